Source: an optimization exercise on an open RTL-to-GDS flow (aim: small area). Production flows keep margins and buffers that such runs may drop. In this exercise RTL edits were held to simulation tests only and were not proved equivalent to the original. Order is by start time. A run may have started before the one above it ended, and the first run may already hold edits. Not every run is shown, and edits may drop behaviour that the tests do not exercise. Power and IR drop assume default switching activity.

File: flow/config.mk
export PLATFORM = sky130hd
export DESIGN_NAME = decode_stage
export DESIGN_NICKNAME = decode_stage
export VERILOG_FILES = /design/flow/design.v
export SDC_FILE = /design/flow/constraint.sdc
export NUM_CORES = 4
export LEC_CHECK = 0
export CAP_MARGIN = 20
export CELL_PAD_IN_SITES_DETAIL_PLACEMENT = 1
export CELL_PAD_IN_SITES_GLOBAL_PLACEMENT = 2
export CORE_MARGIN = 2
export CORE_UTILIZATION = 30
export SETUP_SLACK_MARGIN = 0.5
export SLEW_MARGIN = 20
File: flow/constraint.sdc
create_clock -name core_clock -period 10.0 [get_ports {clk}]
set_input_delay 2.0000 -clock core_clock [delete_from_list [all_inputs] [get_ports {clk}]]
set_output_delay 2.0000 -clock core_clock [all_outputs]
set_load 0.01 [all_outputs]
File: flow/design.v
package decode_pkg;
	typedef logic [31:0] data_t;       
	typedef logic [4:0]  reg_addr_t;   
	typedef logic [31:0] instr_t;
	typedef logic [5:0]  opcode_t;     
	typedef logic [3:0]  alu_op_t;
	typedef logic [10:0] exec_ctrl_t;
	typedef logic [8:0]  mem_ctrl_t;
	typedef logic [1:0]  wb_ctrl_t;
	localparam int num_regs = 32;
	localparam opcode_t op_rtype = 6'd0;
	localparam opcode_t op_j     = 6'd2;
	localparam opcode_t op_jal   = 6'd3;
	localparam opcode_t op_beq   = 6'd4;
	localparam opcode_t op_addi  = 6'd8;
	localparam opcode_t op_lw    = 6'd35;
	localparam opcode_t op_sw    = 6'd43;
	localparam opcode_t fn_sll = 6'd0;
	localparam opcode_t fn_jr  = 6'd8;
	localparam opcode_t fn_add = 6'd32;
	localparam opcode_t fn_sub = 6'd34;
	localparam opcode_t fn_and = 6'd36;
	localparam opcode_t fn_or  = 6'd37;
	localparam alu_op_t alu_add = 4'd0;
	localparam alu_op_t alu_sub = 4'd1;
	localparam alu_op_t alu_and = 4'd2;
	localparam alu_op_t alu_or  = 4'd3;
	localparam alu_op_t alu_sll = 4'd4;
	localparam int ex_alu_op_lsb   = 7;   
	localparam int ex_reg_dst_bit  = 6;
	localparam int ex_jump_bit     = 5;
	localparam int ex_jump_reg_bit = 4;
	localparam int ex_alu_src_bit  = 3;
	localparam int ex_branch_bit   = 2;
	localparam int ex_shift_bit    = 1;
	localparam int ex_link_bit     = 0;
	localparam int mem_write_bit = 0;
	localparam int mem_read_bit  = 1;
	localparam int mem_word_bit  = 4;
	localparam int wb_reg_write_bit  = 1;
	localparam int wb_mem_to_reg_bit = 0;
endpackage
`timescale 1ns/1ps
module control_decoder
(
	input  decode_pkg::instr_t     instr,
	output decode_pkg::exec_ctrl_t ctrl_exec,
	output decode_pkg::mem_ctrl_t  ctrl_mem,
	output decode_pkg::wb_ctrl_t   ctrl_wb
);
	decode_pkg::opcode_t    opcode;
	decode_pkg::opcode_t    funct;
	decode_pkg::exec_ctrl_t exec_c;
	decode_pkg::mem_ctrl_t  mem_c;
	decode_pkg::wb_ctrl_t   wb_c;
	assign opcode = instr[31:26];
	assign funct  = instr[5:0];
	always_comb
	begin
		exec_c = '0;   
		mem_c  = '0;
		wb_c   = '0;
		case (opcode)
			decode_pkg::op_rtype:
			begin
				exec_c[decode_pkg::ex_reg_dst_bit]   = 1'b1;
				wb_c[decode_pkg::wb_reg_write_bit]   = 1'b1;
				case (funct)
					decode_pkg::fn_add: exec_c[decode_pkg::ex_alu_op_lsb +: 4] = decode_pkg::alu_add;
					decode_pkg::fn_sub: exec_c[decode_pkg::ex_alu_op_lsb +: 4] = decode_pkg::alu_sub;
					decode_pkg::fn_and: exec_c[decode_pkg::ex_alu_op_lsb +: 4] = decode_pkg::alu_and;
					decode_pkg::fn_or:  exec_c[decode_pkg::ex_alu_op_lsb +: 4] = decode_pkg::alu_or;
					decode_pkg::fn_sll:
					begin
						exec_c[decode_pkg::ex_alu_op_lsb +: 4] = decode_pkg::alu_sll;
						exec_c[decode_pkg::ex_shift_bit] = 1'b1;   
					end
					decode_pkg::fn_jr:
					begin
						exec_c = '0;
						wb_c   = '0;   
						exec_c[decode_pkg::ex_jump_reg_bit] = 1'b1;
					end
					default:
					begin
						exec_c = '0;
						wb_c   = '0;
					end
				endcase
			end
			decode_pkg::op_addi:
			begin
				exec_c[decode_pkg::ex_alu_op_lsb +: 4] = decode_pkg::alu_add;
				exec_c[decode_pkg::ex_alu_src_bit] = 1'b1;
				wb_c[decode_pkg::wb_reg_write_bit] = 1'b1;
			end
			decode_pkg::op_lw:
			begin
				exec_c[decode_pkg::ex_alu_op_lsb +: 4] = decode_pkg::alu_add;   
				exec_c[decode_pkg::ex_alu_src_bit]  = 1'b1;
				mem_c[decode_pkg::mem_read_bit]     = 1'b1;
				mem_c[decode_pkg::mem_word_bit]     = 1'b1;
				wb_c[decode_pkg::wb_reg_write_bit]  = 1'b1;
				wb_c[decode_pkg::wb_mem_to_reg_bit] = 1'b1;
			end
			decode_pkg::op_sw:
			begin
				exec_c[decode_pkg::ex_alu_op_lsb +: 4] = decode_pkg::alu_add;
				exec_c[decode_pkg::ex_alu_src_bit] = 1'b1;
				mem_c[decode_pkg::mem_write_bit]   = 1'b1;
				mem_c[decode_pkg::mem_word_bit]    = 1'b1;
			end
			decode_pkg::op_beq:
			begin
				exec_c[decode_pkg::ex_alu_op_lsb +: 4] = decode_pkg::alu_sub;   
				exec_c[decode_pkg::ex_branch_bit] = 1'b1;
			end
			decode_pkg::op_j: exec_c[decode_pkg::ex_jump_bit] = 1'b1;
			decode_pkg::op_jal:
			begin
				exec_c[decode_pkg::ex_alu_op_lsb +: 4] = decode_pkg::alu_add;
				exec_c[decode_pkg::ex_jump_bit]    = 1'b1;
				exec_c[decode_pkg::ex_link_bit]    = 1'b1;   
				wb_c[decode_pkg::wb_reg_write_bit] = 1'b1;
			end
			default: ;
		endcase
	end
	assign ctrl_exec = exec_c;
	assign ctrl_mem  = mem_c;
	assign ctrl_wb   = wb_c;
endmodule
`timescale 1ns/1ps
module register_file
(
	input  logic                  clk,
	input  logic                  reset,
	input  logic                  reg_write,
	input  decode_pkg::reg_addr_t write_addr,
	input  decode_pkg::data_t     write_data,
	input  decode_pkg::reg_addr_t rs_addr,
	input  decode_pkg::reg_addr_t rt_addr,
	input  decode_pkg::reg_addr_t debug_addr,
	output decode_pkg::data_t     rs_data,
	output decode_pkg::data_t     rt_data,
	output decode_pkg::data_t     debug_data
);
	decode_pkg::data_t regs [decode_pkg::num_regs];
	always_ff @(posedge clk or posedge reset)
	begin
		if (reset)
		begin
			for (int i = 0; i < decode_pkg::num_regs; i++)
			begin
				regs[i] <= '0;
			end
		end
		else if (reg_write && (write_addr != '0))   
		begin
			regs[write_addr] <= write_data;
		end
	end
	assign rs_data    = regs[rs_addr];
	assign rt_data    = regs[rt_addr];
	assign debug_data = regs[debug_addr];   
endmodule
`timescale 1ns/1ps
module id_ex_latch
(
	input  logic                   clk,
	input  logic                   reset,
	input  decode_pkg::instr_t     instr,
	input  decode_pkg::data_t      pc_plus4,
	input  logic                   flush,
	input  logic                   halt,
	input  decode_pkg::exec_ctrl_t ctrl_exec,
	input  decode_pkg::mem_ctrl_t  ctrl_mem,
	input  decode_pkg::wb_ctrl_t   ctrl_wb,
	input  decode_pkg::data_t      rs_data,
	input  decode_pkg::data_t      rt_data,
	output decode_pkg::reg_addr_t  rs_addr,
	output decode_pkg::reg_addr_t  rt_addr,
	output decode_pkg::data_t      ex_pc_plus4,
	output decode_pkg::data_t      ex_imm,
	output decode_pkg::reg_addr_t  ex_rs,
	output decode_pkg::reg_addr_t  ex_rt,
	output decode_pkg::reg_addr_t  ex_rd,
	output decode_pkg::reg_addr_t  ex_shamt,
	output decode_pkg::exec_ctrl_t ex_exec,
	output decode_pkg::mem_ctrl_t  ex_mem,
	output decode_pkg::wb_ctrl_t   ex_wb,
	output decode_pkg::data_t      ex_rs_data,
	output decode_pkg::data_t      ex_rt_data,
	output logic                   ex_halt,
	output logic                   jump,
	output logic                   jump_reg,
	output decode_pkg::data_t      jump_target,
	output decode_pkg::data_t      jump_reg_target,
	output logic                   stall
);
	decode_pkg::reg_addr_t rd_field;
	decode_pkg::reg_addr_t shamt_field;
	decode_pkg::data_t     imm_ext;
	logic      load_use;
	assign rs_addr     = instr[25:21];
	assign rt_addr     = instr[20:16];
	assign rd_field    = instr[15:11];
	assign shamt_field = instr[10:6];
	assign imm_ext     = {{16{instr[15]}}, instr[15:0]};   
	assign load_use = ex_mem[decode_pkg::mem_read_bit] && ((ex_rt == rs_addr) || (ex_rt == rt_addr));
	assign stall    = load_use && !flush;
	assign jump            = !flush && ctrl_exec[decode_pkg::ex_jump_bit];
	assign jump_reg        = !flush && ctrl_exec[decode_pkg::ex_jump_reg_bit];
	assign jump_target     = flush ? '0 : {pc_plus4[31:28], instr[25:0], 2'b00};
	assign jump_reg_target = flush ? '0 : rs_data;
	always_ff @(posedge clk or posedge reset)
	begin
		if (reset)
		begin
			ex_pc_plus4 <= '0;
			ex_imm      <= '0;
			ex_rs       <= '0;
			ex_rt       <= '0;
			ex_rd       <= '0;
			ex_shamt    <= '0;
			ex_exec     <= '0;
			ex_mem      <= '0;
			ex_wb       <= '0;
			ex_rs_data  <= '0;
			ex_rt_data  <= '0;
			ex_halt     <= 1'b0;
		end
		else
		begin
			ex_halt <= halt;   
			if (flush)
			begin
				ex_pc_plus4 <= '0;
				ex_imm      <= '0;
				ex_rs       <= '0;
				ex_rt       <= '0;
				ex_rd       <= '0;
				ex_shamt    <= '0;
				ex_exec     <= '0;
				ex_mem      <= '0;
				ex_wb       <= '0;
				ex_rs_data  <= '0;
				ex_rt_data  <= '0;
			end
			else
			begin
				ex_pc_plus4 <= pc_plus4;
				ex_imm      <= imm_ext;
				ex_rs       <= rs_addr;
				ex_rt       <= rt_addr;
				ex_rd       <= rd_field;
				ex_shamt    <= shamt_field;
				ex_rs_data  <= rs_data;
				ex_rt_data  <= rt_data;
				ex_exec <= stall ? '0 : ctrl_exec;
				ex_mem  <= stall ? '0 : ctrl_mem;
				ex_wb   <= stall ? '0 : ctrl_wb;
			end
		end
	end
endmodule
`timescale 1ns/1ps
module decode_stage
(
	input  logic                   clk,
	input  logic                   reset,
	input  decode_pkg::instr_t     instr,
	input  decode_pkg::data_t      pc_plus4,
	input  logic                   flush,
	input  logic                   halt,
	input  logic                   reg_write,
	input  decode_pkg::reg_addr_t  write_addr,
	input  decode_pkg::data_t      write_data,
	input  decode_pkg::reg_addr_t  debug_addr,
	output decode_pkg::data_t      ex_pc_plus4,
	output decode_pkg::data_t      ex_imm,
	output decode_pkg::reg_addr_t  ex_rs,
	output decode_pkg::reg_addr_t  ex_rt,
	output decode_pkg::reg_addr_t  ex_rd,
	output decode_pkg::reg_addr_t  ex_shamt,
	output decode_pkg::exec_ctrl_t ex_exec,
	output decode_pkg::mem_ctrl_t  ex_mem,
	output decode_pkg::wb_ctrl_t   ex_wb,
	output decode_pkg::data_t      ex_rs_data,
	output decode_pkg::data_t      ex_rt_data,
	output logic                   ex_halt,
	output logic                   jump,
	output logic                   jump_reg,
	output decode_pkg::data_t      jump_target,
	output decode_pkg::data_t      jump_reg_target,
	output logic                   stall,
	output decode_pkg::data_t      debug_data
);
	decode_pkg::reg_addr_t rs_addr;
	decode_pkg::reg_addr_t rt_addr;
	decode_pkg::data_t     rs_data;
	decode_pkg::data_t     rt_data;
	decode_pkg::exec_ctrl_t ctrl_exec;
	decode_pkg::mem_ctrl_t  ctrl_mem;
	decode_pkg::wb_ctrl_t   ctrl_wb;
	control_decoder u_control_decoder
	(
		.instr (instr),
		.ctrl_exec (ctrl_exec),
		.ctrl_mem  (ctrl_mem),
		.ctrl_wb   (ctrl_wb)
	);
	register_file u_register_file
	(
		.clk        (clk),
		.reset      (reset),
		.reg_write  (reg_write),
		.write_addr (write_addr),
		.write_data (write_data),
		.rs_addr    (rs_addr),
		.rt_addr    (rt_addr),
		.debug_addr (debug_addr),
		.rs_data    (rs_data),
		.rt_data    (rt_data),
		.debug_data (debug_data)
	);
	id_ex_latch u_id_ex_latch
	(
		.clk             (clk),
		.reset           (reset),
		.instr           (instr),
		.pc_plus4        (pc_plus4),
		.flush           (flush),
		.halt            (halt),
		.ctrl_exec       (ctrl_exec),
		.ctrl_mem        (ctrl_mem),
		.ctrl_wb         (ctrl_wb),
		.rs_data         (rs_data),
		.rt_data         (rt_data),
		.rs_addr         (rs_addr),
		.rt_addr         (rt_addr),
		.ex_pc_plus4     (ex_pc_plus4),
		.ex_imm          (ex_imm),
		.ex_rs           (ex_rs),
		.ex_rt           (ex_rt),
		.ex_rd           (ex_rd),
		.ex_shamt        (ex_shamt),
		.ex_exec         (ex_exec),
		.ex_mem          (ex_mem),
		.ex_wb           (ex_wb),
		.ex_rs_data      (ex_rs_data),
		.ex_rt_data      (ex_rt_data),
		.ex_halt         (ex_halt),
		.jump            (jump),
		.jump_reg        (jump_reg),
		.jump_target     (jump_target),
		.jump_reg_target (jump_reg_target),
		.stall           (stall)
	);
endmodule
File: flow/run.sh
#!/bin/bash
# synth_recipe.tcl (not shown) runs the flow's synth.tcl, then flattens the netlist and writes it again
# the make line also repeats each setting of config.mk as NAME=value (left out here)
make -C /OpenROAD-flow-scripts/flow DESIGN_CONFIG=/design/flow/config.mk WORK_HOME=/design/flow/orfs CLKGATE_MAP_FILE= SYNTH_SCRIPT=/design/flow/synth_recipe.tcl finish
==> results of run 1 <==
==> layout by cell type, fill, tap and decap left out, drive strengths merged, types with 113 or more instances in the layout <==
cell	synthesis	final
clkbuf	277	203
mux2	1014	1014
a22oi	1219	1219
nor2	273	273
nand2	368	368
buf	342	319
nor3	113	113
nand4	146	146
dfrtp	1161	1161
clkdlybuf4s50	0	337
==> routing by layer <==
| metal | global-route usage | vias to the layer above | wire length (µm) |
|---|---|---|---|
| met5 | 0.00253 | - | 362 |
| met4 | 0.327 | 42 | 43300 |
| met3 | 0.159 | 2069 | 60300 |
| met2 | 0.594 | 6243 | 185000 |
| met1 | 0.541 | 33200 | 177000 |
| li1 | - | 22500 | - |
==> how the worst max path moves through the flow <==
stage | from | cells past startpoint | endpoint | slack, ps
finish | instr[25] | 9 | jump_reg_target[18] | 1050
global route | instr[25] | 9 | jump_reg_target[18] | 1190
global placement | instr[25] | 8 | jump_reg_target[15] | 1010
floorplan | reset | 1 | u_id_ex_latch.ex_exec[0] | -8030
CTS | instr[25] | 9 | jump_reg_target[18] | 1290
detailed placement | instr[25] | 9 | jump_reg_target[18] | 1280
==> flip-flops by register name (all words and copies together), names as in the netlist <==
signal and count:
u_register_file.regs 1024, u_id_ex_latch.ex_pc_plus4 32, u_id_ex_latch.ex_rs_data 32, u_id_ex_latch.ex_rt_data 32, u_id_ex_latch.ex_imm 16, u_id_ex_latch.ex_exec 10, u_id_ex_latch.ex_rs 5, u_id_ex_latch.ex_rt 5
u_id_ex_latch.ex_mem 2, u_id_ex_latch.ex_wb 2, u_id_ex_latch.ex_halt 1
==> metrics by stage <==
stage / hold slack (ps) / cells / setup slack, ps / power (mW) / setup TNS (ps)
after global placement: 415 / 8470 / 1010 / 9.03 / 0
after CTS: 430 / 8739 / 1290 / 14.8 / 0
after detailed placement: 416 / 8474 / 1280 / 9.08 / 0
after global routing: 448 / 8743 / 1190 / 15.3 / 0
final: 436 / 8770 / 1050 / 14.9 / 0
after floorplan: 473 / 5733 / -8030 / 7.56 / -9323090
==> final cells by class <==
class                   count  area (µm²)
multi-input cells        3943       31100
well taps                2704        3380
diodes                     31        77.6
clock buffers             203        4330
repair buffers            656        6090
fillers                 22300      132000
clock inverters            62         774
flip-flops and latches   1161       29100
inverters                  10        41.3
==> power by group <==
group | internal, mW | total (mW) | switching, mW
Clock | 3.38 | 5.74 | 2.36
Combinational | 1.06 | 2.29 | 1.23
Sequential | 5.52 | 6.90 | 1.38
==> worst register-to-register path, stage by stage, from the launching register on <==
cell                       delay, ps
sky130_fd_sc_hd__dfrtp_1         680
sky130_fd_sc_hd__a21oi_1         140
sky130_fd_sc_hd__o21ai_0        1030
sky130_fd_sc_hd__nor3_1          180
sky130_fd_sc_hd__a211oi_1        620
==> kinds of logic (layout without fill, tap and decap cells) <==
group,after synthesis,after routing,synth area share
AND/OR/NAND/NOR,1234,1234,0.0985
flip-flops,1161,1161,0.467
XOR/XNOR,10,10,0.00141
AO/OA/AOI/OAI,1645,1645,0.197
buffers and inverters,629,931,0.0466
other,1,40,0.0000603
multiplexers,1045,1045,0.189
==> run_results.csv, run 1 <==
group,metric,value,unit
placed_design,place_hpwl,295,mm
setup_path,setup.reg_to_reg.worst_slack,7190,ps
timing,max_slew_margin,0.115,
setup_path,timing.critical_path.max_delay_family,"buffers and inverters",
timing,report.final.slew_viol_count,0,
yosys,most_frequently_used_cell_type_in_the_post_synthesis_netlist,"sky130_fd_sc_hd__a22oi_1",
yosys,synth-edff-count,0,
floorplan,placeableCoreArea,206000,µm²
yosys,ys_async_sr_fraction,1.00,
global_route,initial_antenna_violation_count,60,
setup_path,cpMaxStageDelayCell,"sky130_fd_sc_hd__nor2_4",
clocking,htree_num_levels,4,
routing,vias,64100,
global_route,grt_pass1_wl,607,mm
setup_path,worst_r2r_startpoint,"u_register_file.regs[7][29]",
hold_path,worst_hold_path_type,"reg2reg",
timing,finalHoldViolCount,0,
yosys,synthTopCellsByCount,"sky130_fd_sc_hd__a22oi_1, sky130_fd_sc_hd__dfrtp_1, sky130_fd_sc_hd__mux2_2",
setup_path,crit_arrival,6950,ps
routing,wl_per_cell,53.1,µm
timing,post-route-min-period,8950,ps
finish,final_core_utilization,0.363,
finish,final_nets,6031,
floorplan,io_pins,381,
routing,firstDrtPassIters,8,
clocking,cts_tree,"done",
yosys,synth-seq-area-share,0.467,
global_route,grtUsageTotal,0.430,
finish,area.growth.synth_to_final,20.4,%
hold_path,holdCritStartpoint,"u_register_file.regs[0][31]",
global_route,first_global_vias,61100,
floorplan,initial_core_utilization,0.301,
floorplan,fp.dieArea,211000,µm²
timing,setup-violations-final,0,
yosys,top_cell_type_s_share_of_synthesized_area,0.467,
setup_path,path_buf_inv,3,
setup_path,critical_path.max_fanout,13,
routing,first_iter_violations,11200,
timing,timing.final.crit_share,0.895,
timing,maxClockFrequency,112,MHz
yosys,syn-cell-area,62200,µm²
yosys,synth_top_cell_by_area,"sky130_fd_sc_hd__dfrtp_1",
yosys,synth_top_flop_cell,"sky130_fd_sc_hd__dfrtp_1",
routing,drt_drc_violations_left,0,
finish,final_layout_size_suffix_gt1_frac,0.286,
clocking,postCtsHoldBufs,0,
clocking,cts_resized,0,
clocking,cts_made_buffers,148,
yosys,netlist_top_cells_area,"sky130_fd_sc_hd__dfrtp_1, sky130_fd_sc_hd__mux2_2, sky130_fd_sc_hd__a22oi_1",
placed_design,port-buffer-count,371,
global_route,grt.overflow.total,0,
setup_path,path_common_cell,"sky130_fd_sc_hd__clkdlybuf4s50_1",
global_route,pin_count_of_the_biggest_net_entering_global_routing,159,
floorplan,die_y,459,µm
setup_path,cp-end-kind,"output port",
timing,worst_tran_pin_value,1330,ps
power_and_ir_drop,static-leakage-power,31.6,nW
yosys,flops_latches_synth,1161,
setup_path,worst_ep_required_time,8000,ps
power_and_ir_drop,vdd_ir_drop_max,0.000218,V
setup_path,slowest_delay,930,ps
clocking,clock_sink_count,1161,
clocking,clk_latency,880,ps
hold_path,whs_endpoint,"u_register_file.regs[0][31]",
setup_path,reg2reg_depth,4,
yosys,synthesis_warning_total,4,
timing,clock-skew-final,31.9,ps
setup_path,criticalPathCategory,"in2out",
routing,route.antenna.remaining_nets,0,
routing,routed_wirelength,466,mm
flow_run,drv.max_cap_violation_count,0,
yosys,ys_types,75,
run_status,run_status,"no timing/DRC/antenna violations",
clocking,clock-root-buffer,"sky130_fd_sc_hd__clkbuf_16",
timing,unrepaired_setup_endpoints_after_global_routing,"false",
placed_design,postPlaceCellArea,69800,µm²
setup_path,timing.critical_path.cells,"clkdlybuf4s50_1, or2_1, nor2_4, buf_4, a22oi_1, o21ai_0, nor4_1, a211oi_1, clkdlybuf4s50_1",
power_and_ir_drop,power.density_cell_area,199,nW/µm²
setup_path,regToRegEndpoint,"u_id_ex_latch.ex_rs_data[29]",
floorplan,fp-row-count,167,
routing,detail_route.vias_per_cell,7.31,
yosys,post_synth.cell_area_avg,10.9,µm²
yosys,syn-instance-count,5725,
floorplan,fp.dieW,459,µm
placed_design,gp_congestion,1.03,
setup_path,worstSetupStartpointType,"input pin",
clocking,postCtsSetupRepairBufs,0,
finish,fin_area,74900,µm²
hold_path,timing.hold.worst_path_depth,0,
clocking,path_clk_slew,60,ps
clocking,cts.path.max_buffers,3,
==> run 2: changes to the inputs <==
==> flow/design.v (replaced) <==
package decode_pkg;
	typedef logic [31:0] data_t;       
	typedef logic [4:0]  reg_addr_t;   
	typedef logic [31:0] instr_t;
	typedef logic [5:0]  opcode_t;     
	typedef logic [3:0]  alu_op_t;
	typedef logic [10:0] exec_ctrl_t;
	typedef logic [8:0]  mem_ctrl_t;
	typedef logic [1:0]  wb_ctrl_t;
	localparam int num_regs = 32;
	localparam opcode_t op_rtype = 6'd0;
	localparam opcode_t op_j     = 6'd2;
	localparam opcode_t op_jal   = 6'd3;
	localparam opcode_t op_beq   = 6'd4;
	localparam opcode_t op_addi  = 6'd8;
	localparam opcode_t op_lw    = 6'd35;
	localparam opcode_t op_sw    = 6'd43;
	localparam opcode_t fn_sll = 6'd0;
	localparam opcode_t fn_jr  = 6'd8;
	localparam opcode_t fn_add = 6'd32;
	localparam opcode_t fn_sub = 6'd34;
	localparam opcode_t fn_and = 6'd36;
	localparam opcode_t fn_or  = 6'd37;
	localparam alu_op_t alu_add = 4'd0;
	localparam alu_op_t alu_sub = 4'd1;
	localparam alu_op_t alu_and = 4'd2;
	localparam alu_op_t alu_or  = 4'd3;
	localparam alu_op_t alu_sll = 4'd4;
	localparam int ex_alu_op_lsb   = 7;   
	localparam int ex_reg_dst_bit  = 6;
	localparam int ex_jump_bit     = 5;
	localparam int ex_jump_reg_bit = 4;
	localparam int ex_alu_src_bit  = 3;
	localparam int ex_branch_bit   = 2;
	localparam int ex_shift_bit    = 1;
	localparam int ex_link_bit     = 0;
	localparam int mem_write_bit = 0;
	localparam int mem_read_bit  = 1;
	localparam int mem_word_bit  = 4;
	localparam int wb_reg_write_bit  = 1;
	localparam int wb_mem_to_reg_bit = 0;
	localparam logic [3:0] cls_none = 4'd0;
	localparam logic [3:0] cls_add  = 4'd1;
	localparam logic [3:0] cls_sub  = 4'd2;
	localparam logic [3:0] cls_and  = 4'd3;
	localparam logic [3:0] cls_or   = 4'd4;
	localparam logic [3:0] cls_sll  = 4'd5;
	localparam logic [3:0] cls_jr   = 4'd6;
	localparam logic [3:0] cls_addi = 4'd7;
	localparam logic [3:0] cls_lw   = 4'd8;
	localparam logic [3:0] cls_sw   = 4'd9;
	localparam logic [3:0] cls_beq  = 4'd10;
	localparam logic [3:0] cls_j    = 4'd11;
	localparam logic [3:0] cls_jal  = 4'd12;
endpackage
`timescale 1ns/1ps
module control_decoder
(
	input  decode_pkg::instr_t instr,
	output logic [3:0]         cls,
	output logic               is_jump,   
	output logic               is_jr
);
	logic [5:0] opcode;
	logic [5:0] funct;
	assign opcode = instr[31:26];
	assign funct  = instr[5:0];
	always_comb
	begin
		cls = decode_pkg::cls_none;
		case (opcode)
			decode_pkg::op_rtype:
				case (funct)
					decode_pkg::fn_add: cls = decode_pkg::cls_add;
					decode_pkg::fn_sub: cls = decode_pkg::cls_sub;
					decode_pkg::fn_and: cls = decode_pkg::cls_and;
					decode_pkg::fn_or:  cls = decode_pkg::cls_or;
					decode_pkg::fn_sll: cls = decode_pkg::cls_sll;
					decode_pkg::fn_jr:  cls = decode_pkg::cls_jr;
					default:            cls = decode_pkg::cls_none;
				endcase
			decode_pkg::op_addi: cls = decode_pkg::cls_addi;
			decode_pkg::op_lw:   cls = decode_pkg::cls_lw;
			decode_pkg::op_sw:   cls = decode_pkg::cls_sw;
			decode_pkg::op_beq:  cls = decode_pkg::cls_beq;
			decode_pkg::op_j:    cls = decode_pkg::cls_j;
			decode_pkg::op_jal:  cls = decode_pkg::cls_jal;
			default:             cls = decode_pkg::cls_none;
		endcase
	end
	assign is_jump = (opcode == decode_pkg::op_j) || (opcode == decode_pkg::op_jal);
	assign is_jr   = (opcode == decode_pkg::op_rtype) && (funct == decode_pkg::fn_jr);
endmodule
`timescale 1ns/1ps
module rf_write_bit
(
	input  logic we,
	input  logic nwe,
	input  logic wd,
	input  logic q,
	output logic d
);
	assign d = (we & wd) | (nwe & q);
endmodule
module register_read_bit
(
	input  logic [31:1] s,
	input  logic [31:1] d,
	output logic        y
);
	logic [10:0] t;   
	for (genvar g = 0; g < 10; g++)
	begin : g_grp
		rf_aoi3 u_aoi (.s(s[3*g+3:3*g+1]), .d(d[3*g+3:3*g+1]), .yn(t[g]));
	end
	assign t[10] = ~(s[31] & d[31]);
	assign y     = ~&t;
endmodule
module rf_aoi3
(
	input  logic [2:0] s,
	input  logic [2:0] d,
	output logic       yn
);
	assign yn = ~|(s & d);
endmodule
`timescale 1ns/1ps
module control_expand
(
	input  logic [3:0]             cls,
	output decode_pkg::exec_ctrl_t ctrl_exec,
	output decode_pkg::mem_ctrl_t  ctrl_mem,
	output decode_pkg::wb_ctrl_t   ctrl_wb,
	output logic                   is_load
);
	decode_pkg::exec_ctrl_t exec_c;
	decode_pkg::mem_ctrl_t  mem_c;
	decode_pkg::wb_ctrl_t   wb_c;
	always_comb
	begin
		exec_c = '0;
		mem_c  = '0;
		wb_c   = '0;
		case (cls)
			decode_pkg::cls_add, decode_pkg::cls_sub, decode_pkg::cls_and,
			decode_pkg::cls_or, decode_pkg::cls_sll:
			begin
				exec_c[decode_pkg::ex_reg_dst_bit] = 1'b1;
				wb_c[decode_pkg::wb_reg_write_bit] = 1'b1;
				case (cls)
					decode_pkg::cls_sub: exec_c[decode_pkg::ex_alu_op_lsb +: 4] = decode_pkg::alu_sub;
					decode_pkg::cls_and: exec_c[decode_pkg::ex_alu_op_lsb +: 4] = decode_pkg::alu_and;
					decode_pkg::cls_or:  exec_c[decode_pkg::ex_alu_op_lsb +: 4] = decode_pkg::alu_or;
					decode_pkg::cls_sll:
					begin
						exec_c[decode_pkg::ex_alu_op_lsb +: 4] = decode_pkg::alu_sll;
						exec_c[decode_pkg::ex_shift_bit] = 1'b1;
					end
					default: exec_c[decode_pkg::ex_alu_op_lsb +: 4] = decode_pkg::alu_add;
				endcase
			end
			decode_pkg::cls_jr: exec_c[decode_pkg::ex_jump_reg_bit] = 1'b1;
			decode_pkg::cls_addi:
			begin
				exec_c[decode_pkg::ex_alu_src_bit] = 1'b1;
				wb_c[decode_pkg::wb_reg_write_bit] = 1'b1;
			end
			decode_pkg::cls_lw:
			begin
				exec_c[decode_pkg::ex_alu_src_bit]  = 1'b1;
				mem_c[decode_pkg::mem_read_bit]     = 1'b1;
				mem_c[decode_pkg::mem_word_bit]     = 1'b1;
				wb_c[decode_pkg::wb_reg_write_bit]  = 1'b1;
				wb_c[decode_pkg::wb_mem_to_reg_bit] = 1'b1;
			end
			decode_pkg::cls_sw:
			begin
				exec_c[decode_pkg::ex_alu_src_bit] = 1'b1;
				mem_c[decode_pkg::mem_write_bit]   = 1'b1;
				mem_c[decode_pkg::mem_word_bit]    = 1'b1;
			end
			decode_pkg::cls_beq:
			begin
				exec_c[decode_pkg::ex_alu_op_lsb +: 4] = decode_pkg::alu_sub;
				exec_c[decode_pkg::ex_branch_bit] = 1'b1;
			end
			decode_pkg::cls_j: exec_c[decode_pkg::ex_jump_bit] = 1'b1;
			decode_pkg::cls_jal:
			begin
				exec_c[decode_pkg::ex_jump_bit]    = 1'b1;
				exec_c[decode_pkg::ex_link_bit]    = 1'b1;
				wb_c[decode_pkg::wb_reg_write_bit] = 1'b1;
			end
			default: ;
		endcase
	end
	assign ctrl_exec = exec_c;
	assign ctrl_mem  = mem_c;
	assign ctrl_wb   = wb_c;
	assign is_load   = (cls == decode_pkg::cls_lw);
endmodule
`timescale 1ns/1ps
module decode_stage
(
	input  logic                   clk,
	input  logic                   reset,
	input  decode_pkg::instr_t     instr,
	input  decode_pkg::data_t      pc_plus4,
	input  logic                   flush,
	input  logic                   halt,
	input  logic                   reg_write,
	input  decode_pkg::reg_addr_t  write_addr,
	input  decode_pkg::data_t      write_data,
	input  decode_pkg::reg_addr_t  debug_addr,
	output decode_pkg::data_t      ex_pc_plus4,
	output decode_pkg::data_t      ex_imm,
	output decode_pkg::reg_addr_t  ex_rs,
	output decode_pkg::reg_addr_t  ex_rt,
	output decode_pkg::reg_addr_t  ex_rd,
	output decode_pkg::reg_addr_t  ex_shamt,
	output decode_pkg::exec_ctrl_t ex_exec,
	output decode_pkg::mem_ctrl_t  ex_mem,
	output decode_pkg::wb_ctrl_t   ex_wb,
	output decode_pkg::data_t      ex_rs_data,
	output decode_pkg::data_t      ex_rt_data,
	output logic                   ex_halt,
	output logic                   jump,
	output logic                   jump_reg,
	output decode_pkg::data_t      jump_target,
	output decode_pkg::data_t      jump_reg_target,
	output logic                   stall,
	output decode_pkg::data_t      debug_data
);
	logic [4:0] rs_addr;
	logic [4:0] rt_addr;
	assign rs_addr = instr[25:21];
	assign rt_addr = instr[20:16];
	logic [31:1][31:0] rf;
	logic [31:1]       rf_valid;
	logic [31:1]       we;
	logic [31:1]       nwe;
	always_comb
	begin
		for (int i = 1; i < 32; i++)
			we[i] = reg_write && (write_addr == i);
	end
	assign nwe = ~we;
	always_ff @(posedge clk or posedge reset)
	begin
		if (reset)
			rf_valid <= '0;
		else
			rf_valid <= rf_valid | we;
	end
	for (genvar i = 1; i < 32; i++)
	begin : g_row
		logic [31:0] d;
		for (genvar b = 0; b < 32; b++)
		begin : g_bit
			rf_write_bit u_w (.we(we[i]), .nwe(nwe[i]), .wd(write_data[b]), .q(rf[i][b]), .d(d[b]));
		end
		always_ff @(posedge clk)
			rf[i] <= d;
	end
	logic [31:1] sel_rs;
	logic [31:1] sel_rt;
	logic [31:1] sel_dbg;
	always_comb
	begin
		for (int i = 1; i < 32; i++)
		begin
			sel_rs[i]  = rf_valid[i] && !flush && (rs_addr == i);
			sel_rt[i]  = rf_valid[i] && !flush && (rt_addr == i);
			sel_dbg[i] = rf_valid[i] && (debug_addr == i);
		end
	end
	logic [31:0] rs_data_g;   
	logic [31:0] rt_data_g;   
	for (genvar b = 0; b < 32; b++)
	begin : g_col
		logic [31:1] col;
		for (genvar i = 1; i < 32; i++)
		begin : g_c
			assign col[i] = rf[i][b];
		end
		register_read_bit u_rs  (.s(sel_rs),  .d(col), .y(rs_data_g[b]));
		register_read_bit u_rt  (.s(sel_rt),  .d(col), .y(rt_data_g[b]));
		register_read_bit u_dbg (.s(sel_dbg), .d(col), .y(debug_data[b]));
	end
	logic [3:0] cls;
	logic       is_jump;
	logic       is_jr;
	control_decoder u_control_decoder
	(
		.instr   (instr),
		.cls     (cls),
		.is_jump (is_jump),
		.is_jr   (is_jr)
	);
	logic [3:0]  ex_cls;
	logic [25:0] ex_fields;   
	logic        ex_load;
	assign stall = ex_load && ((ex_fields[20:16] == rs_addr) || (ex_fields[20:16] == rt_addr)) && !flush;
	assign jump            = !flush && is_jump;
	assign jump_reg        = !flush && is_jr;
	assign jump_target     = flush ? '0 : {pc_plus4[31:28], instr[25:0], 2'b00};
	assign jump_reg_target = rs_data_g;
	always_ff @(posedge clk or posedge reset)
	begin
		if (reset)
		begin
			ex_pc_plus4 <= '0;
			ex_fields   <= '0;
			ex_cls      <= '0;
			ex_rs_data  <= '0;
			ex_rt_data  <= '0;
			ex_halt     <= 1'b0;
		end
		else
		begin
			ex_halt     <= halt;   
			ex_pc_plus4 <= flush ? '0 : pc_plus4;
			ex_fields   <= flush ? '0 : instr[25:0];
			ex_rs_data  <= rs_data_g;
			ex_rt_data  <= rt_data_g;
			ex_cls      <= (flush || stall) ? '0 : cls;
		end
	end
	assign ex_rs    = ex_fields[25:21];
	assign ex_rt    = ex_fields[20:16];
	assign ex_rd    = ex_fields[15:11];
	assign ex_shamt = ex_fields[10:6];
	assign ex_imm   = {{16{ex_fields[15]}}, ex_fields[15:0]};
	control_expand u_control_expand
	(
		.cls       (ex_cls),
		.ctrl_exec (ex_exec),
		.ctrl_mem  (ex_mem),
		.ctrl_wb   (ex_wb),
		.is_load   (ex_load)
	);
endmodule
--- a/flow/config.mk
+++ b/flow/config.mk
@@ -12,3 +12,4 @@
 export CORE_UTILIZATION = 30
 export SETUP_SLACK_MARGIN = 0.5
 export SLEW_MARGIN = 20
+export SYNTH_HIERARCHICAL = 1
==> run 2 against run 1 <==
Non-clock buffer count is 87 lower. Clock power is 4.0% lower. Still clean. Area after synthesis is 24% lower. Critical endpoint is now jump_reg_target[5]. Flip-flop and latch count is 11 lower. Final cell count is 23% lower.
==> run_results.csv, run 2 <==
group,metric,value,unit
clocking,clock_sink_count,1150,
timing,finalHoldViolCount,0,
setup_path,cp-end-kind,"output port",
floorplan,fp.dieArea,161000,µm²
global_route,groute.layer.met1.usage,0.472,
finish,layout.cells.non_filler,6776,
yosys,syn-instance-count,3933,
yosys,top_cell_type_s_share_of_synthesized_area,0.419,
run_status,run_status,"no timing/DRC/antenna violations",
floorplan,initial_core_utilization,0.303,
floorplan,io_pins,381,
timing,report.final.slew_viol_count,0,
floorplan,fp-row-count,145,
power_and_ir_drop,power.net_switching,3.83,mW
yosys,syn-cell-area,47400,µm²
finish,fin_area,60000,µm²
power_and_ir_drop,p_clk_frac,0.410,
global_route,grt_pass1_wl,428,mm
setup_path,worst_r2r_startpoint,"rf_valid[25]",
clocking,cts_made_buffers,137,
setup_path,worstSetupStartpointType,"input pin",
finish,layout_common_cells,"sky130_fd_sc_hd__a22o_1, sky130_fd_sc_hd__dfxtp_1, sky130_fd_sc_hd__a222oi_1, sky130_fd_sc_hd__clkdlybuf4s50_1, sky130_fd_sc_hd__buf_4",
finish,final_core_utilization,0.383,
floorplan,fp.dieW,402,µm
hold_path,worst_hold_path_type,"reg2reg",
yosys,synthTopCellsByCount,"sky130_fd_sc_hd__a22o_1, sky130_fd_sc_hd__dfxtp_1, sky130_fd_sc_hd__a222oi_1",
global_route,first_global_vias,50600,
clocking,cts_tree,"done",
finish,fillCellCount,16700,
finish,final_layout_size_suffix_gt1_frac,0.125,
placed_design,postPlaceCellArea,55100,µm²
yosys,flops_latches_synth,1150,
global_route,global_route.usage.met2,0.550,
routing,first_iter_violations,12400,
yosys,netlist_top_cells_area,"sky130_fd_sc_hd__dfxtp_1, sky130_fd_sc_hd__a222oi_1, sky130_fd_sc_hd__a22o_1",
global_route,met3_usage,0.141,
power_and_ir_drop,vdd_ir_drop_max,0.000182,V
global_route,grtUsageTotal,0.378,
placed_design,place_hpwl,191,mm
power_and_ir_drop,power.density_cell_area,224,nW/µm²
timing,maxClockFrequency,121,MHz
yosys,ys_types,47,
global_route,grt-busiest-layer,"met2",
floorplan,placeableCoreArea,157000,µm²
routing,firstDrtPassIters,12,
clocking,postCtsHoldBufs,0,
routing,wl_per_cell,47.2,µm
setup_path,regToRegEndpoint,"ex_rs_data[5]",
flow_run,drv.max_cap_violation_count,0,
setup_path,critical_path.max_fanout,21,
hold_path,holdCritStartpoint,"rf_valid[1]",
setup_path,reg2reg_depth,5,
routing,route.antenna.remaining_nets,0,
power_and_ir_drop,static-leakage-power,24.5,nW
yosys,post_synth.cell_area_avg,12.1,µm²
yosys,ys_async_sr_fraction,0.137,
power_and_ir_drop,seqPwrFrac,0.476,
setup_path,setup.reg_to_reg.worst_slack,6780,ps
clocking,cts.path.max_buffers,3,
timing,clock-skew-final,26.1,ps
hold_path,timing.hold.worst_path_depth,1,
timing,whs,508,ps
finish,area.growth.synth_to_final,26.5,%
finish,flip_flop_count_of_the_largest_register_all_copies_and_words_added,992,
timing,max_slew_margin,0.129,
clocking,cts_resized,0,
timing,tns,0,ps
power_and_ir_drop,comb_power_share,0.113,
yosys,synth_top_cell_by_area,"sky130_fd_sc_hd__dfxtp_1",
placed_design,port-buffer-count,371,
global_route,pin_count_of_the_biggest_net_entering_global_routing,80,
yosys,synth-seq-area-share,0.502,
clocking,clk_latency,790,ps
placed_design,pre_cts_slack,2040,ps
yosys,synth_top_flop_cell,"sky130_fd_sc_hd__dfxtp_1",
timing,timing.final.crit_share,0.828,
clocking,path_clk_slew,50,ps
setup_path,worst_ep_required_time,8000,ps
routing,drt_drc_violations_left,0,
power_and_ir_drop,intPower,9.60,mW
yosys,synthesis_warning_total,9,
power_and_ir_drop,p_total,13.4,mW
hold_path,whs_endpoint,"rf_valid[1]",
setup_path,criticalPathCategory,"in2out",
timing,unrepaired_setup_endpoints_after_global_routing,"false",
global_route,initial_antenna_violation_count,12,
placed_design,gp_congestion,0.934,
routing,vias,53000,
timing,post-route-min-period,8280,ps
setup_path,crit_arrival,6280,ps
yosys,synth-edff-count,0,
clocking,postCtsSetupRepairBufs,0,
timing,timing.final.ws_setup,1720,ps
floorplan,die_y,402,µm
timing,worst_tran_pin_value,1310,ps
clocking,htree_num_levels,4,
finish,final_nets,4707,
clocking,clock-root-buffer,"sky130_fd_sc_hd__clkbuf_16",
timing,setup-violations-final,0,
global_route,grt.overflow.total,0,
power_and_ir_drop,fraction_of_power_spent_switching_nets,0.285,
placed_design,place_inst,6515,
routing,routed_wirelength,320,mm
routing,detail_route.vias_per_cell,7.82,
finish,registers.top_by_ff_count,"rf",
[run 2: cell count changes in the layout (fill, tap and decap cells not counted), sizes merged, moves of 923 or more]
cell and change:
a222oi +923, a22o +955, a22oi -1219, dfrtp -1003, dfxtp +992, mux2 -1014
[run 2: cells by family (layout without fill, tap and decap cells)]
group	Yosys count	after routing	share of synthesized area
other cells	2	18	0.000158
simple gates	616	616	0.0743
compound gates	2068	2068	0.411
flops	1150	1150	0.502
buf+inv	87	856	0.0102
xor+xnor	10	10	0.00185
[run 2: cell type report]
class | count | area [µm²] | area share
Antenna cell | 9 | 22.5 | 0.000375
Clock buffer | 204 | 4190 | 0.0698
Clock inverter | 48 | 714 | 0.0119
Inverter | 35 | 139 | 0.00231
Multi-Input combinational cell | 2703 | 23400 | 0.389
Sequential cell | 1150 | 23800 | 0.397
Tap cell | 2058 | 2570 | 0.0429
Timing Repair Buffer | 569 | 5190 | 0.0866
[run 2: layer usage]
layer  vias to the layer above  share of wire  routed length (µm)
met5                         -        0.00017                  55
met2                      5081           0.41              132000
met1                     26700           0.37              119000
met4                         8          0.071               22700
li1                      20000              -                   -
met3                      1281           0.14               45700
[run 2: worst max-delay path by stage]
stage	from	endpoint	slack, ps	depth (start not counted)
floorplan	reset	ex_cls[0]	3740	1
global placement	instr[22]	jump_reg_target[5]	2030	8
detailed placement	instr[22]	jump_reg_target[9]	2040	9
CTS	instr[22]	jump_reg_target[5]	2020	8
global route	instr[24]	jump_reg_target[5]	1740	9
finish	instr[23]	jump_reg_target[5]	1720	9
[run 2: power groups by stage]
stage	clock [mW]	sequential (mW)	combinational, mW
2_1_floorplan	0	6.15	0.870
5_1_grt	5.74	6.49	1.61
6_report	5.51	6.40	1.52
3_3_place_gp	0	6.42	1.45
3_5_place_dp	0	6.42	1.49
4_1_cts	5.55	6.34	1.50
[run 2: per-module statistics from Yosys (local to each module, per instance)]
module | cells inside | times used
rf_aoi3 | 1 | 960
register_read_bit | 4 | 96
control_decoder | 39 | 1
decode_stage | 1521 | 1
rf_write_bit | 1 | 992
control_expand | 37 | 1
[run 2: critical path, cell delays in order]
cell                              delay, ps
sky130_fd_sc_hd__clkdlybuf4s50_1        680
sky130_fd_sc_hd__nor2b_1                180
sky130_fd_sc_hd__nor2b_1                200
sky130_fd_sc_hd__and3_2                 570
sky130_fd_sc_hd__buf_4                  380
sky130_fd_sc_hd__a222oi_1               970
sky130_fd_sc_hd__nand4_1                280
sky130_fd_sc_hd__a2111o_1               460
sky130_fd_sc_hd__clkdlybuf4s50_1        530
==> run 3: changes to the inputs <==
==> flow/flow/run.sh (new file) <==
#!/bin/bash
# The standard layout (standard.sh, unchanged synthesis, floorplan, power grid
# and tap cells), with two settings changed:
#  - the port buffers are buf_1 cells instead of the resizer's default choice;
#  - clock tree synthesis uses small leaf buffers over small clusters and no
#    dummy loads.
set -euo pipefail
export BUFFER_PORTS_ARGS="-buffer_cell sky130_fd_sc_hd__buf_1"
export CTS_ARGS="-sink_clustering_enable -repair_clock_nets -dont_use_dummy_load -root_buf sky130_fd_sc_hd__clkbuf_16 -buf_list sky130_fd_sc_hd__clkbuf_4 -sink_clustering_size 8 -sink_clustering_max_diameter 40"
bash standard.sh finish > standard_flow.log 2>&1
==> flow/standard.sh (new file) <==
#!/bin/bash
# synth_recipe.tcl (not shown) runs the flow's synth.tcl, then flattens the netlist and writes it again
# the make line also repeats each setting of config.mk as NAME=value (left out here)
make -C /OpenROAD-flow-scripts/flow DESIGN_CONFIG=/design/flow/config.mk WORK_HOME=/design/flow/orfs CLKGATE_MAP_FILE= SYNTH_SCRIPT=/design/flow/synth_recipe.tcl "${@:-finish}"
removed: flow/run.sh
==> run 3 against run 2 <==
Global-route usage fell by 0.53 points. Utilization fell by 3.6 points. Final cell count fell by 0.72%. Flip-flop and latch count did not move. Die area did not move. First-iteration DRC count fell by 0.77%. Synthesized cell count did not move. Register-to-register slack improved by 410 ps. Design area fell by 9.4%.
==> run_results.csv, run 3 <==
group,metric,value,unit
run_status,run_status,"no timing/DRC/antenna violations",
clocking,cts_resized,0,
setup_path,timing.critical_path.cells,"buf_1, and2_1, nor3b_1, and3_2, buf_4, a222oi_1, nand2_1, a2111o_1, buf_1",
yosys,syn-instance-count,3933,
timing,worst_tran_pin_value,1270,ps
setup_path,cp-end-kind,"output port",
power_and_ir_drop,static-leakage-power,22.1,nW
global_route,grtUsageTotal,0.373,
global_route,grt.overflow.total,0,
routing,route.antenna.remaining_nets,0,
timing,max_slew_margin,0.153,
yosys,synth-seq-area-share,0.502,
placed_design,port-buffer-count,371,
timing,maxClockFrequency,138,MHz
setup_path,slowest_delay,880,ps
power_and_ir_drop,vdd_ir_drop_max,0.000159,V
timing,clock-skew-final,137,ps
finish,fillCellCount,17300,
floorplan,fp.dieW,402,µm
routing,vias,52900,
yosys,synthesis_warning_total,9,
timing,tns,0,ps
setup_path,path_common_cell,"sky130_fd_sc_hd__buf_1",
routing,drt_drc_violations_left,0,
clocking,cts_tree,"done",
hold_path,worst_hold_path_type,"reg2reg",
finish,registers.top_by_ff_count,"rf",
power_and_ir_drop,comb_power_share,0.131,
floorplan,fp-row-count,145,
power_and_ir_drop,p_clk_frac,0.262,
yosys,ys_async_sr_fraction,0.137,
clocking,postCtsHoldBufs,0,
timing,unrepaired_setup_endpoints_after_global_routing,"false",
floorplan,fp.dieArea,161000,µm²
yosys,synth-edff-count,0,
clocking,cts_made_buffers,213,
yosys,top_cell_type_s_share_of_synthesized_area,0.419,
yosys,netlist_top_cells_area,"sky130_fd_sc_hd__dfxtp_1, sky130_fd_sc_hd__a222oi_1, sky130_fd_sc_hd__a22o_1",
clocking,postCtsSetupRepairBufs,0,
placed_design,gp_congestion,0.903,
routing,firstDrtPassIters,14,
power_and_ir_drop,power.density_cell_area,194,nW/µm²
routing,wl_per_cell,47.0,µm
yosys,synth_top_flop_cell,"sky130_fd_sc_hd__dfxtp_1",
setup_path,cpMaxStageDelayCell,"sky130_fd_sc_hd__and3_2",
yosys,syn-cell-area,47400,µm²
setup_path,worst_ep_required_time,8000,ps
timing,whs,527,ps
global_route,grt_pass1_wl,424,mm
finish,area.growth.synth_to_final,14.6,%
yosys,flops_latches_synth,1150,
clocking,path_clk_slew,50,ps
power_and_ir_drop,power.net_switching,3.41,mW
global_route,pin_count_of_the_biggest_net_entering_global_routing,92,
routing,first_iter_violations,12300,
finish,final_nets,4775,
yosys,synth_top_cell_by_area,"sky130_fd_sc_hd__dfxtp_1",
power_and_ir_drop,fraction_of_power_spent_switching_nets,0.324,
floorplan,initial_core_utilization,0.303,
power_and_ir_drop,intPower,7.11,mW
flow_run,drv.max_cap_violation_count,0,
clocking,cts.path.max_buffers,3,
finish,multiInputGateArea,23400,µm²
placed_design,postPlaceCellArea,52700,µm²
setup_path,crit_arrival,5230,ps
setup_path,critical_path.max_fanout,18,
finish,layout_common_cells,"sky130_fd_sc_hd__a22o_1, sky130_fd_sc_hd__dfxtp_1, sky130_fd_sc_hd__a222oi_1, sky130_fd_sc_hd__buf_1, sky130_fd_sc_hd__clkbuf_4",
timing,finalHoldViolCount,0,
finish,flip_flop_count_of_the_largest_register_all_copies_and_words_added,992,
timing,post-route-min-period,7230,ps
setup_path,worstSetupStartpointType,"input pin",
setup_path,criticalPathCategory,"in2out",
clocking,clk_latency,900,ps
clocking,clock-root-buffer,"sky130_fd_sc_hd__clkbuf_16",
finish,final_layout_size_suffix_gt1_frac,0.123,
global_route,initial_antenna_violation_count,15,
power_and_ir_drop,seqPwrFrac,0.606,
floorplan,placeableCoreArea,157000,µm²
routing,detail_route.vias_per_cell,7.86,
floorplan,die_y,402,µm
timing,timing.final.crit_share,0.723,
floorplan,io_pins,381,
finish,register_cell_area_after_layout,23800,µm²
placed_design,place_hpwl,179,mm
finish,fin_area,54400,µm²
timing,setup-violations-final,0,
yosys,synthTopCellsByCount,"sky130_fd_sc_hd__a22o_1, sky130_fd_sc_hd__dfxtp_1, sky130_fd_sc_hd__a222oi_1",
global_route,first_global_vias,50300,
yosys,ys_types,47,
clocking,htree_num_levels,4,
timing,report.final.slew_viol_count,0,
routing,routed_wirelength,316,mm
clocking,clock_sink_count,1150,
yosys,post_synth.cell_area_avg,12.1,µm²
==> run 3: Yosys stat by module (local to each module, per instance) <==
module / cell area [µm²] / cells inside / copies in the design
register_read_bit: 27.5 / 4 / 96
control_expand: 262 / 37 / 1
decode_stage: 26000 / 1521 / 1
control_decoder: 243 / 39 / 1
rf_write_bit: 8.76 / 1 / 992
rf_aoi3: 10.0 / 1 / 960
==> run 3: logic make-up (layout without fill, tap and decap cells) <==
logic type,Yosys count,in the layout,share of synthesized area
compound gates,2068,2068,0.411
buf+inv,87,809,0.0102
flops,1150,1150,0.502
xor+xnor,10,10,0.00185
simple gates,616,616,0.0743
other cells,2,16,0.000158
==> run 3: worst max-delay path, delay by kind of cell <==
family / cells / cell delay [ps]
compound gates: 2 / 440
buf+inv: 3 / 990
simple gates: 4 / 1770
==> run 3: power groups by stage <==
stage / sequential (mW) / combinational [mW] / clock [mW]
2_1_floorplan: 6.15 / 0.870 / 0
5_1_grt: 6.48 / 1.47 / 2.99
4_1_cts: 6.32 / 1.36 / 2.81
6_report: 6.38 / 1.38 / 2.76
3_5_place_dp: 6.41 / 1.36 / 0
3_3_place_gp: 6.40 / 1.32 / 0
==> run 3: final timing paths <==
| path | start | slack, ps | to | cells after the start |
|---|---|---|---|---|
| max in group asynchronous | reset | 7100 | ex_rs_data[17] | 3 |
| worst min-delay path | rf[672] | 530 | rf[672] | 1 |
| worst max register to register | rf_valid[7] | 7190 | ex_rt_data[8] | 5 |
| min in group asynchronous | reset | 1230 | ex_halt | 2 |
| worst max-delay path | instr[22] | 2770 | jump_reg_target[8] | 9 |
| worst min register to register | rf[672] | 530 | rf[672] | 1 |
==> run 3: final cells by class <==
cell class,instances,area share
timing repair buffer,561,0.0522
clock buffer,213,0.0297
multi-input combinational,2703,0.430
inverter,35,0.00255
antenna,7,0.000322
tap,2058,0.0474
sequential,1150,0.438
==> run 3: layer usage <==
metal / track usage / wire (µm) / vias up
met2: 0.535 / 129000 / 5046
met4: 0.212 / 21600 / 12
li1: - / - / 20000
met1: 0.475 / 120000 / 26500
met5: 0.00654 / 146 / -
met3: 0.141 / 45800 / 1297
==> run 3: through the flow <==
stage,cells,setup slack [ps],util,total power [mW]
floorplan,3940,3740,-,7.02
global placement,6506,3040,0.337,7.72
detailed placement,6506,2980,0.337,7.77
CTS,6719,2990,0.347,10.5
global route,6726,2670,0.347,11.0
finish,6727,2770,0.347,10.5
==> run 4: changes to the inputs <==
--- a/flow/design.v
+++ b/flow/design.v
@@ -40,18 +40,18 @@
 	localparam int wb_reg_write_bit  = 1;
 	localparam int wb_mem_to_reg_bit = 0;
 	localparam logic [3:0] cls_none = 4'd0;
-	localparam logic [3:0] cls_add  = 4'd1;
-	localparam logic [3:0] cls_sub  = 4'd2;
-	localparam logic [3:0] cls_and  = 4'd3;
-	localparam logic [3:0] cls_or   = 4'd4;
-	localparam logic [3:0] cls_sll  = 4'd5;
-	localparam logic [3:0] cls_jr   = 4'd6;
-	localparam logic [3:0] cls_addi = 4'd7;
+	localparam logic [3:0] cls_add  = 4'd14;
+	localparam logic [3:0] cls_sub  = 4'd6;
+	localparam logic [3:0] cls_and  = 4'd10;
+	localparam logic [3:0] cls_or   = 4'd5;
+	localparam logic [3:0] cls_sll  = 4'd3;
+	localparam logic [3:0] cls_jr   = 4'd15;
+	localparam logic [3:0] cls_addi = 4'd12;
 	localparam logic [3:0] cls_lw   = 4'd8;
-	localparam logic [3:0] cls_sw   = 4'd9;
-	localparam logic [3:0] cls_beq  = 4'd10;
-	localparam logic [3:0] cls_j    = 4'd11;
-	localparam logic [3:0] cls_jal  = 4'd12;
+	localparam logic [3:0] cls_sw   = 4'd2;
+	localparam logic [3:0] cls_beq  = 4'd11;
+	localparam logic [3:0] cls_j    = 4'd9;
+	localparam logic [3:0] cls_jal  = 4'd4;
 endpackage
 `timescale 1ns/1ps
 module control_decoder
==> flow/flow/run.sh (replaced) <==
#!/bin/bash
# The standard layout (standard.sh: unchanged synthesis, floorplan, power grid
# and tap cells), with these steps changed:
#  - the port buffers are buf_1 cells instead of the resizer's default choice;
#  - before the post-placement repair_design, the buffers that timing-driven
#    placement put on internal nets are removed (pre_resize.tcl), so that
#    repair_design redoes those nets, sizing drivers up where that is enough;
#  - clock tree synthesis uses small leaf buffers over small clusters and no
#    dummy loads.
set -euo pipefail
here=$(pwd)
export BUFFER_PORTS_ARGS="-buffer_cell sky130_fd_sc_hd__buf_1"
export PRE_RESIZE_TCL="$here/flow/pre_resize.tcl"
export CTS_ARGS="-sink_clustering_enable -repair_clock_nets -dont_use_dummy_load -root_buf sky130_fd_sc_hd__clkbuf_16 -buf_list sky130_fd_sc_hd__clkbuf_4 -sink_clustering_size 8 -sink_clustering_max_diameter 40"
bash standard.sh finish > standard_flow.log 2>&1
==> flow/flow/pre_resize.tcl (new file) <==
# Runs in ORFS's resize step (3_4), before its repair_design. Timing-driven
# global placement leaves buffers on the high-fanout internal nets; remove
# them (but not the port buffers, named input*/output*) so that
# repair_design fixes those nets again from scratch, sizing up their drivers
# where that is enough.
set place_bufs {}
foreach inst [get_cells place*] {
  if {[get_property [get_lib_cells -of_objects $inst] is_buffer]} {
    lappend place_bufs [get_full_name $inst]
  }
}
puts "pre_resize: removing [llength $place_bufs] placement buffers"
if {[llength $place_bufs] > 0} {
  remove_buffers {*}$place_bufs
}
--- a/flow/config.mk
+++ b/flow/config.mk
@@ -5,11 +5,11 @@
 export SDC_FILE = /design/flow/constraint.sdc
 export NUM_CORES = 4
 export LEC_CHECK = 0
-export CAP_MARGIN = 20
+export CAP_MARGIN = 10
 export CELL_PAD_IN_SITES_DETAIL_PLACEMENT = 1
 export CELL_PAD_IN_SITES_GLOBAL_PLACEMENT = 2
 export CORE_MARGIN = 2
 export CORE_UTILIZATION = 30
 export SETUP_SLACK_MARGIN = 0.5
-export SLEW_MARGIN = 20
+export SLEW_MARGIN = 10
 export SYNTH_HIERARCHICAL = 1
==> run 4 against run 3 <==
Now fails the layout checks on capacitance limit, slew limit. Combinational power about the same. Maximum frequency fell by 7.0%. Utilization down 0.45 points. Critical path depth fell by 1. Die area hardly changed. Via count decreased by 2.4%. Clock skew rose by 33 ps. Sequential share of layout area up 0.57 points. Setup slack got worse by 550 ps. Critical path type unchanged.
==> run_results.csv, run 4 <==
group,metric,value,unit
timing,post-route-min-period,7780,ps
clocking,clk_latency,910,ps
global_route,grtUsageTotal,0.364,
clocking,cts_made_buffers,219,
yosys,ys_async_sr_fraction,0.137,
clocking,cts_resized,0,
routing,detail_route.vias_per_cell,7.86,
hold_path,worst_hold_path_type,"reg2reg",
setup_path,cpMaxStageDelayCell,"sky130_fd_sc_hd__and3_2",
finish,flip_flop_count_of_the_largest_register_all_copies_and_words_added,992,
timing,unrepaired_setup_endpoints_after_global_routing,"false",
clocking,postCtsHoldBufs,0,
timing,timing.final.crit_share,0.778,
yosys,synth-edff-count,0,
timing,maxClockFrequency,129,MHz
placed_design,port-buffer-count,371,
finish,layout.cells.non_filler,6563,
routing,wl_per_cell,47.0,µm
yosys,post_synth.cell_area_avg,12.1,µm²
finish,layout_common_cells,"sky130_fd_sc_hd__a22o_1, sky130_fd_sc_hd__dfxtp_1, sky130_fd_sc_hd__a222oi_1, sky130_fd_sc_hd__buf_1, sky130_fd_sc_hd__clkbuf_4",
routing,first_iter_violations,11700,
floorplan,initial_core_utilization,0.303,
timing,finalHoldViolCount,0,
floorplan,fp.dieW,402,µm
timing,worst_tran_pin_value,1570,ps
clocking,htree_num_levels,4,
yosys,synth_top_cell_by_area,"sky130_fd_sc_hd__dfxtp_1",
setup_path,criticalPathCategory,"in2out",
run_status,run_status,"failed layout checks",
clocking,cts.path.max_buffers,3,
power_and_ir_drop,vdd_ir_drop_max,0.000146,V
timing,max_slew_margin,-0.0468,
yosys,synth-seq-area-share,0.502,
yosys,top_cell_type_s_share_of_synthesized_area,0.419,
yosys,syn-cell-area,47500,µm²
yosys,synth_top_flop_cell,"sky130_fd_sc_hd__dfxtp_1",
floorplan,io_pins,381,
yosys,synthesis_warning_total,9,
finish,final_nets,4611,
setup_path,cp-end-kind,"output port",
global_route,grt_pass1_wl,416,mm
floorplan,fp.dieArea,161000,µm²
routing,routed_wirelength,309,mm
timing,clock-skew-final,170,ps
finish,multiInputGateArea,23600,µm²
finish,final_layout_size_suffix_gt1_frac,0.0969,
floorplan,placeableCoreArea,157000,µm²
yosys,ys_types,47,
routing,vias,51600,
finish,fillCellCount,17200,
global_route,initial_antenna_violation_count,14,
placed_design,place_inst,6329,
setup_path,timing.critical_path.cells,"buf_1, and2b_1, nor3b_1, and3_2, a222oi_1, nand4_1, a2111o_1, buf_1",
setup_path,critical_path.max_fanout,32,
finish,final_core_utilization,0.343,
placed_design,postPlaceCellArea,51800,µm²
flow_run,drv.max_cap_violation_count,4,
setup_path,worst_ep_required_time,8000,ps
timing,report.final.slew_viol_count,186,
timing,whs,512,ps
finish,fin_area,53700,µm²
placed_design,gp_congestion,0.905,
power_and_ir_drop,power.density_cell_area,196,nW/µm²
placed_design,pre_cts_slack,2460,ps
timing,setup-violations-final,0,
timing,tns,0,ps
yosys,syn-instance-count,3935,
finish,registers.top_by_ff_count,"rf",
clocking,cts_tree,"done",
finish,area.growth.synth_to_final,13.1,%
yosys,flops_latches_synth,1150,
yosys,synthTopCellsByCount,"sky130_fd_sc_hd__a22o_1, sky130_fd_sc_hd__dfxtp_1, sky130_fd_sc_hd__a222oi_1",
timing,timing.final.ws_setup,2220,ps
power_and_ir_drop,static-leakage-power,21.6,nW
finish,register_cell_area_after_layout,23800,µm²
clocking,path_clk_slew,70,ps
setup_path,crit_arrival,5780,ps
routing,drt_drc_violations_left,0,
routing,route.antenna.remaining_nets,0,
setup_path,worstSetupStartpointType,"input pin",
global_route,pin_count_of_the_biggest_net_entering_global_routing,159,
run_status,check-failures,"capacitance limit, slew limit",
setup_path,path_common_cell,"sky130_fd_sc_hd__buf_1",
routing,firstDrtPassIters,15,
setup_path,slowest_delay,1180,ps
floorplan,die_y,402,µm
power_and_ir_drop,p_total,10.5,mW
floorplan,fp-row-count,145,
clocking,postCtsSetupRepairBufs,0,
global_route,first_global_vias,49900,
global_route,grt.overflow.total,0,
placed_design,place_hpwl,168,mm
clocking,clock_sink_count,1150,
yosys,netlist_top_cells_area,"sky130_fd_sc_hd__dfxtp_1, sky130_fd_sc_hd__a222oi_1, sky130_fd_sc_hd__a22o_1",
clocking,clock-root-buffer,"sky130_fd_sc_hd__clkbuf_16",
run 4: modules after synthesis (local to each module, per instance):
module             cell area [µm²]  cells  flip-flops and latches  times used
register_read_bit             27.5      4                       0          96
control_expand                 302     44                       0           1
rf_write_bit                  8.76      1                       0         992
rf_aoi3                       10.0      1                       0         960
control_decoder                224     34                       0           1
decode_stage                 26000   1521                    1150           1
run 4: report_power, final:
part           total (mW)  internal [mW]  switching, mW
combinational        1.38          0.685          0.692
clock                2.78           1.00           1.78
sequential           6.38           5.44          0.932
run 4: layout make-up:
cell class              instances  area share
clock buffers                 219      0.0310
flip-flops and latches       1150       0.444
diodes                          7    0.000326
repair buffers                389      0.0336
inverters                      35     0.00277
well taps                    2058      0.0480
multi-input cells            2705       0.441
run 4: worst paths after layout:
| check | from | to | slack [ps] | cells past startpoint |
|---|---|---|---|---|
| hold reg to reg | rf_valid[2] | rf_valid[2] | 510 | 1 |
| setup reg to reg | rf_valid[28] | ex_rs_data[2] | 7020 | 4 |
| hold / removal | rf_valid[2] | rf_valid[2] | 510 | 1 |
| max in group asynchronous | reset | ex_rs_data[31] | 7730 | 2 |
| setup / recovery | instr[22] | jump_reg_target[21] | 2220 | 8 |
| min in group asynchronous | reset | ex_rt_data[15] | 1330 | 2 |
run 4: critical path, delay by kind of cell:
kind / cells / cell delay (ps)
compound gates: 2 / 700
buf+inv: 2 / 640
simple gates: 4 / 2330
run 4: cells by family after synthesis:
logic type | share of synthesized area
xor+xnor | 0.00240
simple gates | 0.0742
buf+inv | 0.00997
other cells | 0.000158
flops | 0.502
compound gates | 0.411
run 4: layer usage:
layer,GRT usage,wire (µm),vias to the layer above
met5,0,34,-
met4,0.221,21100,4
met3,0.127,42900,1210
met2,0.533,129000,4767
met1,0.457,116000,25900
li1,-,-,19700
==> run 5: changes to the inputs <==
--- a/flow/flow/run.sh
+++ b/flow/flow/run.sh
@@ -11,5 +11,5 @@
 here=$(pwd)
 export BUFFER_PORTS_ARGS="-buffer_cell sky130_fd_sc_hd__buf_1"
 export PRE_RESIZE_TCL="$here/flow/pre_resize.tcl"
-export CTS_ARGS="-sink_clustering_enable -repair_clock_nets -dont_use_dummy_load -root_buf sky130_fd_sc_hd__clkbuf_16 -buf_list sky130_fd_sc_hd__clkbuf_4 -sink_clustering_size 8 -sink_clustering_max_diameter 40"
+export CTS_ARGS="-sink_clustering_enable -repair_clock_nets -dont_use_dummy_load -root_buf sky130_fd_sc_hd__clkbuf_16 -buf_list sky130_fd_sc_hd__clkbuf_4 -sink_clustering_size 8 -sink_clustering_max_diameter 50"
 bash standard.sh finish > standard_flow.log 2>&1
--- a/flow/config.mk
+++ b/flow/config.mk
@@ -5,11 +5,11 @@
 export SDC_FILE = /design/flow/constraint.sdc
 export NUM_CORES = 4
 export LEC_CHECK = 0
-export CAP_MARGIN = 10
+export CAP_MARGIN = 30
 export CELL_PAD_IN_SITES_DETAIL_PLACEMENT = 1
 export CELL_PAD_IN_SITES_GLOBAL_PLACEMENT = 2
 export CORE_MARGIN = 2
 export CORE_UTILIZATION = 30
 export SETUP_SLACK_MARGIN = 0.5
-export SLEW_MARGIN = 10
+export SLEW_MARGIN = 30
 export SYNTH_HIERARCHICAL = 1
==> run 5 against run 4 <==
The run now finishes clean. Sequential power is essentially flat. Flip-flop and latch count is the same. First-iteration DRC count shrank 1.5%. Global-route usage grew 0.16 points. Clock power shrank 6%. Area after synthesis is the same. Power shrank 1.5%. Non-clock buffer count grew 6. Synthesized cell count is the same. Final cell count shrank 0.35%. Register-to-register slack gained 260 ps. Design area grew 0.46%. Largest cell class is now multi-input gates. Largest power group unchanged. Highest routed layer unchanged.
==> run_results.csv, run 5 <==
group,metric,value,unit
yosys,synth_top_cell_by_area,"sky130_fd_sc_hd__dfxtp_1",
clocking,cts_made_buffers,182,
setup_path,worstSetupStartpointType,"input pin",
finish,final_layout_size_suffix_gt1_frac,0.0913,
run_status,run_status,"no timing/DRC/antenna violations",
yosys,netlist_top_cells_area,"sky130_fd_sc_hd__dfxtp_1, sky130_fd_sc_hd__a222oi_1, sky130_fd_sc_hd__a22o_1",
global_route,pin_count_of_the_biggest_net_entering_global_routing,159,
timing,setup-violations-final,0,
finish,fillCellCount,17100,
routing,vias,51700,
timing,timing.final.crit_share,0.743,
timing,tns,0,ps
hold_path,holdCritStartpoint,"rf[320]",
global_route,global_route.usage.met2,0.536,
global_route,met3_usage,0.130,
floorplan,die_y,402,µm
global_route,grt.overflow.total,0,
routing,detail_route.vias_per_cell,7.90,
global_route,first_global_vias,50300,
placed_design,place_hpwl,168,mm
clocking,path_clk_slew,50,ps
global_route,groute.layer.met1.usage,0.458,
routing,route.antenna.remaining_nets,0,
setup_path,path_buf_inv,2,
clocking,cts.path.max_buffers,3,
yosys,syn-cell-area,47500,µm²
placed_design,port-buffer-count,371,
floorplan,fp.dieW,402,µm
timing,worst_tran_pin_value,1000,ps
hold_path,timing.hold.worst_path_depth,1,
clocking,clk_latency,910,ps
finish,layout_common_cells,"sky130_fd_sc_hd__a22o_1, sky130_fd_sc_hd__dfxtp_1, sky130_fd_sc_hd__a222oi_1, sky130_fd_sc_hd__buf_1, sky130_fd_sc_hd__nand4_1",
yosys,top_cell_type_s_share_of_synthesized_area,0.419,
setup_path,path_common_cell,"sky130_fd_sc_hd__buf_1",
clocking,clock-root-buffer,"sky130_fd_sc_hd__clkbuf_16",
global_route,grt_pass1_wl,418,mm
placed_design,place_inst,6343,
hold_path,worst_hold_path_type,"reg2reg",
yosys,ys_types,47,
floorplan,initial_core_utilization,0.303,
yosys,synth-edff-count,0,
floorplan,fp.dieArea,161000,µm²
routing,first_iter_violations,11600,
routing,routed_wirelength,309,mm
timing,clock-skew-final,132,ps
global_route,grt-busiest-layer,"met2",
floorplan,placeableCoreArea,157000,µm²
finish,layout.cells.non_filler,6540,
finish,final_nets,4580,
clocking,postCtsHoldBufs,0,
setup_path,slowest_delay,920,ps
power_and_ir_drop,static-leakage-power,21.5,nW
setup_path,regToRegEndpoint,"ex_rs_data[18]",
yosys,synthesis_warning_total,9,
yosys,synth_top_flop_cell,"sky130_fd_sc_hd__dfxtp_1",
setup_path,critical_path.max_fanout,32,
finish,registers.top_by_ff_count,"rf",
power_and_ir_drop,power.net_switching,3.40,mW
clocking,postCtsSetupRepairBufs,0,
timing,finalHoldViolCount,0,
hold_path,whs_endpoint,"rf[320]",
routing,firstDrtPassIters,11,
power_and_ir_drop,power.density_cell_area,193,nW/µm²
yosys,flops_latches_synth,1150,
clocking,clock_sink_count,1150,
setup_path,crit_arrival,5430,ps
yosys,post_synth.cell_area_avg,12.1,µm²
timing,whs,531,ps
power_and_ir_drop,fraction_of_power_spent_switching_nets,0.327,
timing,report.final.slew_viol_count,0,
setup_path,worst_ep_required_time,8000,ps
yosys,synthTopCellsByCount,"sky130_fd_sc_hd__a22o_1, sky130_fd_sc_hd__dfxtp_1, sky130_fd_sc_hd__a222oi_1",
timing,post-route-min-period,7430,ps
power_and_ir_drop,vdd_ir_drop_max,0.000148,V
finish,flip_flop_count_of_the_largest_register_all_copies_and_words_added,992,
routing,wl_per_cell,47.2,µm
finish,final_core_utilization,0.344,
timing,max_slew_margin,0.331,
timing,unrepaired_setup_endpoints_after_global_routing,"false",
setup_path,timing.critical_path.depth,8,
setup_path,worst_r2r_startpoint,"rf_valid[28]",
power_and_ir_drop,seqPwrFrac,0.615,
clocking,htree_num_levels,4,
flow_run,drv.max_cap_violation_count,0,
setup_path,cpMaxStageDelayCell,"sky130_fd_sc_hd__and3_4",
floorplan,io_pins,381,
yosys,synth-seq-area-share,0.502,
finish,area.growth.synth_to_final,13.6,%
timing,maxClockFrequency,135,MHz
placed_design,gp_congestion,0.905,
routing,drt_drc_violations_left,0,
floorplan,fp-row-count,145,
yosys,syn-instance-count,3935,
setup_path,timing.critical_path.cells,"buf_1, and2b_1, nor3b_1, and3_4, a222oi_1, nand4_1, a2111o_1, buf_1",
power_and_ir_drop,comb_power_share,0.135,
clocking,cts_tree,"done",
power_and_ir_drop,intPower,6.99,mW
setup_path,timing.critical_path.max_delay_family,"simple AND/OR/NAND/NOR gates",
global_route,initial_antenna_violation_count,18,
setup_path,cp-end-kind,"output port",
setup_path,criticalPathCategory,"in2out",
global_route,grtUsageTotal,0.365,
setup_path,setup.reg_to_reg.worst_slack,7280,ps
setup_path,reg2reg_depth,4,
clocking,cts_resized,0,
power_and_ir_drop,p_clk_frac,0.251,
yosys,ys_async_sr_fraction,0.137,
## run 5: cell counts after synthesis
No cell type changed its count.
## run 5: stage by stage
step / instance area (µm²) / setup WS, ps / total power, mW
final: 53900 / 2570 / 10.4
after global routing: 53900 / 2500 / 10.8
after detailed placement: 52500 / 2730 / 7.79
after global placement: 52700 / 2780 / 7.73
after CTS: 53900 / 2740 / 10.4
after floorplan: 47500 / 3740 / 7.02
## run 5: worst register-to-register path: cells and delay by family (launching register included)
family / cells / cell delay (ps)
flops: 1 / 470
compound gates: 2 / 1190
simple gates: 2 / 860
## run 5: worst max path at each step
stage | startpoint | endpoint | slack [ps]
4_1_cts | flush | jump_reg_target[2] | 2740
2_1_floorplan | reset | ex_cls[0] | 3740
3_5_place_dp | flush | jump_reg_target[2] | 2730
6_report | instr[21] | jump_reg_target[5] | 2570
3_3_place_gp | instr[22] | jump_reg_target[5] | 2780
5_1_grt | flush | jump_reg_target[2] | 2500
## run 5: power by group through the flow
stage | combinational (mW) | sequential [mW] | clock, mW
after floorplan | 0.870 | 6.15 | 0
after global placement | 1.33 | 6.40 | 0
after detailed placement | 1.38 | 6.41 | 0
after CTS | 1.38 | 6.32 | 2.66
after global routing | 1.49 | 6.49 | 2.84
final | 1.40 | 6.38 | 2.60
## run 5: area by class of cell
class / instances / area [µm²] / area share
diodes: 15 / 37.5 / 0.000696
well taps: 2058 / 2570 / 0.0478
clock buffers: 182 / 1380 / 0.0257
repair buffers: 395 / 1980 / 0.0367
inverters: 35 / 225 / 0.00418
flip-flops and latches: 1150 / 23800 / 0.442
multi-input cells: 2705 / 23900 / 0.443
## run 5: logic make-up after synthesis
group                     synth area share
AOI/OAI and AO/OA                    0.411
xor gates and xnor gates           0.00240
buffers and inverters              0.00997
DFF                                  0.502
other                             0.000158
and+or+nand+nor                     0.0742
## run 5: metal layers
layer / wire length [µm] / vias up
met4: 21200 / 14
met5: 149 / -
li1: - / 19700
met3: 42700 / 1203
met2: 128000 / 4771
met1: 116000 / 26000
## run 5: per-module statistics from Yosys (local to each module, per instance)
module	copies in the design	area, µm²
control_expand	1	302
control_decoder	1	224
rf_write_bit	992	8.76
register_read_bit	96	27.5
rf_aoi3	960	10.0
decode_stage	1	26000
==> run 6: changes to the inputs <==
==> flow/flow/run.sh (replaced) <==
#!/bin/bash
# The standard layout (standard.sh, unchanged synthesis, floorplan, power grid
# and tap cells), with two settings changed:
#  - the port buffers are buf_1 cells instead of the resizer's default choice;
#  - clock tree synthesis uses small leaf buffers over small clusters and no
#    dummy loads.
set -euo pipefail
export BUFFER_PORTS_ARGS="-buffer_cell sky130_fd_sc_hd__buf_1"
export CTS_ARGS="-sink_clustering_enable -repair_clock_nets -dont_use_dummy_load -root_buf sky130_fd_sc_hd__clkbuf_16 -buf_list sky130_fd_sc_hd__clkbuf_4 -sink_clustering_size 8 -sink_clustering_max_diameter 50"
bash standard.sh finish > standard_flow.log 2>&1
--- a/flow/config.mk
+++ b/flow/config.mk
@@ -5,11 +5,11 @@
 export SDC_FILE = /design/flow/constraint.sdc
 export NUM_CORES = 4
 export LEC_CHECK = 0
-export CAP_MARGIN = 30
+export CAP_MARGIN = 20
 export CELL_PAD_IN_SITES_DETAIL_PLACEMENT = 1
 export CELL_PAD_IN_SITES_GLOBAL_PLACEMENT = 2
 export CORE_MARGIN = 2
 export CORE_UTILIZATION = 30
 export SETUP_SLACK_MARGIN = 0.5
-export SLEW_MARGIN = 30
+export SLEW_MARGIN = 20
 export SYNTH_HIERARCHICAL = 1
removed: flow/flow/pre_resize.tcl
==> run 6 against run 5 <==
Critical path type unchanged. Flip-flop and latch count stayed put. Critical path depth is 1 higher. Final cell count is 2.5% higher.
==> run_results.csv, run 6 <==
group,metric,value,unit
run_status,run_status,"no timing/DRC/antenna violations",
hold_path,holdCritStartpoint,"rf_valid[2]",
yosys,ys_async_sr_fraction,0.137,
floorplan,die_y,402,µm
yosys,top_cell_type_s_share_of_synthesized_area,0.419,
power_and_ir_drop,comb_power_share,0.134,
clocking,postCtsSetupRepairBufs,0,
setup_path,criticalPathCategory,"in2out",
finish,fillCellCount,17200,
global_route,first_global_vias,50600,
timing,worst_tran_pin_value,1260,ps
finish,layout_common_cells,"sky130_fd_sc_hd__a22o_1, sky130_fd_sc_hd__dfxtp_1, sky130_fd_sc_hd__a222oi_1, sky130_fd_sc_hd__buf_1, sky130_fd_sc_hd__nand4_1",
placed_design,gp_congestion,0.905,
setup_path,worstSetupStartpointType,"input pin",
floorplan,io_pins,381,
timing,timing.final.crit_share,0.761,
power_and_ir_drop,p_total,10.4,mW
yosys,synth_top_cell_by_area,"sky130_fd_sc_hd__dfxtp_1",
clocking,clock_sink_count,1150,
finish,registers.top_by_ff_count,"rf",
setup_path,crit_arrival,5610,ps
floorplan,fp.dieArea,161000,µm²
finish,flip_flop_count_of_the_largest_register_all_copies_and_words_added,992,
setup_path,critical_path.max_fanout,17,
routing,detail_route.vias_per_cell,7.84,
power_and_ir_drop,intPower,6.98,mW
floorplan,placeableCoreArea,157000,µm²
clocking,clk_latency,880,ps
power_and_ir_drop,p_clk_frac,0.251,
clocking,clock-root-buffer,"sky130_fd_sc_hd__clkbuf_16",
timing,post-route-min-period,7610,ps
hold_path,worst_hold_path_type,"reg2reg",
finish,final_nets,4748,
setup_path,worst_r2r_startpoint,"rf_valid[2]",
yosys,flops_latches_synth,1150,
setup_path,worst_ep_required_time,8000,ps
placed_design,pre_cts_slack,2680,ps
routing,first_iter_violations,12000,
clocking,cts_resized,0,
global_route,grt_pass1_wl,426,mm
timing,timing.final.ws_setup,2390,ps
clocking,postCtsHoldBufs,0,
global_route,grtUsageTotal,0.374,
routing,drt_drc_violations_left,0,
power_and_ir_drop,power.net_switching,3.39,mW
finish,area.growth.synth_to_final,14.2,%
clocking,cts_tree,"done",
routing,wl_per_cell,47.1,µm
power_and_ir_drop,power.density_cell_area,191,nW/µm²
timing,clock-skew-final,173,ps
routing,vias,52600,
placed_design,place_inst,6509,
setup_path,cp-end-kind,"output port",
yosys,synth-edff-count,0,
timing,unrepaired_setup_endpoints_after_global_routing,"false",
yosys,synth_top_flop_cell,"sky130_fd_sc_hd__dfxtp_1",
power_and_ir_drop,static-leakage-power,21.9,nW
finish,layout.cells.non_filler,6704,
timing,max_slew_margin,0.158,
yosys,synthesis_warning_total,9,
yosys,syn-instance-count,3935,
yosys,synth-seq-area-share,0.502,
timing,setup-violations-final,0,
floorplan,initial_core_utilization,0.303,
power_and_ir_drop,seqPwrFrac,0.615,
timing,maxClockFrequency,131,MHz
floorplan,fp-row-count,145,
timing,tns,0,ps
clocking,cts_made_buffers,183,
flow_run,drv.max_cap_violation_count,0,
finish,final_layout_size_suffix_gt1_frac,0.118,
clocking,path_clk_slew,100,ps
global_route,pin_count_of_the_biggest_net_entering_global_routing,64,
yosys,syn-cell-area,47500,µm²
yosys,synthTopCellsByCount,"sky130_fd_sc_hd__a22o_1, sky130_fd_sc_hd__dfxtp_1, sky130_fd_sc_hd__a222oi_1",
placed_design,place_hpwl,182,mm
timing,finalHoldViolCount,0,
global_route,initial_antenna_violation_count,13,
routing,routed_wirelength,316,mm
clocking,cts.path.max_buffers,3,
floorplan,fp.dieW,402,µm
setup_path,crit_path_start,"instr[22]",
routing,route.antenna.remaining_nets,0,
placed_design,port-buffer-count,371,
power_and_ir_drop,vdd_ir_drop_max,0.000165,V
clocking,htree_num_levels,4,
yosys,netlist_top_cells_area,"sky130_fd_sc_hd__dfxtp_1, sky130_fd_sc_hd__a222oi_1, sky130_fd_sc_hd__a22o_1",
routing,firstDrtPassIters,14,
finish,final_core_utilization,0.346,
yosys,ys_types,47,
timing,report.final.slew_viol_count,0,
global_route,grt.overflow.total,0,
power_and_ir_drop,fraction_of_power_spent_switching_nets,0.327,
yosys,post_synth.cell_area_avg,12.1,µm²
[run 6: cell types whose count changed in the layout (fill, tap and decap cells not counted), moves of 4 or more]
cell,change
sky130_fd_sc_hd__and3_4,-93
sky130_fd_sc_hd__buf_12,-15
sky130_fd_sc_hd__buf_2,-25
sky130_fd_sc_hd__buf_4,+190
sky130_fd_sc_hd__and3_2,+93
sky130_fd_sc_hd__buf_1,+25
sky130_fd_sc_hd__nand2_2,+31
sky130_fd_sc_hd__inv_4,-30
sky130_fd_sc_hd__inv_2,+30
sky130_fd_sc_hd__nand2_4,-31
sky130_fd_sc_hd__diode_2,-4
sky130_fd_sc_hd__buf_16,-8
[run 6: worst max-delay path, stage by stage]
cell,delay (ps)
sky130_fd_sc_hd__buf_1,450
sky130_fd_sc_hd__and2b_1,280
sky130_fd_sc_hd__nor3b_1,450
sky130_fd_sc_hd__and3_2,980
sky130_fd_sc_hd__buf_4,510
sky130_fd_sc_hd__a222oi_1,120
sky130_fd_sc_hd__nand4_1,190
sky130_fd_sc_hd__a2111o_1,370
sky130_fd_sc_hd__buf_1,200
[run 6: per-layer routing]
metal | track usage | vias up | share of wire
li1 | - | 20000 | -
met1 | 0.473 | 26500 | 0.38
met3 | 0.129 | 1222 | 0.14
met4 | 0.234 | 2 | 0.074
met2 | 0.543 | 4862 | 0.41
met5 | 0.00208 | - | 0.000041
[run 6: modules after synthesis (local to each module, per instance)]
module	flops+latches	cells
control_expand	0	44
control_decoder	0	34
decode_stage	1150	1521
rf_aoi3	0	1
rf_write_bit	0	1
register_read_bit	0	4
[run 6: layout make-up]
class / count / area [µm²] / share of cell area
Sequential cell: 1150 / 23800 / 0.439
Tap cell: 2058 / 2570 / 0.0475
Timing Repair Buffer: 562 / 2850 / 0.0526
Antenna cell: 11 / 27.5 / 0.000508
Inverter: 35 / 141 / 0.00261
Clock buffer: 183 / 1390 / 0.0257
Multi-Input combinational cell: 2705 / 23400 / 0.432
[run 6: power by group through the flow]
stage               combinational [mW]  clock (mW)  sequential [mW]
floorplan                        0.870           0             6.15
global placement                  1.33           0             6.40
detailed placement                1.37           0             6.40
CTS                               1.37        2.65             6.32
global route                      1.48        2.83             6.48
finish                            1.39        2.60             6.38
[run 6: through the flow]
step | area (µm²) | hold slack (ps)
after floorplan | 47500 | 454
after global routing | 54200 | 529
after global placement | 52700 | 488
after detailed placement | 52700 | 483
after CTS | 54100 | 509
final | 54200 | 512
[run 6: final timing paths]
path | endpoint | slack (ps) | cells past startpoint
setup / recovery | jump_reg_target[5] | 2390 | 9
hold / removal | rf_valid[2] | 510 | 1
setup reg to reg | ex_rs_data[5] | 7240 | 5
hold reg to reg | rf_valid[2] | 510 | 1
max in group asynchronous | ex_pc_plus4[31] | 7430 | 3
min in group asynchronous | ex_pc_plus4[27] | 1150 | 2
[run 6: logic make-up after synthesis]
family	synth area share
flip-flops	0.502
other	0.000158
XOR/XNOR	0.00240
AO/OA/AOI/OAI	0.411
AND/OR/NAND/NOR	0.0742
buffers and inverters	0.00997
==> run 7: changes to the inputs <==
==> flow/flow/run.sh (replaced) <==
#!/bin/bash
# The standard layout (standard.sh: unchanged synthesis, floorplan, power grid
# and tap cells), with these steps changed:
#  - the port buffers are buf_1 cells instead of the resizer's default choice;
#  - before the post-placement repair_design, the buffers that timing-driven
#    placement put on internal nets are removed (pre_resize.tcl), so that
#    repair_design redoes those nets, sizing drivers up where that is enough;
#  - clock tree synthesis uses small leaf buffers over small clusters and no
#    dummy loads.
set -euo pipefail
here=$(pwd)
export BUFFER_PORTS_ARGS="-buffer_cell sky130_fd_sc_hd__buf_1"
export PRE_RESIZE_TCL="$here/flow/pre_resize.tcl"
export CTS_ARGS="-sink_clustering_enable -repair_clock_nets -dont_use_dummy_load -root_buf sky130_fd_sc_hd__clkbuf_16 -buf_list sky130_fd_sc_hd__clkbuf_4 -sink_clustering_size 8 -sink_clustering_max_diameter 50"
bash standard.sh finish > standard_flow.log 2>&1
==> flow/flow/pre_resize.tcl (new file) <==
# Runs in ORFS's resize step (3_4), before its repair_design. Timing-driven
# global placement leaves buffers on the high-fanout internal nets; remove
# them (but not the port buffers, named input*/output*) so that
# repair_design fixes those nets again from scratch, sizing up their drivers
# where that is enough.
set place_bufs {}
foreach inst [get_cells place*] {
  if {[get_property [get_lib_cells -of_objects $inst] is_buffer]} {
    lappend place_bufs [get_full_name $inst]
  }
}
puts "pre_resize: removing [llength $place_bufs] placement buffers"
if {[llength $place_bufs] > 0} {
  remove_buffers {*}$place_bufs
}
==> run 7 against run 6 <==
Non-clock buffer count down 172. Routed wire length down 2.2%. Via count down 1.9%. Power about the same. Maximum frequency shrank 2.0%. Count of clock-buffer cells in the layout unchanged. Setup slack got worse by 160 ps.
==> run_results.csv, run 7 <==
group,metric,value,unit
global_route,grt_pass1_wl,419,mm
clocking,path_clk_slew,60,ps
power_and_ir_drop,power.density_cell_area,193,nW/µm²
placed_design,gp_congestion,0.905,
timing,tns,0,ps
clocking,cts.path.max_buffers,3,
timing,timing.final.crit_share,0.777,
power_and_ir_drop,comb_power_share,0.134,
setup_path,crit_path_start,"flush",
timing,maxClockFrequency,129,MHz
clocking,cts_resized,0,
placed_design,port-buffer-count,371,
power_and_ir_drop,p_total,10.4,mW
clocking,htree_num_levels,4,
finish,final_layout_size_suffix_gt1_frac,0.0905,
yosys,top_cell_type_s_share_of_synthesized_area,0.419,
routing,route.antenna.remaining_nets,0,
timing,unrepaired_setup_endpoints_after_global_routing,"false",
setup_path,reg2reg_depth,4,
timing,report.final.slew_viol_count,0,
clocking,cts_tree,"done",
yosys,flops_latches_synth,1150,
floorplan,fp.dieW,402,µm
yosys,ys_async_sr_fraction,0.137,
clocking,cts_made_buffers,183,
yosys,synthesis_warning_total,9,
floorplan,placeableCoreArea,157000,µm²
placed_design,pre_cts_slack,2460,ps
finish,flip_flop_count_of_the_largest_register_all_copies_and_words_added,992,
routing,first_iter_violations,12200,
yosys,synth_top_flop_cell,"sky130_fd_sc_hd__dfxtp_1",
setup_path,setup.reg_to_reg.worst_slack,6910,ps
setup_path,worst_r2r_startpoint,"rf_valid[30]",
yosys,syn-cell-area,47500,µm²
power_and_ir_drop,fraction_of_power_spent_switching_nets,0.328,
setup_path,worstSetupStartpointType,"input pin",
flow_run,drv.max_cap_violation_count,0,
power_and_ir_drop,static-leakage-power,21.5,nW
power_and_ir_drop,intPower,6.98,mW
hold_path,worst_hold_path_type,"reg2reg",
floorplan,fp-row-count,145,
setup_path,crit_arrival,5770,ps
floorplan,initial_core_utilization,0.303,
routing,firstDrtPassIters,13,
yosys,post_synth.cell_area_avg,12.1,µm²
finish,layout_common_cells,"sky130_fd_sc_hd__a22o_1, sky130_fd_sc_hd__dfxtp_1, sky130_fd_sc_hd__a222oi_1, sky130_fd_sc_hd__buf_1, sky130_fd_sc_hd__nand4_1",
setup_path,critical_path.endpoint,"jump_reg_target[18]",
setup_path,critical_path.max_fanout,40,
clocking,postCtsSetupRepairBufs,0,
timing,clock-skew-final,160,ps
timing,finalHoldViolCount,0,
setup_path,cp-end-kind,"output port",
setup_path,regToRegEndpoint,"ex_rs_data[18]",
routing,wl_per_cell,47.3,µm
timing,setup-violations-final,0,
power_and_ir_drop,p_clk_frac,0.252,
finish,final_nets,4576,
clocking,clock-root-buffer,"sky130_fd_sc_hd__clkbuf_16",
timing,post-route-min-period,7770,ps
power_and_ir_drop,power.net_switching,3.40,mW
yosys,synth_top_cell_by_area,"sky130_fd_sc_hd__dfxtp_1",
timing,worst_tran_pin_value,1420,ps
placed_design,place_hpwl,168,mm
yosys,syn-instance-count,3935,
power_and_ir_drop,seqPwrFrac,0.615,
yosys,ys_types,47,
finish,area.growth.synth_to_final,13.2,%
floorplan,die_y,402,µm
finish,registers.top_by_ff_count,"rf",
routing,drt_drc_violations_left,0,
global_route,pin_count_of_the_biggest_net_entering_global_routing,159,
floorplan,fp.dieArea,161000,µm²
yosys,netlist_top_cells_area,"sky130_fd_sc_hd__dfxtp_1, sky130_fd_sc_hd__a222oi_1, sky130_fd_sc_hd__a22o_1",
global_route,grtUsageTotal,0.366,
floorplan,io_pins,381,
run_status,run_status,"no timing/DRC/antenna violations",
yosys,synth-seq-area-share,0.502,
clocking,clock_sink_count,1150,
global_route,grt.overflow.total,0,
yosys,synthTopCellsByCount,"sky130_fd_sc_hd__a22o_1, sky130_fd_sc_hd__dfxtp_1, sky130_fd_sc_hd__a222oi_1",
routing,vias,51600,
setup_path,criticalPathCategory,"in2out",
global_route,first_global_vias,49900,
routing,detail_route.vias_per_cell,7.90,
timing,timing.final.ws_setup,2230,ps
clocking,clk_latency,910,ps
routing,routed_wirelength,309,mm
yosys,synth-edff-count,0,
setup_path,worst_ep_required_time,8000,ps
clocking,postCtsHoldBufs,0,
power_and_ir_drop,vdd_ir_drop_max,0.000150,V
global_route,initial_antenna_violation_count,12,
timing,max_slew_margin,0.0554,
## run 7: cell families (layout without fill, tap and decap cells)
logic type,after synthesis,in the layout,synth area share
flops,1150,1150,0.502
xor+xnor,13,13,0.00240
simple gates,616,616,0.0742
compound gates,2067,2067,0.411
other cells,2,18,0.000158
buf+inv,87,608,0.00997
## run 7: routing by layer
metal  wire, µm  track usage  part of all wire
met1     117000        0.464              0.38
met2     128000        0.538              0.42
met3      43100        0.124              0.14
met4      20800        0.213             0.067
met5         27            0          0.000087
## run 7: area by class of cell
type	instances	area (µm²)
repair buffers	390	1840
fillers	17100	103000
multi-input cells	2705	23800
well taps	2058	2570
diodes	9	22.5
inverters	35	205
clock buffers	183	1390
flip-flops and latches	1150	23800
## run 7: worst min path at each step
| stage | cells after the start | from | endpoint | slack [ps] |
|---|---|---|---|---|
| final | 1 | rf[710] | rf[710] | 530 |
| after global routing | 1 | rf[171] | rf[171] | 550 |
| after CTS | 1 | rf[400] | rf[400] | 530 |
| after detailed placement | 1 | rf[405] | rf[405] | 510 |
| after global placement | 1 | rf_valid[13] | rf_valid[13] | 490 |
| after floorplan | 1 | rf_valid[10] | rf_valid[10] | 450 |
## run 7: critical path, cell delays in order
cell,delay [ps]
sky130_fd_sc_hd__clkbuf_4,370
sky130_fd_sc_hd__buf_12,270
sky130_fd_sc_hd__nand2b_1,280
sky130_fd_sc_hd__nor2b_1,120
sky130_fd_sc_hd__and3_2,680
sky130_fd_sc_hd__a222oi_1,690
sky130_fd_sc_hd__nand4_1,530
sky130_fd_sc_hd__a2111o_1,620
sky130_fd_sc_hd__buf_1,170
## run 7: per-stage QoR
step	hold WS [ps]	std cells	instance area, µm²	util
after floorplan	454	3942	47500	-
after global placement	488	6509	52700	0.337
after detailed placement	505	6334	52100	0.333
after CTS	530	6517	53500	0.342
after global routing	549	6525	53700	0.343
final	531	6530	53700	0.343
## run 7: power by group through the flow
| stage | sequential (mW) | clock [mW] | combinational, mW |
|---|---|---|---|
| after global routing | 6.49 | 2.86 | 1.48 |
| after detailed placement | 6.41 | 0 | 1.37 |
| after floorplan | 6.15 | 0 | 0.870 |
| after global placement | 6.40 | 0 | 1.33 |
| final | 6.38 | 2.61 | 1.39 |
| after CTS | 6.32 | 2.67 | 1.37 |
## run 7: modules after synthesis (local to each module, per instance)
| module | flip-flops and latches | copies in the design |
|---|---|---|
| decode_stage | 1150 | 1 |
| control_expand | 0 | 1 |
| control_decoder | 0 | 1 |
| register_read_bit | 0 | 96 |
| rf_aoi3 | 0 | 960 |
| rf_write_bit | 0 | 992 |

## port drivers added, routing unchanged
The results above use ideal ports. As a check the final layouts listed here were re-extracted and re-timed, cells and wires unchanged. Step 1 sets driving cells, clkbuf_16 on the clock port and buf_2 on the other inputs (assumed; they add their load-dependent delay and slew). Step 2 moves the port delays by t, midway between the first and last clock arrival at a register: inputs arrive t later, outputs are due t later. That takes back most of the time a late clock gives input paths. Three values: ideal ports, drivers, drivers and shift; two values: the first two.
run	shift t [ns]	setup WS [ns]	latest minus earliest clock arrival (ns)	worst data-port slew with drivers (ns)	pins driven straight from the clock port
run 1	0.955	1.048 / 1.020 / 1.020	0.047 / 0.047	0.22	1
run 2	0.867	1.723 / 1.680 / 1.680	0.031 / 0.031	0.14	1
run 3	0.934	2.768 / 2.634 / 2.634	0.165 / 0.164	0.18	1
run 4	0.920	2.222 / 2.182 / 2.182	0.192 / 0.192	0.18	1
run 5	0.920	2.571 / 2.531 / 2.531	0.154 / 0.153	0.18	1
run 6	0.895	2.390 / 2.355 / 2.355	0.204 / 0.204	0.19	1
run 7	0.920	2.233 / 2.139 / 2.139	0.182 / 0.182	0.21	1
The setup slack of run 3, which loses most, moves by -0.134 ns with the drivers and by -0.134 ns with both steps.
